This design comes from an exercise in tuning for small area and a short achievable clock period on the open sky130 flow, not from production work.
At most, simulation tests tie the RTL to the original design; equivalence was not proved.
Order is by start time. A run may have started before the one above it ended, and the first run may already hold edits.
Not every run is shown, and edits may drop behaviour that the tests do not exercise.
Only the layout flow was run in runs 3 to 8; the RTL was not checked for function there.
Power is estimated from default activity; no workload was simulated.

### design/flow/constraint.sdc
create_clock -name core_clock -period 4.2 [get_ports {clk_i}]
set_input_delay 0.8400 -clock core_clock [delete_from_list [all_inputs] [get_ports {clk_i}]]
set_output_delay 0.8400 -clock core_clock [all_outputs]
set_load 0.01 [all_outputs]
### design/flow/design.v
package mcdt_dist_pkg;
  localparam int DIST_DW    = 32;
  localparam int DIST_DEPTH = 16;
  localparam int NUM_CH     = 3;
  typedef logic [1:0] ch_id_t;
  localparam ch_id_t ID_BAD = 2'b11;
  function automatic int ptr_width(input int depth);
    ptr_width = $clog2(depth);
  endfunction
  localparam int DIST_PTR_W = ptr_width(DIST_DEPTH);
  localparam int DIST_CNT_W = DIST_PTR_W + 1;
endpackage
module dist_fifo
#(
  parameter  int DW    = mcdt_dist_pkg::DIST_DW,
  parameter  int DEPTH = mcdt_dist_pkg::DIST_DEPTH,
  localparam int PTR_W = mcdt_dist_pkg::ptr_width(DEPTH),
  localparam int CNT_W = PTR_W + 1
) (
  input  logic             clk_i,
  input  logic             rstn_i,
  input  logic             push_i,
  input  logic [DW-1:0]    wdata_i,
  input  logic             pop_i,
  output logic [DW-1:0]    rdata_o,
  output logic             valid_o,
  output logic [CNT_W-1:0] margin_o,
  output logic             full_o
);
  logic [DW-1:0]    mem [DEPTH];
  logic [PTR_W-1:0] wr_ptr;
  logic [PTR_W-1:0] rd_ptr;
  logic [CNT_W-1:0] count;
  logic             do_pop;
  logic             do_push;
  assign valid_o  = (count != '0);
  assign full_o   = (count == CNT_W'(DEPTH));
  assign margin_o = CNT_W'(DEPTH) - count;
  assign do_pop  = pop_i && valid_o;
  assign do_push = push_i && (!full_o || do_pop);
  always_ff @(posedge clk_i or negedge rstn_i) begin
    if (!rstn_i) begin
      wr_ptr <= '0;
      rd_ptr <= '0;
      count  <= '0;
    end else begin
      if (do_push) wr_ptr <= wr_ptr + PTR_W'(1);
      if (do_pop)  rd_ptr <= rd_ptr + PTR_W'(1);
      case ({do_push, do_pop})
        2'b10:   count <= count + CNT_W'(1);
        2'b01:   count <= count - CNT_W'(1);
        default: count <= count;
      endcase
    end
  end
  always_ff @(posedge clk_i) begin
    if (do_push) mem[wr_ptr] <= wdata_i;
  end
  assign rdata_o = valid_o ? mem[rd_ptr] : '0;
endmodule
module mcdt_dist
#(
  parameter  int DW    = mcdt_dist_pkg::DIST_DW,
  parameter  int DEPTH = mcdt_dist_pkg::DIST_DEPTH,
  localparam int CNT_W = mcdt_dist_pkg::ptr_width(DEPTH) + 1
) (
  input  logic             clk_i,
  input  logic             rstn_i,
  input  logic [DW-1:0]    mcdt_data_i,
  input  logic             mcdt_val_i,
  input  logic [1:0]       mcdt_id_i,
  output logic [DW-1:0]    ch0_data_o,
  output logic             ch0_valid_o,
  input  logic             ch0_ready_i,
  output logic [CNT_W-1:0] ch0_margin_o,
  output logic [DW-1:0]    ch1_data_o,
  output logic             ch1_valid_o,
  input  logic             ch1_ready_i,
  output logic [CNT_W-1:0] ch1_margin_o,
  output logic [DW-1:0]    ch2_data_o,
  output logic             ch2_valid_o,
  input  logic             ch2_ready_i,
  output logic [CNT_W-1:0] ch2_margin_o,
  output logic [2:0]       ovf_o,
  output logic             bad_id_o,
  input  logic             err_clr_i
);
  logic [mcdt_dist_pkg::NUM_CH-1:0] ready;
  logic [mcdt_dist_pkg::NUM_CH-1:0] valid;
  logic [mcdt_dist_pkg::NUM_CH-1:0] full;
  logic [mcdt_dist_pkg::NUM_CH-1:0] push_sel;
  logic [mcdt_dist_pkg::NUM_CH-1:0] ovf_set;
  logic [DW-1:0]     data   [mcdt_dist_pkg::NUM_CH];
  logic [CNT_W-1:0]  margin [mcdt_dist_pkg::NUM_CH];
  logic              bad_set;
  assign ready = {ch2_ready_i, ch1_ready_i, ch0_ready_i};
  for (genvar n = 0; n < mcdt_dist_pkg::NUM_CH; n++) begin : g_ch
    assign push_sel[n] = mcdt_val_i && (mcdt_id_i == 2'(n));
    assign ovf_set[n]  = push_sel[n] && full[n] && !(valid[n] && ready[n]);
    dist_fifo #(
      .DW    (DW),
      .DEPTH (DEPTH)
    ) u_fifo (
      .clk_i    (clk_i),
      .rstn_i   (rstn_i),
      .push_i   (push_sel[n]),
      .wdata_i  (mcdt_data_i),
      .pop_i    (ready[n]),
      .rdata_o  (data[n]),
      .valid_o  (valid[n]),
      .margin_o (margin[n]),
      .full_o   (full[n])
    );
  end
  assign bad_set = mcdt_val_i && (mcdt_id_i == mcdt_dist_pkg::ID_BAD);
  always_ff @(posedge clk_i or negedge rstn_i) begin
    if (!rstn_i) begin
      ovf_o    <= '0;
      bad_id_o <= 1'b0;
    end else if (err_clr_i) begin
      ovf_o    <= ovf_set;
      bad_id_o <= bad_set;
    end else begin
      ovf_o    <= ovf_o | ovf_set;
      bad_id_o <= bad_id_o | bad_set;
    end
  end
  assign ch0_data_o   = data[0];
  assign ch0_valid_o  = valid[0];
  assign ch0_margin_o = margin[0];
  assign ch1_data_o   = data[1];
  assign ch1_valid_o  = valid[1];
  assign ch1_margin_o = margin[1];
  assign ch2_data_o   = data[2];
  assign ch2_valid_o  = valid[2];
  assign ch2_margin_o = margin[2];
endmodule
### design/flow/run.sh
#!/bin/bash
# synth_recipe.tcl (not shown) runs the flow's synth.tcl, then flattens the netlist and writes it again
# the make line also repeats each setting of config.mk as NAME=value (left out here)
make -C /OpenROAD-flow-scripts/flow DESIGN_CONFIG=/design/flow/config.mk WORK_HOME=/design/flow/orfs CLKGATE_MAP_FILE= SYNTH_SCRIPT=/design/flow/synth_recipe.tcl finish
### design/flow/config.mk
export PLATFORM = sky130hd
export DESIGN_NAME = mcdt_dist
export DESIGN_NICKNAME = mcdt_dist
export VERILOG_FILES = /design/flow/design.v
export SDC_FILE = /design/flow/constraint.sdc
export NUM_CORES = 4
export LEC_CHECK = 0
export CAP_MARGIN = 20
export CORE_MARGIN = 2
export CORE_UTILIZATION = 40
export SLEW_MARGIN = 20
==> out/qor.yml, run 1 <==
finalCritPeriodShare_pct: 99.64
endpoint_kind: "output pin"
final_cell_mix: "1536 x edfxtp_1, 324 x mux4_2, 167 x clkbuf_16"
coreArea_um2: 152100
worstSetupPathType: "register to output pin"
nFillCells: 12400
die_w_um: 395.6
io_pins: 159
final_nets: 3313
power_density_nw_per_um2: 676.0
routed.top_layer: "met4"
cts_tree: "done"
rsz0062_at_grt: "true"
r2r_start: "g_ch[1].u_fifo.count[0]$_DFFE_PN0P_"
drt_wl_total_um: 154200
seqPwrFrac_pct: 37.5
dr_wl_met3_um: 8128
hpwl_um: 89280
final_common_cell: "edfxtp_1"
synth-seq-area-share_pct: 76.95
route.detailed.drc: 0
swShare_pct: 31.52
syn_avg_cell_area_um2: 21.23
finalNonFillerCells: 5406
clockBufferDepth: 3
grt_pass1_vias: 30900
overflow: 0
hold_viol_final: 0
reg2reg_depth: 11
drt_iter0_drc: 3025
period_needed_ns: 4.185
grt_pass1_wl_um: 221700
cts-root-buf: "clkbuf_16"
worst_setup_path_start_kind: "register"
area_growth_syn_to_layout_pct: 19.00
slew_violations: 0
place_inst: 5073
fp.dieH_um: 395.6
p_clk_share_pct: 28.6
initial_core_util_pct: 40.33
synth_area_um2: 61340
ys_types: 43
grt_max_degree: 51
synth_warnings: 4
routedWlPerCell_um: 28.52
critPathSlowestCell: "dfrtp_2"
hp-class: "input port to async pin"
antenna_found_initial: 7
layout-drive-gt1-share_pct: 28.05
p_switching_mw: 15.55
slew_headroom_pct: 25.68
vias: 30210
fmax_mhz: 239.0
r2r-end: "g_ch[1].u_fifo.mem[10][29]$_DFFE_PP_"
pwr-share-comb_pct: 33.9
hold_buffers: 0
critPathMaxFanout: 50
antenna_left: 0
cts.sinks: 1579
cap_violations: 0
arrival_ns: 3.34
dieArea_um2: 156500
reg2reg_slack_ns: 0.60
fp-row-count: 143
io_buffers: 158
gp_congestion: 0.7862
setup-violations-final: 0
clk_latency_ns: 0.80
wl_met1_um: 64650
slowest_delay_ns: 0.64
cts_buffers: 161
viasPerCell: 5.587
ir_worst_vdd_v: 0.0004685
tns_ns: 0
cts-htree-levels: 4
synth-seq-cells: 1579
firstDrtPassIters: 5
clk_pin_slew_ns: 0.06
leakagePower_nw: 23.53
cp.required_ns: 3.36
skew_ns: 0.03483
power.internal_mw: 33.79
synthCells: 2889
path_cells: "buf_12, mux4_2, mux2i_1, o22ai_1, clkdlybuf4s50_1"
worst_pin_slew_ns: 1.115
route.met2.wl_um: 76360
grt_usage_pct: 19.78
run_status: "timing/DRC/antenna clean"
syn_nets: 2964
power groups by stage:
stage	Clock, mW	Sequential (mW)	Combinational, mW
after floorplan	0	18.4	9.51
after global placement	0	19.0	15.4
after detailed placement	0	19.0	15.5
after CTS	14.4	18.5	16.7
after global routing	15.0	18.6	17.7
final	14.1	18.5	16.7
final cells by class:
cell class                      count  area [µm²]  area share [%]
Antenna cell                        3       7.507         0.01028
Timing Repair Buffer              343        3749           5.136
Clock buffer                      214        4436           6.077
Tap cell                         2030        2540           3.480
Clock inverter                     84       788.3           1.080
Multi-Input combinational cell   1117       14100           19.31
Inverter                           36       142.6          0.1954
Sequential cell                  1579       47230           64.71
critical path, delay by kind of cell, from the launching register on:
family                 cells  cell delay, ns
flip-flops                 1            0.64
AO/OA/AOI/OAI              1            0.22
multiplexers               2            0.78
buffers and inverters      2            0.86
how the worst max path moves through the flow:
stage,startpoint,endpoint,depth (start not counted)
final,g_ch[1].u_fifo.rd_ptr[2]$_DFFE_PN0P_,ch1_data_o[15],5
after global routing,g_ch[2].u_fifo.count[0]$_DFFE_PN0P_,ch2_data_o[26],10
after CTS,g_ch[0].u_fifo.count[0]$_DFFE_PN0P_,ch0_data_o[22],10
after detailed placement,g_ch[0].u_fifo.count[0]$_DFFE_PN0P_,ch0_data_o[18],9
after global placement,g_ch[0].u_fifo.count[0]$_DFFE_PN0P_,ch0_data_o[20],7
after floorplan,g_ch[2].u_fifo.count[1]$_DFFE_PN0P_,g_ch[2].u_fifo.mem[15][0]$_DFFE_PP_,10
Yosys cell counts:
cell | n | area share [%]
nand3b_1 | 3 | 0.037
nor3_1 | 16 | 0.13
buf_1 | 12 | 0.073
or3b_1 | 1 | 0.014
o22ai_1 | 54 | 0.55
fa_1 | 1 | 0.033
nand2b_1 | 9 | 0.092
o21ai_0 | 37 | 0.30
and3b_1 | 1 | 0.014
inv_1 | 35 | 0.21
xor2_1 | 12 | 0.17
mux2i_1 | 181 | 3.0
nor2b_1 | 38 | 0.39
a311oi_1 | 44 | 0.63
edfxtp_1 | 1536 | 75
nand3_1 | 2 | 0.016
mux2_2 | 19 | 0.35
nor2_1 | 54 | 0.33
a22oi_1 | 30 | 0.37
ha_1 | 33 | 0.67
xnor2_1 | 28 | 0.40
a21oi_2 | 3 | 0.043
buf_6 | 13 | 0.24
a31oi_1 | 18 | 0.18
nand4_1 | 6 | 0.061
clkbuf_1 | 50 | 0.31
o21ai_1 | 21 | 0.17
o31ai_1 | 1 | 0.012
mux4_2 | 324 | 12
nand2b_2 | 1 | 0.014
nor3b_1 | 3 | 0.037
or2_0 | 1 | 0.010
o2111ai_1 | 16 | 0.23
a21oi_1 | 50 | 0.41
a211oi_1 | 28 | 0.34
buf_4 | 33 | 0.40
dfrtp_1 | 43 | 1.8
nand2_1 | 73 | 0.45
or2_2 | 2 | 0.020
buf_2 | 50 | 0.41
clkinv_1 | 1 | 0.0061
nor2_2 | 1 | 0.010
a21o_1 | 5 | 0.061
flip-flops by register name, indices dropped and copies added (netlist names):
name                flops
ovf_o                   3
g_ch.u_fifo.count      15
bad_id_o                1
g_ch.u_fifo.mem      1536
g_ch.u_fifo.wr_ptr     12
g_ch.u_fifo.rd_ptr     12
cell families (layout without fill, tap and decap cells):
kind of cell             after synthesis  after routing  share of synthesized area [%]
flip-flops                          1579           1579                          76.95
multiplexers                         524            524                          15.20
AO/OA/AOI/OAI                        307            307                          3.299
AND/OR/NAND/NOR                      211            212                          1.622
buffers and inverters                194            677                          1.650
XOR/XNOR                              40             40                         0.5712
adder cells (fa/ha/maj)               34             34                         0.7058
other                                  0              3                              0
per-layer routing:
layer | track usage (%) | vias to the layer above
li1 | - | 12770
met1 | 26.72 | 16290
met2 | 32.53 | 916
met3 | 3.395 | 235
met4 | 6.824 | 0
met5 | 0 | -
metrics by stage:
stage / cell area, µm² / hold WS, ns / setup WS, ns / power (mW) / util, %
CTS: 72660 / 0.1173 / -0.007888 / 49.58 / 47.78
detailed placement: 66620 / 0.5262 / 0.3355 / 34.47 / 43.80
global route: 72990 / 0.1532 / -0.08410 / 51.30 / 47.99
floorplan: 61400 / 0.4733 / 0.4744 / 27.86 / -
finish: 72990 / 0.1562 / 0.01528 / 49.34 / 48.00
global placement: 66620 / 0.5094 / 0.3861 / 34.42 / 43.80
what timing repair did:
| item | CTS | global route |
|---|---|---|
| pin swaps | 10 | 5 |
| setup endpoints to repair | 96 | 64 |
| cloned | 4 | 0 |
| setup buffers | 18 | 10 |
| resized for setup | 123 | 56 |
| hold endpoints to repair | 0 | 0 |
==> inputs of run 2 (changes only) <==
--- a/design/flow/design.v
+++ b/design/flow/design.v
@@ -17,3 +17,4 @@
   localparam int PTR_W = mcdt_dist_pkg::ptr_width(DEPTH),
-  localparam int CNT_W = PTR_W + 1
+  localparam int CNT_W = PTR_W + 1,
+  localparam int BDEP  = DEPTH - 1
 ) (
@@ -29,25 +30,57 @@
 );
-  logic [DW-1:0]    mem [DEPTH];
+  logic [DW-1:0]    head_q;
+  logic [DW-1:0]    mem [BDEP];
   logic [PTR_W-1:0] wr_ptr;
   logic [PTR_W-1:0] rd_ptr;
-  logic [CNT_W-1:0] count;
-  logic             do_pop;
-  logic             do_push;
-  assign valid_o  = (count != '0);
-  assign full_o   = (count == CNT_W'(DEPTH));
-  assign margin_o = CNT_W'(DEPTH) - count;
-  assign do_pop  = pop_i && valid_o;
-  assign do_push = push_i && (!full_o || do_pop);
+  logic [CNT_W-1:0] margin_q;
+  logic             valid_q;    
+  logic             more_q;     
+  logic             two_q;      
+  logic             full_q;     
+  logic             nfull1_q;   
+  logic do_pop, acc, head_en, buf_push, buf_pop;
+  assign do_pop   = pop_i && valid_q;
+  assign acc      = push_i && (!full_q || pop_i);
+  assign head_en  = !valid_q || pop_i;
+  assign buf_push = acc && valid_q && (!pop_i || more_q);
+  assign buf_pop  = do_pop && more_q;
   always_ff @(posedge clk_i or negedge rstn_i) begin
     if (!rstn_i) begin
-      wr_ptr <= '0;
-      rd_ptr <= '0;
-      count  <= '0;
+      head_q <= '0;
+    end else if (head_en) begin
+      if (more_q) head_q <= mem[rd_ptr];
+      else        head_q <= push_i ? wdata_i : '0;
+    end
+  end
+  always_ff @(posedge clk_i or negedge rstn_i) begin
+    if (!rstn_i) begin
+      wr_ptr   <= '0;
+      rd_ptr   <= '0;
+      margin_q <= CNT_W'(DEPTH);
+      valid_q  <= 1'b0;
+      more_q   <= 1'b0;
+      two_q    <= 1'b0;
+      full_q   <= 1'b0;
+      nfull1_q <= 1'b0;
     end else begin
-      if (do_push) wr_ptr <= wr_ptr + PTR_W'(1);
-      if (do_pop)  rd_ptr <= rd_ptr + PTR_W'(1);
-      case ({do_push, do_pop})
-        2'b10:   count <= count + CNT_W'(1);
-        2'b01:   count <= count - CNT_W'(1);
-        default: count <= count;
+      if (buf_push) wr_ptr <= (wr_ptr == PTR_W'(BDEP - 1)) ? '0 : wr_ptr + PTR_W'(1);
+      if (buf_pop)  rd_ptr <= (rd_ptr == PTR_W'(BDEP - 1)) ? '0 : rd_ptr + PTR_W'(1);
+      case ({acc, do_pop})
+        2'b10: begin
+          margin_q <= margin_q - CNT_W'(1);
+          valid_q  <= 1'b1;
+          more_q   <= valid_q;
+          two_q    <= valid_q && !more_q;
+          full_q   <= nfull1_q;
+          nfull1_q <= (margin_q == CNT_W'(2));
+        end
+        2'b01: begin
+          margin_q <= margin_q + CNT_W'(1);
+          valid_q  <= more_q;
+          more_q   <= more_q && !two_q;
+          two_q    <= (margin_q == CNT_W'(DEPTH - 3));
+          full_q   <= 1'b0;
+          nfull1_q <= full_q;
+        end
+        default: ;
       endcase
@@ -56,5 +89,9 @@
   always_ff @(posedge clk_i) begin
-    if (do_push) mem[wr_ptr] <= wdata_i;
+    for (int e = 0; e < BDEP; e++)
+      if (buf_push && wr_ptr == PTR_W'(e)) mem[e] <= wdata_i;
   end
-  assign rdata_o = valid_o ? mem[rd_ptr] : '0;
+  assign rdata_o  = head_q;
+  assign valid_o  = valid_q;
+  assign margin_o = margin_q;
+  assign full_o   = full_q;
 endmodule
==> run 2 against run 1 <==
Against the previous run:
- routed wire length increased by 21%
- non-clock buffer count rose by 30
- area after synthesis rose by 2.6%
- hold slack got worse by 0.14 ns
- global-route usage increased by 2.9 points
- design area grew 0.80%
- register-to-register slack better by 0.33 ns
==> out/qor.yml, run 2 <==
synth-edff-count: 1440
cap_violations: 0
pwr-share-comb_pct: 29.9
worst_pin_slew_ns: 1.189
cp.required_ns: 4.83
grt_pass1_wl_um: 266800
antenna_found_initial: 11
worstSetupPathType: "register to register"
ys_types: 90
route.detailed.drc: 0
skew_ns: 0.04146
async_flop_share_pct: 9.661
cts_tree: "done"
cts_buffers: 166
synth_flop_cell: "edfxtp_1"
slew_violations: 0
r2r_start: "g_ch[1].u_fifo.rd_ptr[3]$_DFFE_PN0P_"
final_common_cell: "edfxtp_1"
final_cell_mix: "1440 x edfxtp_1, 288 x o21ai_0, 270 x a22oi_1"
run_status: "timing/DRC/antenna clean"
r2r-end: "g_ch[1].u_fifo.head_q[28]$_DFFE_PN0P_"
arrival_ns: 3.90
fp.dieH_um: 400.6
p_switching_mw: 16.79
coreArea_um2: 156200
firstDrtPassIters: 7
synth.most_common_cell: "edfxtp_1"
routedWlPerCell_um: 28.85
initial_core_util_pct: 40.27
clockBufferDepth: 3
leakagePower_nw: 23.89
cts.sinks: 1594
clk_pin_slew_ns: 0.06
power_density_nw_per_um2: 665.6
tns_ns: 0
synth_area_um2: 62900
slew_headroom_pct: 20.30
synth_commonest_cells: "1440 x edfxtp_1, 288 x o21ai_0, 271 x a22oi_1"
critPathMaxFanout: 26
synth_warnings: 5
finalNonFillerCells: 6457
p_clk_share_pct: 30.3
syn_avg_cell_area_um2: 15.73
synth_top_area_share_pct: 68.74
rsz0062_at_grt: "false"
area_growth_syn_to_layout_pct: 16.97
reg_top3: "g_ch.u_fifo.mem x1440, g_ch.u_fifo.head_q x96, g_ch.u_fifo.margin_q x15"
fp-row-count: 145
final_nets: 4309
top_register: "g_ch.u_fifo.mem"
seqPwrFrac_pct: 39.8
swShare_pct: 34.29
synth-seq-cells: 1594
ir_worst_vdd_v: 0.0003615
grt_max_degree: 68
gp_congestion: 0.8380
syn_nets: 4057
layout-drive-gt1-share_pct: 14.58
pre_cts_slack_ns: 0.3249
ctsResizeCount: 0
overflow: 0
hold_buffers: 0
antenna_left: 0
reg2reg_slack_ns: 0.93
drt_wl_total_um: 186300
io_buffers: 158
viasPerCell: 6.013
grt_usage_pct: 22.73
hold_viol_final: 0
dieArea_um2: 160400
synth-seq-area-share_pct: 74.87
io_pins: 159
cts_setup_buffers: 0
synth_area_leaders: "edfxtp_1 69%, dfrtp_1 6.0%, a22oi_1 3.2%"
endpoint_kind: "register"
grt_pass1_vias: 37340
setup_slack_ns: 0.9294
setup-violations-final: 0
finalCritPeriodShare_pct: 77.87
yosys.area.top_type: "edfxtp_1"
whs_ns: 0.02019
power.internal_mw: 32.18
period_needed_ns: 3.271
drt_iter0_drc: 4838
fmax_mhz: 305.8
synthCells: 3998
worst_setup_path_start_kind: "register"
cts-root-buf: "clkbuf_16"
place_inst: 6140
die_w_um: 400.6
largest_register_ffs: 1440
hp-class: "input port to async pin"
cts-htree-levels: 4
reg2reg_depth: 6
vias: 38830
clk_latency_ns: 0.80
hpwl_um: 115700
-- run 2: stage by stage --
stage          util, %  power [mW]  cell area [µm²]
6_report         47.10       48.97            73580
3_5_place_dp     43.56       34.25            68050
5_1_grt          47.10       50.85            73570
4_1_cts          47.09       49.03            73560
2_1_floorplan        -       27.86            62960
3_3_place_gp     43.56       34.10            68040
-- run 2: critical path, cell delays in order, from the launching register on --
cell and delay, ns:
dfrtp_4 0.64, buf_4 0.32, and3b_1 0.46, a22oi_1 0.41, o221ai_1 0.17, nor4_1 0.91, o21ai_0 0.16
-- run 2: worst max path at each step --
stage	startpoint	to	slack, ns
6_report	g_ch[1].u_fifo.rd_ptr[3]$_DFFE_PN0P_	g_ch[1].u_fifo.head_q[28]$_DFFE_PN0P_	0.93
5_1_grt	g_ch[0].u_fifo.rd_ptr[3]$_DFFE_PN0P_	g_ch[0].u_fifo.head_q[26]$_DFFE_PN0P_	0.81
4_1_cts	g_ch[0].u_fifo.rd_ptr[2]$_DFFE_PN0P_	g_ch[0].u_fifo.head_q[13]$_DFFE_PN0P_	1.07
3_5_place_dp	mcdt_id_i[0]	g_ch[1].u_fifo.margin_q[4]$_DFFE_PN1P_	0.32
3_3_place_gp	mcdt_id_i[0]	g_ch[1].u_fifo.margin_q[4]$_DFFE_PN1P_	0.31
2_1_floorplan	mcdt_id_i[1]	g_ch[1].u_fifo.mem[10][0]$_DFFE_PP_	-0.21
-- run 2: logic make-up (layout without fill, tap and decap cells) --
kind of cell	after synthesis	in the layout	share of synthesized area [%]
flops	1594	1594	74.87
compound gates	1323	1323	15.11
simple gates	592	592	4.897
buf+inv	345	742	2.620
mux	114	114	1.937
fa+ha+maj	18	18	0.3938
xor+xnor	12	12	0.1671
other cells	0	4	0
-- run 2: final cells by class --
cell class	count	area (µm²)
diodes	4	10.01
clock inverters	76	884.6
clock buffers	237	4634
repair buffers	373	3517
inverters	56	210.2
multi-input cells	2059	14630
well taps	2058	2575
fillers	13220	82630
flip-flops and latches	1594	47120
-- run 2: metal layers --
metal  global-route usage [%]  routed length (µm)  vias up
li1                         -                   -    16720
met1                    32.58               78570    19880
met2                    33.90               83570     1983
met3                    6.201               19780      250
met4                    6.586                4354        0
met5                        0                   0        -
-- run 2: power groups by stage --
stage          Clock [mW]  Combinational [mW]  Sequential, mW
2_1_floorplan           0                8.75            19.1
3_3_place_gp            0                14.3            19.8
3_5_place_dp            0                14.4            19.8
4_1_cts              15.0                14.5            19.5
5_1_grt              15.6                15.7            19.6
6_report             14.8                14.7            19.5
==> inputs of run 3 (changes only) <==
--- a/design/flow/design.v
+++ b/design/flow/design.v
@@ -41,2 +41,11 @@
   logic do_pop, acc, head_en, buf_push, buf_pop;
+  logic [BDEP-1:0]  rd_sel;
+  logic [DW-1:0]    rd_word;
+  always_comb begin
+    rd_word = '0;
+    for (int e = 0; e < BDEP; e++) begin
+      rd_sel[e] = (rd_ptr == PTR_W'(e));
+      rd_word   = rd_word | ({DW{rd_sel[e]}} & mem[e]);
+    end
+  end
   assign do_pop   = pop_i && valid_q;
@@ -50,3 +59,3 @@
     end else if (head_en) begin
-      if (more_q) head_q <= mem[rd_ptr];
+      if (more_q) head_q <= rd_word;
       else        head_q <= push_i ? wdata_i : '0;
--- a/design/flow/config.mk
+++ b/design/flow/config.mk
@@ -7,2 +7,3 @@
 export LEC_CHECK = 0
+export ABC_CLOCK_PERIOD_IN_PS = 2500
 export CAP_MARGIN = 20
@@ -10,2 +11,3 @@
 export CORE_UTILIZATION = 40
+export SETUP_SLACK_MARGIN = 1.5
 export SLEW_MARGIN = 20
==> run 3 against run 2 <==
Against the previous run:
- first-iteration DRC count down 16%
- synthesized cell count decreased by 2.9%
- core utilization is essentially flat
- clock-buffer cell count decreased by 3
- cell count fell by 1.6%
- area after synthesis grew 1.1%
- register-to-register slack improved by 0.48 ns
- fmax up 17%
- critical path depth shrank 1
- setup slack gained 0.48 ns
- die area rose by 1.1%
- sequential cell count is the same
- largest power group unchanged
==> out/qor.yml, run 3 <==
cts-root-buf: "clkbuf_16"
synth-seq-cells: 1594
synth-edff-count: 1440
fp.dieH_um: 402.7
ir_worst_vdd_v: 0.0005558
worst_pin_slew_ns: 1.092
fmax_mhz: 358.2
slew_headroom_pct: 27.22
viasPerCell: 5.935
run_status: "timing/DRC/antenna clean"
route.detailed.drc: 0
fin_util_pct: 47.10
reg2reg_slack_ns: 1.41
hold_viol_final: 0
synth_warnings: 5
tns_ns: 0
path_cells: "buf_4, and3b_2, and3_1, a2111oi_1, a21oi_1"
dieArea_um2: 162100
die_w_um: 402.7
grt_pass1_vias: 36640
antenna_left: 0
slew_violations: 0
critPathSlowestCell: "dfrtp_4"
drt_wl_total_um: 181400
synth.most_common_cell: "edfxtp_1"
leakagePower_nw: 24.30
routedWlPerCell_um: 28.54
cts-htree-levels: 4
firstDrtPassIters: 5
crit_family: "compound AO/OA/AOI/OAI gates"
yosys.area.top_type: "edfxtp_1"
rsz0062_at_grt: "true"
cts.sinks: 1594
power_density_nw_per_um2: 641.0
synthCells: 3882
nFillCells: 13450
synth_commonest_cells: "1440 x edfxtp_1, 255 x mux2i_1, 157 x a22oi_1"
clk_latency_ns: 0.81
layout-drive-gt1-share_pct: 18.05
cts_buffers: 168
overflow: 0
initial_core_util_pct: 40.19
final_common_cell: "edfxtp_1"
setup-violations-final: 0
cp.required_ns: 4.81
largest_register_ffs: 1440
hp-class: "input port to async pin"
async_flop_share_pct: 9.661
ys_types: 87
synth_area_leaders: "edfxtp_1 68%, dfrtp_1 5.9%, mux2i_1 4.0%"
skew_ns: 0.04695
finalCritPeriodShare_pct: 66.47
grt_max_degree: 75
cts_tree: "done"
worstSetupPathType: "register to register"
io_buffers: 158
fp-row-count: 146
r2r_start: "g_ch[1].u_fifo.rd_ptr[2]$_DFFE_PN0P_"
gp_congestion: 0.8270
area_growth_syn_to_layout_pct: 17.20
final_nets: 4192
top_register: "g_ch.u_fifo.mem"
synth_area_um2: 63580
drt_iter0_drc: 4081
worst_setup_path_start_kind: "register"
worst-path-buf-inv: 1
syn_nets: 3938
antenna_found_initial: 6
clk_pin_slew_ns: 0.06
grt_usage_pct: 22.11
endpoint_kind: "register"
setup.worst_path.start: "g_ch[1].u_fifo.rd_ptr[2]$_DFFE_PN0P_"
grt_pass1_wl_um: 262700
io_pins: 159
r2r-end: "g_ch[1].u_fifo.head_q[29]$_DFFE_PN0P_"
synth-seq-area-share_pct: 74.08
final_cell_mix: "1440 x edfxtp_1, 255 x mux2i_1, 172 x clkbuf_16"
reg2reg_depth: 5
period_needed_ns: 2.792
synth_top_area_share_pct: 68.02
cap_violations: 0
multiInputGateArea_um2: 15500
synth_flop_cell: "edfxtp_1"
coreArea_um2: 158200
slowest_delay_ns: 0.64
vias: 37730
syn_avg_cell_area_um2: 16.38
critPathMaxFanout: 35
register_area_um2: 47190
reg_top3: "g_ch.u_fifo.mem x1440, g_ch.u_fifo.head_q x96, g_ch.u_fifo.margin_q x15"
arrival_ns: 3.41
hpwl_um: 105800
clockBufferDepth: 3
-- run 3: cell count changes after synthesis, sizes merged, moves of 30 or more --
cell / change
o21bai: +34
a222oi: -37
mux2i: +185
nor2: -71
or3b: +30
a22o: -61
a22oi: -115
and3b: +35
o22a: +36
o21ai: -200
a211oi: +38
a221o: -52
-- run 3: final cells by class --
class / instances / area share (%)
antenna: 2 / 0.006717
sequential: 1594 / 63.34
clock buffer: 234 / 6.233
inverter: 32 / 0.1730
tap: 2072 / 3.479
clock inverter: 82 / 1.086
timing repair buffer: 367 / 4.878
multi-input combinational: 1973 / 20.80
-- run 3: where the power goes --
part / leakage, nW / switching, mW / internal [mW]
Sequential: 14.8 / 1.58 / 18.3
Combinational: 6.88 / 7.86 / 5.37
Clock: 2.67 / 6.21 / 8.44
Total: 24.3 / 15.7 / 32.1
-- run 3: per-stage QoR --
step           setup slack [ns]  hold slack [ns]  area, µm²  total power [mW]  instances
6_report                  1.408           0.1163      74510             47.76       6356
5_1_grt                   1.405           0.1547      74500             49.62       6354
4_1_cts                   1.339           0.1285      74300             47.90       6343
3_5_place_dp             0.4015           0.4723      68580             33.09       6014
3_3_place_gp             0.4257           0.4721      68580             32.97       6014
2_1_floorplan             1.110           0.4502      64060             27.78       3882
-- run 3: logic make-up (layout without fill, tap and decap cells) --
group	Yosys count	after routing	share of synthesized area, %
DFF	1594	1594	74.08
buffers and inverters	315	715	2.539
xor gates and xnor gates	12	12	0.1653
AOI/OAI and AO/OA	1036	1036	11.96
other	0	2	0
muxes	317	317	5.432
and+or+nand+nor	593	593	5.487
adders and majority gates	15	15	0.3306
-- run 3: worst max-delay path by stage --
| stage | end | cells past startpoint |
|---|---|---|
| 2_1_floorplan | g_ch[0].u_fifo.mem[2][0]$_DFFE_PP_ | 4 |
| 3_3_place_gp | g_ch[0].u_fifo.margin_q[4]$_DFFE_PN1P_ | 10 |
| 3_5_place_dp | g_ch[0].u_fifo.margin_q[4]$_DFFE_PN1P_ | 10 |
| 4_1_cts | g_ch[1].u_fifo.head_q[29]$_DFFE_PN0P_ | 5 |
| 5_1_grt | g_ch[1].u_fifo.head_q[29]$_DFFE_PN0P_ | 5 |
| 6_report | g_ch[1].u_fifo.head_q[29]$_DFFE_PN0P_ | 5 |
-- run 3: per-layer routing --
metal | GRT usage, % | routed length, µm | vias to the layer above
met2 | 35.39 | 85930 | 1547
li1 | - | - | 16260
met3 | 3.283 | 12820 | 247
met4 | 6.229 | 4495 | 2
met5 | 0 | 7 | -
met1 | 31.51 | 78170 | 19670
-- run 3: timing repair --
item | in CTS | in global routing
setup buffers | 13 | 9
gates cloned | 0 | 2
resized for setup | 68 | 27
pin swaps | 1 | 5
setup endpoints to repair | 368 | 263
endpoints found under the hold margin | 0 | 0
hold buffers | 0 | 0
==> inputs of run 4 (changes only) <==
--- a/design/flow/config.mk
+++ b/design/flow/config.mk
@@ -10,3 +10,3 @@
 export CORE_MARGIN = 2
-export CORE_UTILIZATION = 40
+export CORE_UTILIZATION = 65
 export SETUP_SLACK_MARGIN = 1.5
==> run 4 against run 3 <==
Against the previous run:
- critical endpoint unchanged
- synthesized cell count did not move
- still clean on timing, DRC and antenna
- clock-buffer cell count decreased by 6
- design area fell by 2.3%
- hold slack gained 0.048 ns
- sequential power is essentially flat
- clock power shrank 7%
- die area shrank 38%
- area after synthesis did not move
==> out/qor.yml, run 4 <==
drt_wl_total_um: 175200
p_clk_share_pct: 29.2
cts.sinks: 1594
power_density_nw_per_um2: 640.6
synth.most_common_cell: "edfxtp_1"
initial_core_util_pct: 65.64
hold_viol_final: 0
synth_top_area_share_pct: 68.02
vias: 38620
placed_area_um2: 67350
yosys.area.top_type: "edfxtp_1"
synth-seq-cells: 1594
cts_buffers: 157
syn_nets: 3938
path_cells: "buf_4, and4bb_2, a32o_1, a2111oi_1, a21oi_1"
io_buffers: 158
io_pins: 159
coreArea_um2: 96850
synth-seq-area-share_pct: 74.08
seqPwrFrac_pct: 42.4
gp_congestion: 0.8974
routedWlPerCell_um: 31.60
p_switching_mw: 15.14
syn_avg_cell_area_um2: 16.38
hold_buffers: 0
clk_latency_ns: 0.76
hp-class: "input port to async pin"
setup-violations-final: 0
endpoint_kind: "register"
largest_register_ffs: 1440
critPathMaxFanout: 34
cap_violations: 0
synth_flop_cell: "edfxtp_1"
skew_ns: 0.02711
final_cell_mix: "1440 x edfxtp_1, 255 x mux2i_1, 182 x buf_4"
drt_iter0_drc: 5167
antenna_left: 0
ir_worst_vdd_v: 0.0005839
fin_util_pct: 75.15
ys_types: 87
stdcell_area_um2: 72780
grt_pass1_vias: 38090
die_w_um: 316.7
fp.dieH_um: 316.7
power.internal_mw: 31.48
pwr-share-comb_pct: 28.5
setup.worst_path.start: "g_ch[1].u_fifo.rd_ptr[3]$_DFFE_PN0P_"
worst-path-buf-inv: 1
hpwl_um: 104600
period_needed_ns: 2.692
reg2reg_depth: 5
async_flop_share_pct: 9.661
clockBufferDepth: 3
reg2reg_slack_ns: 1.51
final_common_cell: "edfxtp_1"
synth_warnings: 5
run_status: "timing/DRC/antenna clean"
grt_max_degree: 75
worst_pin_slew_ns: 1.162
finalNonFillerCells: 5545
leakagePower_nw: 24.02
r2r-end: "g_ch[1].u_fifo.head_q[29]$_DFFE_PN0P_"
fmax_mhz: 371.5
synth_area_leaders: "edfxtp_1 68%, dfrtp_1 5.9%, mux2i_1 4.0%"
critPathSlowestCell: "dfrtp_4"
synth_commonest_cells: "1440 x edfxtp_1, 255 x mux2i_1, 157 x a22oi_1"
r2r_start: "g_ch[1].u_fifo.rd_ptr[3]$_DFFE_PN0P_"
finalCritPeriodShare_pct: 64.09
worstSetupPathType: "register to register"
synth-edff-count: 1440
pre_cts_slack_ns: 0.4661
slowest_delay_ns: 0.66
grt_usage_pct: 35.00
reg_top3: "g_ch.u_fifo.mem x1440, g_ch.u_fifo.head_q x96, g_ch.u_fifo.margin_q x15"
setup_slack_ns: 1.508
swShare_pct: 32.48
p_total_mw: 46.63
overflow: 0
crit_family: "compound AO/OA/AOI/OAI gates"
top_register: "g_ch.u_fifo.mem"
final_nets: 4190
whs_ns: 0.1643
grt_pass1_wl_um: 253100
synth_area_um2: 63580
tns_ns: 0
layout-drive-gt1-share_pct: 16.73
dieArea_um2: 100300
cts_tree: "done"
firstDrtPassIters: 7
antenna_found_initial: 5
cp.required_ns: 4.80
cts-root-buf: "clkbuf_16"
slew_violations: 0
cts-htree-levels: 4
synthCells: 3882
fp-row-count: 114
place_inst: 5225
clk_pin_slew_ns: 0.06
arrival_ns: 3.29
route.detailed.drc: 0
rsz0062_at_grt: "true"
slew_headroom_pct: 22.50
viasPerCell: 6.966
cp_num_cells: 5
worst_setup_path_start_kind: "register"
area_growth_syn_to_layout_pct: 14.48
endpoint: "g_ch[1].u_fifo.head_q[29]$_DFFE_PN0P_"
[run 4: changes by cell type in the layout (fill, tap and decap cells not counted), sizes merged]
cell	previous run	this run
dlymetal6s2s	5	0
clkinvlp	5	2
dlygate4sd2	15	5
buf	239	248
inv	37	38
clkdlybuf4s50	105	120
clkinv	61	46
clkbuf	237	231
bufinv	11	10
[run 4: routing by layer]
layer	up-vias	GRT usage (%)	part of all wire, %
li1	16230	-	-
met1	19610	47.84	38
met2	2387	56.55	48
met3	399	6.052	9.5
met4	0	14.78	4.3
met5	-	0	0
[run 4: worst register-to-register path, cell delays in order, from the launching register on]
cell	delay [ns]
dfrtp_4	0.66
buf_4	0.43
and4bb_2	0.49
a32o_1	0.29
a2111oi_1	0.50
a21oi_1	0.17
[run 4: power groups by stage]
| stage | Combinational, mW | Clock, mW | Sequential (mW) |
|---|---|---|---|
| CTS | 12.9 | 13.7 | 19.8 |
| global placement | 12.2 | 0 | 20.2 |
| floorplan | 8.49 | 0 | 19.3 |
| detailed placement | 12.5 | 0 | 20.2 |
| finish | 13.3 | 13.6 | 19.8 |
| global route | 14.0 | 14.3 | 19.8 |
[run 4: worst min-delay path by stage]
stage	startpoint	end	slack [ns]
floorplan	g_ch[0].u_fifo.nfull1_q$_DFFE_PN0P_	g_ch[0].u_fifo.nfull1_q$_DFFE_PN0P_	0.45
global placement	g_ch[0].u_fifo.nfull1_q$_DFFE_PN0P_	g_ch[0].u_fifo.nfull1_q$_DFFE_PN0P_	0.47
detailed placement	g_ch[2].u_fifo.nfull1_q$_DFFE_PN0P_	g_ch[2].u_fifo.nfull1_q$_DFFE_PN0P_	0.48
CTS	rstn_i	g_ch[0].u_fifo.margin_q[0]$_DFFE_PN0P_	0.17
global route	rstn_i	g_ch[0].u_fifo.margin_q[0]$_DFFE_PN0P_	0.20
finish	rstn_i	g_ch[0].u_fifo.margin_q[0]$_DFFE_PN0P_	0.16
[run 4: repair_timing]
action,4_1_cts,5_1_grt
endpoints found under the hold margin,0,0
pin swaps,4,6
setup buffers,7,19
endpoints found under the setup margin,316,196
cloned,0,0
resized for setup,32,16
[run 4: layout make-up]
class / count / area (µm²)
diodes: 2 / 5.005
clock buffers: 228 / 4382
clock inverters: 64 / 583.1
fillers: 5735 / 24070
inverters: 32 / 125.1
multi-input cells: 1973 / 15500
flip-flops and latches: 1594 / 47150
well taps: 1276 / 1597
repair buffers: 376 / 3445
[run 4: kinds of logic (layout without fill, tap and decap cells)]
family	count (synthesis)	count (layout)	synth area share, %
xor+xnor	12	12	0.1653
compound gates	1036	1036	11.96
mux	317	317	5.432
flops	1594	1594	74.08
fa+ha+maj	15	15	0.3306
simple gates	593	593	5.487
buf+inv	315	700	2.539
other cells	0	2	0
==> inputs of run 5 (changes only) <==
--- a/design/flow/design.v
+++ b/design/flow/design.v
@@ -32,4 +32,4 @@
   logic [DW-1:0]    mem [BDEP];
-  logic [PTR_W-1:0] wr_ptr;
-  logic [PTR_W-1:0] rd_ptr;
+  logic [BDEP-1:0]  rd_sel;     
+  logic [DW-1:0]    rd_word;
   logic [CNT_W-1:0] margin_q;
@@ -41,11 +41,2 @@
   logic do_pop, acc, head_en, buf_push, buf_pop;
-  logic [BDEP-1:0]  rd_sel;
-  logic [DW-1:0]    rd_word;
-  always_comb begin
-    rd_word = '0;
-    for (int e = 0; e < BDEP; e++) begin
-      rd_sel[e] = (rd_ptr == PTR_W'(e));
-      rd_word   = rd_word | ({DW{rd_sel[e]}} & mem[e]);
-    end
-  end
   assign do_pop   = pop_i && valid_q;
@@ -55,2 +46,7 @@
   assign buf_pop  = do_pop && more_q;
+  always_comb begin
+    rd_word = '0;
+    for (int e = 0; e < BDEP; e++)
+      rd_word = rd_word | ({DW{rd_sel[e]}} & mem[e]);
+  end
   always_ff @(posedge clk_i or negedge rstn_i) begin
@@ -65,4 +61,3 @@
     if (!rstn_i) begin
-      wr_ptr   <= '0;
-      rd_ptr   <= '0;
+      rd_sel   <= '0;
       margin_q <= CNT_W'(DEPTH);
@@ -74,4 +69,7 @@
     end else begin
-      if (buf_push) wr_ptr <= (wr_ptr == PTR_W'(BDEP - 1)) ? '0 : wr_ptr + PTR_W'(1);
-      if (buf_pop)  rd_ptr <= (rd_ptr == PTR_W'(BDEP - 1)) ? '0 : rd_ptr + PTR_W'(1);
+      case ({buf_push, buf_pop})
+        2'b10:   rd_sel <= {rd_sel[BDEP-2:0], !more_q};
+        2'b01:   rd_sel <= {1'b0, rd_sel[BDEP-1:1]};
+        default: ;
+      endcase
       case ({acc, do_pop})
@@ -98,4 +96,6 @@
   always_ff @(posedge clk_i) begin
-    for (int e = 0; e < BDEP; e++)
-      if (buf_push && wr_ptr == PTR_W'(e)) mem[e] <= wdata_i;
+    if (buf_push) begin
+      mem[0] <= wdata_i;
+      for (int e = 1; e < BDEP; e++) mem[e] <= mem[e-1];
+    end
   end
--- a/design/flow/config.mk
+++ b/design/flow/config.mk
@@ -10,3 +10,3 @@
 export CORE_MARGIN = 2
-export CORE_UTILIZATION = 65
+export CORE_UTILIZATION = 40
 export SETUP_SLACK_MARGIN = 1.5
==> run 5 against run 4 <==
Against the previous run:
- largest power group unchanged
- global-route usage shrank 14 points
- clock skew increased by 0.012 ns
- largest cell class unchanged
- highest routed layer is now met5
- combinational power decreased by 23%
==> out/qor.yml, run 5 <==
synth_warnings: 5
dieArea_um2: 153600
antenna_found_initial: 16
top_register: "g_ch.u_fifo.mem"
ir_worst_vdd_v: 0.0003933
r2r-end: "g_ch[2].u_fifo.head_q[30]$_DFFE_PN0P_"
worst_setup_path_start_kind: "register"
io_pins: 159
fp-row-count: 142
synth_flop_cell: "edfxtp_1"
period_needed_ns: 2.652
p_total_mw: 46.42
cts-root-buf: "clkbuf_16"
rsz0062_at_grt: "false"
endpoint_kind: "output pin"
stdcell_area_um2: 69610
reg2reg_depth: 5
fp.dieH_um: 391.9
cts_buffers: 161
ys_types: 49
firstDrtPassIters: 6
coreArea_um2: 149600
cts-htree-levels: 4
register_area_um2: 47690
viasPerCell: 5.945
antenna_left: 0
antennaDiodeCount: 0
drt_wl_total_um: 164500
setup_slack_ns: 1.548
slew_violations: 0
r2r_start: "g_ch[2].u_fifo.rd_sel[6]$_DFFE_PN0P_"
synth.most_common_cell: "edfxtp_1"
slew_headroom_pct: 20.22
finalCritPeriodShare_pct: 63.14
crit_family: "buffers and inverters"
drt_iter0_drc: 4450
final_nets: 3781
hold_buffers: 0
synth-seq-cells: 1615
async_flop_share_pct: 10.84
grt_max_degree: 116
cts.sinks: 1615
synth_area_leaders: "edfxtp_1 72%, dfrtp_1 7.2%, a22o_1 3.6%"
grt_pass1_vias: 34170
fmax_mhz: 377.1
layout-drive-gt1-share_pct: 11.38
syn_avg_cell_area_um2: 17.05
route.detailed.drc: 0
worst-path-buf-inv: 1
run_status: "timing/DRC/antenna clean"
power_density_nw_per_um2: 666.9
multiInputGateArea_um2: 11160
syn_nets: 3588
routedWlPerCell_um: 28.00
cap_violations: 0
yosys.area.top_type: "edfxtp_1"
clk_latency_ns: 0.78
synth_top_area_share_pct: 71.86
slowest_delay_ns: 0.58
critPathMaxFanout: 2
die_w_um: 391.9
grt_pass1_wl_um: 236400
whs_ns: 0.05079
reg2reg_slack_ns: 1.63
hpwl_um: 94580
final_cell_mix: "1440 x edfxtp_1, 305 x nand2_1, 288 x a22oi_1"
critPathSlowestCell: "clkdlybuf4s50_1"
reg_top3: "g_ch.u_fifo.mem x1440, g_ch.u_fifo.head_q x96, g_ch.u_fifo.rd_sel x45"
placed_area_um2: 64290
path_cells: "clkdlybuf4s50_1"
hold_viol_final: 0
worstSetupPathType: "register to output pin"
fin_util_pct: 46.53
final_common_cell: "edfxtp_1"
overflow: 0
cts_tree: "done"
clockBufferDepth: 3
setup-violations-final: 0
synthCells: 3529
largest_register_ffs: 1440
clk_pin_slew_ns: 0.06
grt_usage_pct: 21.12
io_buffers: 158
synth_commonest_cells: "1440 x edfxtp_1, 306 x nand2_1, 288 x a22oi_1"
nFillCells: 12850
area_growth_syn_to_layout_pct: 15.67
vias: 34930
hp-class: "input port to async pin"
gp_congestion: 0.8010
synth_area_um2: 60180
initial_core_util_pct: 40.23
synth-edff-count: 1440
cp.required_ns: 3.36
worst_pin_slew_ns: 1.197
leakagePower_nw: 22.91
pre_cts_slack_ns: 0.4370
arrival_ns: 1.81
skew_ns: 0.03899
synth-seq-area-share_pct: 79.14
-- run 5: cell count changes in the layout (fill, tap and decap cells not counted), moves of 46 or more --
cell and change:
a22oi_1 +131, a31oi_1 -50, o22a_1 -46, mux2i_1 -213
a22o_1 +194, o22ai_1 -70, buf_4 -85, a221oi_1 +159
nand2_1 +175, a211oi_1 -53
-- run 5: layout make-up --
cell class,instances,share of cell area [%]
Sequential cell,1615,68.51
Clock inverter,71,1.125
Timing Repair Buffer,286,4.158
Inverter,12,0.08089
Clock buffer,229,6.462
Tap cell,2016,3.624
Multi-Input combinational cell,1646,16.04
-- run 5: what timing repair did --
action,in CTS,in global routing
resized for setup,54,10
endpoints found under the setup margin,52,6
pin swaps,0,1
setup buffers,0,3
cloned,0,0
-- run 5: per-layer routing --
layer | track usage, % | vias up | part of all wire, %
met5 | 0 | - | 0.020
met4 | 6.699 | 4 | 2.7
met3 | 5.673 | 256 | 11
met2 | 31.69 | 1872 | 45
met1 | 29.96 | 18040 | 41
li1 | - | 14760 | -
-- run 5: worst max-delay path by stage --
stage,start,end,slack [ns],cells past startpoint
floorplan,mcdt_id_i[0],g_ch[1].u_fifo.mem[0][0]$_DFFE_PP_,-4.78,5
detailed placement,mcdt_val_i,g_ch[0].u_fifo.margin_q[4]$_DFFE_PN1P_,0.44,11
global route,g_ch[0].u_fifo.valid_q$_DFFE_PN0P_,ch0_valid_o,1.50,1
global placement,mcdt_val_i,g_ch[0].u_fifo.margin_q[4]$_DFFE_PN1P_,0.40,11
CTS,g_ch[2].u_fifo.head_q[15]$_DFFE_PN0P_,ch2_data_o[15],1.50,1
finish,g_ch[1].u_fifo.head_q[23]$_DFFE_PN0P_,ch1_data_o[23],1.55,1
-- run 5: cell families after synthesis --
family,synth area share [%]
XOR/XNOR,0.1310
flip-flops,79.14
AO/OA/AOI/OAI,12.42
AND/OR/NAND/NOR,4.597
adder cells (fa/ha/maj),0.4117
buffers and inverters,2.487
multiplexers,0.8109
-- run 5: per-stage QoR --
stage	cells	setup TNS, ns
4_1_cts	5872	0
3_3_place_gp	5572	0
2_1_floorplan	3529	-6731.73
3_5_place_dp	5572	0
6_report	5875	0
5_1_grt	5875	0
-- run 5: report_power, final --
part	internal, mW	switching (mW)
clock network	8.31	6.18
logic	4.23	6.07
registers	19.5	2.15
total	32.0	14.4
==> inputs of run 6 (changes only) <==
==> design/flow/flow/run.sh (new file) <==
#!/bin/bash
# Standard ORFS layout, with two changes to how it is made:
#  - port buffers are buf_4 cells instead of the default pick (a delay cell);
#  - the resizer may change a cell's footprint when it sizes it.
# The make output goes to flow_make.log in the work folder.
set -euo pipefail
bash standard.sh MATCH_CELL_FOOTPRINT=0 \
  "BUFFER_PORTS_ARGS=-buffer_cell sky130_fd_sc_hd__buf_4" \
  finish > flow_make.log 2>&1
==> design/flow/standard.sh (new file) <==
#!/bin/bash
# synth_recipe.tcl (not shown) runs the flow's synth.tcl, then flattens the netlist and writes it again
# the make line also repeats each setting of config.mk as NAME=value (left out here)
make -C /OpenROAD-flow-scripts/flow DESIGN_CONFIG=/design/flow/config.mk WORK_HOME=/design/flow/orfs CLKGATE_MAP_FILE= SYNTH_SCRIPT=/design/flow/synth_recipe.tcl "${@:-finish}"
removed: design/flow/run.sh
==> run 6 against run 5 <==
Against the previous run:
- combinational power about the same
- setup slack better by 0.14 ns
- first-iteration DRC count is 5.1% higher
- sequential power barely moved
- sequential cell count is the same
- clock skew is 0.0073 ns higher
- sequential share of layout area up 0.65 points
- hold slack got worse by 0.048 ns
- core utilization decreased by 0.47 points
- critical path depth up 7
- die area is the same
==> out/qor.yml, run 6 <==
run_status: "timing/DRC/antenna clean"
synth_area_um2: 60180
yosys.area_share.adder_pct: 0.4117
power.internal_mw: 31.65
synth_xor_xnor_area_share_pct: 0.1310
firstDrtPassIters: 8
area_growth_syn_to_layout_pct: 14.50
slew_violations: 0
vias: 34740
cts.sinks: 1615
io_pins: 159
antenna_left: 0
critPathMaxFanout: 8
ys_types: 49
seqPwrFrac_pct: 47.1
final_common_cell: "edfxtp_1"
endpoint_kind: "register"
cts_buffers: 160
pwr-share-comb_pct: 21.7
synth_commonest_cells: "1440 x edfxtp_1, 306 x nand2_1, 288 x a22oi_1"
cap_violations: 0
clk_pin_slew_ns: 0.06
synth_warnings: 5
synth_flop_cell: "edfxtp_1"
cts-root-buf: "clkbuf_16"
leakagePower_nw: 22.85
final_nets: 3753
drt_wl_total_um: 164200
met2_usage_pct: 31.61
power_density_nw_per_um2: 668.6
viasPerCell: 5.944
antennaDiodeCount: 0
antenna_found_initial: 12
yosys.area.top_type: "edfxtp_1"
syn_nets: 3588
gp_congestion: 0.8094
p_total_mw: 46.07
ir_worst_vdd_v: 0.0004142
p_switching_mw: 14.42
slew_headroom_pct: 20.96
p_clk_share_pct: 31.1
grt_util_met3_pct: 5.538
stdcell_area_um2: 68900
grt_pass1_vias: 33830
route.detailed.drc: 0
hpwl_um: 93130
cp.required_ns: 4.89
worstSetupPathType: "register to register"
synth-compound-area-share_pct: 12.42
synth_area_leaders: "edfxtp_1 72%, dfrtp_1 7.2%, a22o_1 3.6%"
synth-seq-area-share_pct: 79.14
fp-row-count: 142
synth-edff-count: 1440
largest_register_ffs: 1440
pre_cts_slack_ns: 0.8103
gr-max-usage-layer: "met2"
arrival_ns: 3.21
fp.dieH_um: 391.9
synth.most_common_cell: "edfxtp_1"
cts-htree-levels: 4
setup-violations-final: 0
hp-class: "input port to async pin"
initial_core_util_pct: 40.23
setup_slack_ns: 1.688
clockBufferDepth: 3
synth_top_area_share_pct: 71.86
routedWlPerCell_um: 28.10
fmax_mhz: 398.0
reg_top3: "g_ch.u_fifo.mem x1440, g_ch.u_fifo.head_q x96, g_ch.u_fifo.rd_sel x45"
coreArea_um2: 149600
overflow: 0
placed_area_um2: 63620
grt_usage_pct: 21.12
final_cell_mix: "1440 x edfxtp_1, 305 x nand2_1, 288 x a22oi_1"
hold_viol_final: 0
synth.area.mux_share_pct: 0.8109
worst_setup_path_start_kind: "register"
whs_ns: 0.002659
tns_ns: 0
period_needed_ns: 2.512
synth-seq-cells: 1615
layout-drive-gt1-share_pct: 14.21
finalCritPeriodShare_pct: 59.82
drt_iter0_drc: 4676
synth_comb_area_leader: "compound AO/OA/AOI/OAI gates"
top_register: "g_ch.u_fifo.mem"
synthSimpleGateAreaFrac_pct: 4.597
cts_tree: "done"
grt_max_degree: 125
clk_latency_ns: 0.79
grt_pass1_wl_um: 236200
io_buffers: 158
async_flop_share_pct: 10.84
syn_avg_cell_area_um2: 17.05
die_w_um: 391.9
skew_ns: 0.04633
globalRouteMet1Util_pct: 30.07
rsz0062_at_grt: "true"
worst_pin_slew_ns: 1.186
nFillCells: 12850
synthCells: 3529
dieArea_um2: 153600
swShare_pct: 31.31
## run 6: cell types whose count changed in the layout (fill, tap and decap cells not counted), sizes merged
cell	delta
dlygate4sd2	-27
bufinv	-2
clkinv	+7
clkdlybuf4s50	-123
clkbuf	-6
buf	+127
inv	-6
clkdlybuf4s15	-1
dlymetal6s2s	-3
clkinvlp	+3
## run 6: per-stage QoR
stage / std cells / utilization, %
after floorplan: 3529 / -
after global placement: 5544 / 42.53
after detailed placement: 5544 / 42.53
after CTS: 5840 / 46.03
after global routing: 5844 / 46.06
final: 5844 / 46.06
## run 6: final timing paths
kind	startpoint	endpoint	slack, ns	cells past startpoint
hold / removal	rstn_i	g_ch[1].u_fifo.head_q[1]$_DFFE_PN0P_	0.003	1
setup reg to reg	g_ch[1].u_fifo.full_q$_DFFE_PN0P_	g_ch[1].u_fifo.margin_q[4]$_DFFE_PN1P_	1.69	8
hold reg to reg	g_ch[1].u_fifo.mem[8][8]$_DFFE_PP_	g_ch[1].u_fifo.mem[9][8]$_DFFE_PP_	0.43	0
max in group asynchronous	rstn_i	g_ch[1].u_fifo.head_q[25]$_DFFE_PN0P_	3.31	2
min in group core_clock	mcdt_id_i[0]	ovf_o[2]$_DFF_PN0_	0.32	2
setup / recovery	g_ch[1].u_fifo.full_q$_DFFE_PN0P_	g_ch[1].u_fifo.margin_q[4]$_DFFE_PN1P_	1.69	8
## run 6: cell type report
| type | count | area, µm² | area share [%] |
|---|---|---|---|
| clock buffers | 223 | 4486 | 6.510 |
| inverters | 12 | 63.81 | 0.09261 |
| flip-flops and latches | 1615 | 47650 | 69.16 |
| clock inverters | 73 | 752.0 | 1.091 |
| repair buffers | 259 | 2265 | 3.287 |
| multi-input cells | 1646 | 11160 | 16.20 |
| well taps | 2016 | 2522 | 3.661 |
## run 6: kinds of logic after synthesis
kind of cell               count (synthesis)
AOI/OAI and AO/OA                        979
xor gates and xnor gates                   9
adders and majority gates                 18
buffers and inverters                    268
DFF                                     1615
muxes                                     48
and+or+nand+nor                          592
## run 6: timing repair
action,4_1_cts,5_1_grt
setup buffers,0,4
endpoints found under the setup margin,0,6
resized for setup,0,6
hold buffers,0,0
## run 6: power groups by stage
stage	clock network [mW]	logic [mW]	registers, mW
after detailed placement	0	9.92	22.0
after global placement	0	9.81	22.0
final	14.3	10.0	21.7
after CTS	14.6	9.96	21.7
after global routing	15.2	10.9	21.9
after floorplan	0	6.74	21.0
## run 6: metal layers
layer	vias to the layer above	share of wire [%]
met5	-	0.033
met4	8	3.0
met3	286	10
met2	1767	45
met1	18000	42
li1	14680	-
## run 6: critical path, cell delays in order (launching register included)
cell	delay [ns]
dfrtp_1	0.38
inv_1	0.09
o21ai_0	0.18
ha_1	0.34
clkinvlp_4	0.23
fa_1	0.44
a21o_1	0.21
a2111oi_1	0.41
o31ai_1	0.14
==> inputs of run 7 (changes only) <==
--- a/design/flow/design.v
+++ b/design/flow/design.v
@@ -41,2 +41,14 @@
   logic do_pop, acc, head_en, buf_push, buf_pop;
+  logic [CNT_W-1:0] margin_inc, margin_dec;
+  always_comb begin
+    logic all1, all0;
+    all1 = 1'b1;
+    all0 = 1'b1;
+    for (int i = 0; i < CNT_W; i++) begin
+      margin_inc[i] = margin_q[i] ^ all1;
+      margin_dec[i] = margin_q[i] ^ all0;
+      all1 = all1 & margin_q[i];
+      all0 = all0 & !margin_q[i];
+    end
+  end
   assign do_pop   = pop_i && valid_q;
@@ -76,3 +88,3 @@
         2'b10: begin
-          margin_q <= margin_q - CNT_W'(1);
+          margin_q <= margin_dec;
           valid_q  <= 1'b1;
@@ -84,3 +96,3 @@
         2'b01: begin
-          margin_q <= margin_q + CNT_W'(1);
+          margin_q <= margin_inc;
           valid_q  <= more_q;
--- a/design/flow/config.mk
+++ b/design/flow/config.mk
@@ -7,7 +7,7 @@
 export LEC_CHECK = 0
-export ABC_CLOCK_PERIOD_IN_PS = 2500
+export ABC_CLOCK_PERIOD_IN_PS = 2000
 export CAP_MARGIN = 20
 export CORE_MARGIN = 2
-export CORE_UTILIZATION = 40
-export SETUP_SLACK_MARGIN = 1.5
+export CORE_UTILIZATION = 65
+export SETUP_SLACK_MARGIN = 2.5
 export SLEW_MARGIN = 20
==> run 7 against run 6 <==
Against the previous run:
- still clean
- global-route usage rose by 15 points
- non-clock buffer count rose by 511
- sequential cell count did not move
- synthesized cell count fell by 0.88%
- setup slack improved by 0.26 ns
- critical endpoint is now ch1_margin_o[4]
==> out/qor.yml, run 7 <==
seqPwrFrac_pct: 39.8
synth_flop_cell: "edfxtp_1"
run_status: "timing/DRC/antenna clean"
arrival_ns: 1.41
swShare_pct: 32.27
hp-class: "input port to async pin"
synth_comb_area_leader: "compound AO/OA/AOI/OAI gates"
antenna_found_initial: 9
synth_commonest_cells: "1440 x edfxtp_1, 294 x nand2_1, 288 x a22oi_1"
routedWlPerCell_um: 35.26
cts_tree: "done"
worst_setup_path_start_kind: "register"
final_cell_mix: "1440 x edfxtp_1, 285 x clkbuf_16, 284 x a22oi_1"
cts_buffers: 157
p_switching_mw: 16.92
synth_area_um2: 59470
slowest_delay_ns: 0.55
vias: 40050
cap_violations: 0
slew_headroom_pct: 42.07
whs_ns: 0.1034
grt_pass1_vias: 37750
hold_buffers: 0
async_flop_share_pct: 10.84
skew_ns: 0.02663
top_register: "g_ch.u_fifo.mem"
fmax_mhz: 444.6
power.internal_mw: 35.51
synth-seq-area-share_pct: 80.08
synth.area.mux_share_pct: 0.8079
ys_types: 42
synth_top_area_share_pct: 72.71
layout-drive-gt1-share_pct: 30.34
rsz0062_at_grt: "true"
area_growth_syn_to_layout_pct: 30.63
drt_wl_total_um: 193700
ir_worst_vdd_v: 0.0005243
worst-path-buf-inv: 1
fp-row-count: 110
hold_viol_final: 0
route.detailed.drc: 0
endpoint_kind: "output pin"
syn_nets: 3545
clk_latency_ns: 0.78
antenna_left: 0
synth_xor_xnor_area_share_pct: 0.2651
synth_warnings: 5
synth-seq-cells: 1615
clockBufferDepth: 3
yosys.area.top_type: "edfxtp_1"
largest_register_ffs: 1440
viasPerCell: 7.290
period_needed_ns: 2.249
dieArea_um2: 93930
synth_area_leaders: "edfxtp_1 73%, dfrtp_1 7.2%, a22oi_1 3.6%"
grt_max_degree: 72
firstDrtPassIters: 8
final_common_cell: "edfxtp_1"
grt_usage_pct: 36.19
gp_congestion: 0.8517
synth-edff-count: 1440
cp.required_ns: 3.36
critPathMaxFanout: 2
synth.most_common_cell: "edfxtp_1"
slew_violations: 0
reg_top3: "g_ch.u_fifo.mem x1440, g_ch.u_fifo.head_q x96, g_ch.u_fifo.rd_sel x45"
clk_pin_slew_ns: 0.06
p_clk_share_pct: 28.3
yosys.area_share.adder_pct: 0.1262
grt_pass1_wl_um: 246900
crit_family: "flip-flops"
nFillCells: 3725
worstSetupPathType: "register to output pin"
synthCells: 3498
initial_core_util_pct: 65.87
setup-violations-final: 0
worst_pin_slew_ns: 0.8689
drt_iter0_drc: 6009
overflow: 0
synth-compound-area-share_pct: 12.41
finalCritPeriodShare_pct: 53.55
final_nets: 4222
multiInputGateArea_um2: 12120
register_area_um2: 47820
io_buffers: 158
cts.sinks: 1615
pwr-share-comb_pct: 31.9
cts-root-buf: "clkbuf_16"
syn_avg_cell_area_um2: 17.00
synthSimpleGateAreaFrac_pct: 4.530
leakagePower_nw: 27.15
die_w_um: 306.5
hpwl_um: 86880
critPathSlowestCell: "dfstp_2"
path_cells: "buf_6"
fp.dieH_um: 306.5
coreArea_um2: 90290
io_pins: 159
cts-htree-levels: 4
tns_ns: 0
power_density_nw_per_um2: 674.9
## run 7: metal layers
metal  vias to the layer above  routed length, µm  track usage, %
met5                         -                 66               0
met4                        10              12700           16.93
met3                       803              28020           9.995
met2                      3539              88390           55.33
met1                     20050              64520           49.13
li1                      15640                  -               -
## run 7: power by group through the flow
stage | clock network, mW | logic (mW) | registers [mW]
floorplan | 0 | 6.47 | 20.9
global placement | 0 | 9.53 | 21.7
detailed placement | 0 | 9.71 | 21.8
CTS | 14.7 | 13.2 | 20.7
global route | 15.5 | 17.2 | 21.0
finish | 14.8 | 16.7 | 20.9
## run 7: layout make-up
class,count,area share (%)
antenna,7,0.02255
clock buffer,220,5.830
clock inverter,75,1.082
timing repair buffer,770,13.91
tap,1176,1.894
inverter,16,0.1015
multi-input combinational,1615,15.61
sequential,1615,61.55
## run 7: worst register-to-register path: stages, from the launching register on
cell and delay, ns:
dfrtp_2 0.43, buf_6 0.12, buf_6 0.10, o2111ai_4 0.14
buf_6 0.17, buf_6 0.10, buf_6 0.11, ha_4 0.17
buf_8 0.14, buf_4 0.13, mux2i_1 0.11, o21ai_0 0.25
## run 7: repair_timing
item,CTS,global route
endpoints found under the setup margin,1723,1526
resized for setup,439,466
setup buffers,210,108
cloned,84,115
pin swaps,26,69
## run 7: cell families (layout without fill, tap and decap cells)
kind of cell             after synthesis  after routing
other                                  0              7
flip-flops                          1615           1615
AO/OA/AOI/OAI                        966            966
AND/OR/NAND/NOR                      575            578
adder cells (fa/ha/maj)                6              6
XOR/XNOR                              18             18
buffers and inverters                271           1081
multiplexers                          47             47
## run 7: final timing paths
| check | startpoint | cells past startpoint | end | slack (ns) |
|---|---|---|---|---|
| setup reg to reg | g_ch[2].u_fifo.valid_q$_DFFE_PN0P_ | 11 | g_ch[2].u_fifo.rd_sel[11]$_DFFE_PN0P_ | 2.12 |
| max in group asynchronous | rstn_i | 2 | g_ch[2].u_fifo.margin_q[4]$_DFFE_PN1P_ | 3.04 |
| setup / recovery | g_ch[1].u_fifo.margin_q[4]$_DFFE_PN1P_ | 1 | ch1_margin_o[4] | 1.95 |
| hold reg to reg | g_ch[0].u_fifo.mem[4][0]$_DFFE_PP_ | 0 | g_ch[0].u_fifo.mem[5][0]$_DFFE_PP_ | 0.44 |
| hold / removal | rstn_i | 1 | g_ch[2].u_fifo.head_q[27]$_DFFE_PN0P_ | 0.10 |
| min in group core_clock | mcdt_id_i[1] | 2 | ovf_o[1]$_DFF_PN0_ | 0.35 |
## run 7: metrics by stage
stage               cells  worst slack (ns)  area [µm²]  total power [mW]  util, %
floorplan            3498            -4.774       59590             27.35        -
global placement     4675             1.108       62240             31.28    68.94
detailed placement   4675             1.037       62240             31.53    68.94
CTS                  5264             1.925       72690             48.63    80.51
global route         5488             1.918       77670             53.58    86.03
finish               5494             1.951       77690             52.43    86.04
==> inputs of run 8 (changes only) <==
--- a/design/flow/design.v
+++ b/design/flow/design.v
@@ -34,4 +34,5 @@
   logic [DW-1:0]    rd_word;
-  logic [CNT_W-1:0] margin_q;
+  logic [PTR_W-1:0] mlo_q;      
   logic             valid_q;    
+  logic             empty_q;    
   logic             more_q;     
@@ -40,4 +41,4 @@
   logic             nfull1_q;   
-  logic do_pop, acc, head_en, buf_push, buf_pop;
-  logic [CNT_W-1:0] margin_inc, margin_dec;
+  logic do_pop, acc, head_en, buf_push, buf_pop, ld_beat;
+  logic [PTR_W-1:0] mlo_inc, mlo_dec;
   always_comb begin
@@ -46,13 +47,13 @@
     all0 = 1'b1;
-    for (int i = 0; i < CNT_W; i++) begin
-      margin_inc[i] = margin_q[i] ^ all1;
-      margin_dec[i] = margin_q[i] ^ all0;
-      all1 = all1 & margin_q[i];
-      all0 = all0 & !margin_q[i];
+    for (int i = 0; i < PTR_W; i++) begin
+      mlo_inc[i] = mlo_q[i] ^ all1;
+      mlo_dec[i] = mlo_q[i] ^ all0;
+      all1 = all1 & mlo_q[i];
+      all0 = all0 & !mlo_q[i];
     end
   end
-  assign do_pop   = pop_i && valid_q;
+  assign do_pop   = pop_i && !empty_q;
   assign acc      = push_i && (!full_q || pop_i);
-  assign head_en  = !valid_q || pop_i;
-  assign buf_push = acc && valid_q && (!pop_i || more_q);
+  assign head_en  = empty_q || pop_i;
+  assign buf_push = acc && !empty_q && (!pop_i || more_q);
   assign buf_pop  = do_pop && more_q;
@@ -63,2 +64,3 @@
   end
+  assign ld_beat = push_i && !more_q;
   always_ff @(posedge clk_i or negedge rstn_i) begin
@@ -67,4 +69,3 @@
     end else if (head_en) begin
-      if (more_q) head_q <= rd_word;
-      else        head_q <= push_i ? wdata_i : '0;
+      head_q <= rd_word | (wdata_i & {DW{ld_beat}});
     end
@@ -74,4 +75,5 @@
       rd_sel   <= '0;
-      margin_q <= CNT_W'(DEPTH);
+      mlo_q    <= '0;
       valid_q  <= 1'b0;
+      empty_q  <= 1'b1;
       more_q   <= 1'b0;
@@ -88,14 +90,16 @@
         2'b10: begin
-          margin_q <= margin_dec;
+          mlo_q    <= mlo_dec;
           valid_q  <= 1'b1;
-          more_q   <= valid_q;
-          two_q    <= valid_q && !more_q;
+          empty_q  <= 1'b0;
+          more_q   <= !empty_q;
+          two_q    <= !empty_q && !more_q;
           full_q   <= nfull1_q;
-          nfull1_q <= (margin_q == CNT_W'(2));
+          nfull1_q <= (mlo_q == PTR_W'(2));
         end
         2'b01: begin
-          margin_q <= margin_inc;
+          mlo_q    <= mlo_inc;
           valid_q  <= more_q;
+          empty_q  <= !more_q;
           more_q   <= more_q && !two_q;
-          two_q    <= (margin_q == CNT_W'(DEPTH - 3));
+          two_q    <= (mlo_q == PTR_W'(DEPTH - 3));
           full_q   <= 1'b0;
@@ -115,3 +119,3 @@
   assign valid_o  = valid_q;
-  assign margin_o = margin_q;
+  assign margin_o = {!valid_q, mlo_q};
   assign full_o   = full_q;
@@ -156,3 +160,3 @@
     assign push_sel[n] = mcdt_val_i && (mcdt_id_i == 2'(n));
-    assign ovf_set[n]  = push_sel[n] && full[n] && !(valid[n] && ready[n]);
+    assign ovf_set[n]  = push_sel[n] && full[n] && !ready[n];
     dist_fifo #(
--- a/design/flow/config.mk
+++ b/design/flow/config.mk
@@ -7,3 +7,2 @@
 export LEC_CHECK = 0
-export ABC_CLOCK_PERIOD_IN_PS = 2000
 export CAP_MARGIN = 20
@@ -11,3 +10,3 @@
 export CORE_UTILIZATION = 65
-export SETUP_SLACK_MARGIN = 2.5
+export SETUP_SLACK_MARGIN = 1.9
 export SLEW_MARGIN = 20
==> run 8 against run 7 <==
Against the previous run:
- still clean on timing, DRC and antenna
- design area shrank 14%
- power down 13%
- clock-buffer cell count increased by 10
- critical path depth up 6
- fmax shrank 3.7%
- cell count down 13%
- combinational power is 38% lower
- register-to-register slack got worse by 0.17 ns
- clock power is 6% lower
==> out/qor.yml, run 8 <==
arrival_ns: 2.74
whs_ns: 0.08189
setup_slack_ns: 1.864
slowest_delay_ns: 0.51
cts-root-buf: "clkbuf_16"
rsz0062_at_grt: "true"
multiInputGateArea_um2: 10190
layout-drive-gt1-share_pct: 15.06
synth_top_area_share_pct: 73.29
skew_ns: 0.02805
ys_types: 53
firstDrtPassIters: 5
fmax_mhz: 428.2
place_inst: 4475
clk_pin_slew_ns: 0.06
hpwl_um: 84560
grt_pass1_vias: 33420
reg_top3: "g_ch.u_fifo.mem x1440, g_ch.u_fifo.head_q x96, g_ch.u_fifo.rd_sel x45"
final_common_cell: "edfxtp_1"
placed_area_um2: 61510
die_w_um: 305.3
coreArea_um2: 90010
path_cells: "buf_4, or3b_4, nand2b_4, a211o_1, clkinvlp_4, buf_4, buf_16"
critPathMaxFanout: 75
grt_pass1_wl_um: 220500
power_density_nw_per_um2: 683.3
slew_violations: 0
initial_core_util_pct: 65.55
routedWlPerCell_um: 31.61
synth-edff-count: 1440
syn_avg_cell_area_um2: 17.97
yosys.area.top_type: "edfxtp_1"
grt_usage_pct: 32.39
leakagePower_nw: 21.91
hp-class: "input port to async pin"
drt_wl_total_um: 151000
viasPerCell: 7.063
synth.most_common_cell: "edfxtp_1"
synth_area_leaders: "edfxtp_1 73%, dfrtp_1 7.3%, a22oi_1 3.7%"
cp.required_ns: 4.60
final_cell_mix: "1440 x edfxtp_1, 293 x a22oi_1, 234 x buf_4"
synth_warnings: 5
syn_nets: 3331
pre_cts_slack_ns: 0.9376
synth-seq-area-share_pct: 80.71
worst_setup_path_start_kind: "input port"
nFillCells: 5386
drt_iter0_drc: 4556
period_needed_ns: 2.336
power.internal_mw: 31.72
synth-seq-cells: 1615
worst-path-buf-inv: 4
top_register: "g_ch.u_fifo.mem"
p_total_mw: 45.70
clk_latency_ns: 0.76
synth_flop_cell: "edfxtp_1"
p_clk_share_pct: 30.5
cts.sinks: 1615
synth_area_um2: 59000
seqPwrFrac_pct: 46.8
overflow: 0
largest_register_ffs: 1440
ir_worst_vdd_v: 0.0005237
cp_common_cell: "buf_4"
finalCritPeriodShare_pct: 55.61
run_status: "timing/DRC/antenna clean"
fp-row-count: 110
critPathSlowestCell: "or3b_4"
cts_buffers: 157
clockBufferDepth: 3
crit_family: "buffers and inverters"
synth_commonest_cells: "1440 x edfxtp_1, 293 x a22oi_1, 225 x nand2_1"
async_flop_share_pct: 10.84
area_growth_syn_to_layout_pct: 13.34
cts-htree-levels: 4
hold_viol_final: 0
p_switching_mw: 13.98
cts_tree: "done"
route.detailed.drc: 0
gp_congestion: 0.8429
stdcell_area_um2: 66870
io_pins: 159
vias: 33750
antenna_left: 0
finalNonFillerCells: 4779
worst_pin_slew_ns: 1.125
setup-violations-final: 0
register_area_um2: 47640
grt_max_degree: 151
dieArea_um2: 93200
endpoint_kind: "register"
fp.dieH_um: 305.3
antenna_found_initial: 4
final_nets: 3520
swShare_pct: 30.58
io_buffers: 158
fin_util_pct: 74.30
tns_ns: 0
hold_buffers: 0
slew_headroom_pct: 25.00
cap_violations: 0
worstSetupPathType: "input port to register"
pwr-share-comb_pct: 22.7
synthCells: 3284
## run 8: cell types whose count changed in the layout (fill, tap and decap cells not counted), sizes merged, moves of 32 or more
cell	before	now
o31ai	35	3
and3	67	0
a21oi	109	18
buf	652	261
a22o	238	187
nand4	49	158
nand2	294	225
clkbuf	338	234
nor2	63	10
o22a	0	64
## run 8: power groups by stage
| stage | clock network, mW | registers (mW) | logic [mW] |
|---|---|---|---|
| after floorplan | 0 | 20.8 | 6.87 |
| after detailed placement | 0 | 21.6 | 10.2 |
| final | 13.9 | 21.4 | 10.4 |
| after global placement | 0 | 21.6 | 9.99 |
| after CTS | 14.1 | 21.3 | 10.2 |
| after global routing | 14.7 | 21.5 | 11.1 |
## run 8: kinds of logic (layout without fill, tap and decap cells)
group / Yosys count / count (layout) / share of synthesized area, %
multiplexers: 42 / 42 / 0.7146
buffers and inverters: 255 / 570 / 2.065
other: 0 / 4 / 0
AO/OA/AOI/OAI: 858 / 858 / 11.91
flip-flops: 1615 / 1615 / 80.71
adder cells (fa/ha/maj): 6 / 6 / 0.1272
XOR/XNOR: 15 / 15 / 0.2227
AND/OR/NAND/NOR: 493 / 493 / 4.243
## run 8: layout make-up
| cell class | instances | area share, % |
|---|---|---|
| clock inverter | 55 | 0.7559 |
| timing repair buffer | 265 | 3.594 |
| multi-input combinational | 1414 | 15.24 |
| clock buffer | 230 | 6.823 |
| sequential | 1615 | 71.24 |
| timing repair inverter | 1 | 0.007484 |
| tap | 1176 | 2.200 |
| inverter | 19 | 0.1235 |
| antenna | 4 | 0.01497 |
## run 8: layer usage
metal / vias to the layer above / share of wire [%] / track usage, %
met1: 17400 / 39 / 47.02
met3: 272 / 11 / 7.585
met5: - / 0 / 0
met2: 2101 / 47 / 48.96
li1: 13980 / - / -
met4: 0 / 3.0 / 11.77
## run 8: path summary, 6_finish.rpt
path / start / end / slack (ns) / depth (start not counted)
min in group core_clock: mcdt_id_i[1] / ovf_o[1]$_DFF_PN0_ / 0.36 / 2
worst max-delay path: mcdt_id_i[0] / g_ch[0].u_fifo.mem[11][12]$_DFFE_PP_ / 1.86 / 7
worst min-delay path: rstn_i / g_ch[2].u_fifo.head_q[3]$_DFFE_PN0P_ / 0.08 / 1
worst max register to register: g_ch[0].u_fifo.rd_sel[3]$_DFFE_PN0P_ / g_ch[0].u_fifo.head_q[31]$_DFFE_PN0P_ / 1.95 / 4
max in group asynchronous: rstn_i / g_ch[0].u_fifo.head_q[21]$_DFFE_PN0P_ / 3.08 / 2
worst min register to register: g_ch[0].u_fifo.mem[8][21]$_DFFE_PP_ / g_ch[0].u_fifo.mem[9][21]$_DFFE_PP_ / 0.44 / 0
## run 8: what timing repair did
action	in CTS	in global routing
setup endpoints to repair	610	575
gates resized for setup	13	11
setup buffers	3	6
gates cloned	3	3
==> inputs of run 9 (changes only) <==
--- a/design/flow/design.v
+++ b/design/flow/design.v
@@ -34,5 +34,4 @@
   logic [DW-1:0]    rd_word;
-  logic [PTR_W-1:0] mlo_q;      
+  logic [CNT_W-1:0] margin_q;
   logic             valid_q;    
-  logic             empty_q;    
   logic             more_q;     
@@ -42,3 +41,3 @@
   logic do_pop, acc, head_en, buf_push, buf_pop, ld_beat;
-  logic [PTR_W-1:0] mlo_inc, mlo_dec;
+  logic [CNT_W-1:0] margin_inc, margin_dec;
   always_comb begin
@@ -47,13 +46,13 @@
     all0 = 1'b1;
-    for (int i = 0; i < PTR_W; i++) begin
-      mlo_inc[i] = mlo_q[i] ^ all1;
-      mlo_dec[i] = mlo_q[i] ^ all0;
-      all1 = all1 & mlo_q[i];
-      all0 = all0 & !mlo_q[i];
+    for (int i = 0; i < CNT_W; i++) begin
+      margin_inc[i] = margin_q[i] ^ all1;
+      margin_dec[i] = margin_q[i] ^ all0;
+      all1 = all1 & margin_q[i];
+      all0 = all0 & !margin_q[i];
     end
   end
-  assign do_pop   = pop_i && !empty_q;
+  assign do_pop   = pop_i && valid_q;
   assign acc      = push_i && (!full_q || pop_i);
-  assign head_en  = empty_q || pop_i;
-  assign buf_push = acc && !empty_q && (!pop_i || more_q);
+  assign head_en  = !valid_q || pop_i;
+  assign buf_push = acc && valid_q && (!pop_i || more_q);
   assign buf_pop  = do_pop && more_q;
@@ -75,5 +74,4 @@
       rd_sel   <= '0;
-      mlo_q    <= '0;
+      margin_q <= CNT_W'(DEPTH);
       valid_q  <= 1'b0;
-      empty_q  <= 1'b1;
       more_q   <= 1'b0;
@@ -90,16 +88,14 @@
         2'b10: begin
-          mlo_q    <= mlo_dec;
+          margin_q <= margin_dec;
           valid_q  <= 1'b1;
-          empty_q  <= 1'b0;
-          more_q   <= !empty_q;
-          two_q    <= !empty_q && !more_q;
+          more_q   <= valid_q;
+          two_q    <= valid_q && !more_q;
           full_q   <= nfull1_q;
-          nfull1_q <= (mlo_q == PTR_W'(2));
+          nfull1_q <= (margin_q == CNT_W'(2));
         end
         2'b01: begin
-          mlo_q    <= mlo_inc;
+          margin_q <= margin_inc;
           valid_q  <= more_q;
-          empty_q  <= !more_q;
           more_q   <= more_q && !two_q;
-          two_q    <= (mlo_q == PTR_W'(DEPTH - 3));
+          two_q    <= (margin_q == CNT_W'(DEPTH - 3));
           full_q   <= 1'b0;
@@ -119,3 +115,3 @@
   assign valid_o  = valid_q;
-  assign margin_o = {!valid_q, mlo_q};
+  assign margin_o = margin_q;
   assign full_o   = full_q;
@@ -160,3 +156,3 @@
     assign push_sel[n] = mcdt_val_i && (mcdt_id_i == 2'(n));
-    assign ovf_set[n]  = push_sel[n] && full[n] && !ready[n];
+    assign ovf_set[n]  = push_sel[n] && full[n] && !(valid[n] && ready[n]);
     dist_fifo #(
==> run 9 against run 8 <==
Against the previous run:
- clock skew is 0.0075 ns lower
- first-iteration DRC count is 2.2% higher
- area after synthesis is 0.61% lower
- clock-buffer cell count is 11 lower
- via count is 0.72% higher
- combinational power is 4% lower
- synthesized cell count is 0.33% higher
- clock power is 4% higher
- register-to-register slack worse by 0.02 ns
==> out/qor.yml, run 9 <==
run_status: "timing/DRC/antenna clean"
rsz0062_at_grt: "true"
syn_nets: 3342
synth_commonest_cells: "1440 x edfxtp_1, 288 x a22oi_1, 248 x nand2_1"
synth_flop_cell: "edfxtp_1"
drt_wl_total_um: 151300
final_cell_mix: "1440 x edfxtp_1, 288 x a22oi_1, 245 x nand2_1"
path_cells: "inv_1, nand2_1, nand3_2, clkinvlp_4, buf_12, buf_12"
hold_buffers: 0
cts-root-buf: "clkbuf_16"
setup_slack_ns: 1.934
tns_ns: 0
yosys.area.top_type: "edfxtp_1"
nFillCells: 5242
io_buffers: 158
synth-edff-count: 1440
initial_core_util_pct: 65.35
drt_iter0_drc: 4658
swShare_pct: 29.91
ys_types: 41
slowest_delay_ns: 0.45
synthCells: 3295
cts-htree-levels: 4
grt_pass1_wl_um: 223100
hp-class: "input port to async pin"
reg_top3: "g_ch.u_fifo.mem x1440, g_ch.u_fifo.head_q x96, g_ch.u_fifo.rd_sel x45"
async_flop_share_pct: 10.84
skew_ns: 0.02058
cts_tree: "done"
gp_congestion: 0.8377
p_total_mw: 45.75
power_density_nw_per_um2: 682.7
hpwl_um: 84280
dieArea_um2: 92640
arrival_ns: 2.68
synth.most_common_cell: "edfxtp_1"
viasPerCell: 7.071
cts.sinks: 1615
largest_register_ffs: 1440
fmax_mhz: 441.3
antenna_left: 0
ir_worst_vdd_v: 0.0004459
worst_setup_path_start_kind: "register"
power.internal_mw: 32.06
worst_pin_slew_ns: 1.133
fp-row-count: 110
route.detailed.drc: 0
cp_common_cell: "buf_12"
worstSetupPathType: "register to register"
pwr-share-comb_pct: 21.9
multiInputGateArea_um2: 10070
seqPwrFrac_pct: 46.6
overflow: 0
grt_usage_pct: 32.82
synth_top_area_share_pct: 73.74
io_pins: 159
synth-seq-cells: 1615
synth_area_um2: 58640
synth-seq-area-share_pct: 81.21
period_needed_ns: 2.266
layout-drive-gt1-share_pct: 15.20
area_growth_syn_to_layout_pct: 14.27
clk_pin_slew_ns: 0.07
p_switching_mw: 13.68
clk_latency_ns: 0.76
fp.dieH_um: 304.4
cp.required_ns: 4.61
leakagePower_nw: 21.92
setup-violations-final: 0
finalCritPeriodShare_pct: 53.95
die_w_um: 304.4
top_register: "g_ch.u_fifo.mem"
coreArea_um2: 89740
critPathSlowestCell: "dfrtp_1"
synth_area_leaders: "edfxtp_1 74%, dfrtp_1 7.3%, a22oi_1 3.7%"
firstDrtPassIters: 5
cap_violations: 0
syn_avg_cell_area_um2: 17.80
pre_cts_slack_ns: 1.008
hold_viol_final: 0
routedWlPerCell_um: 31.47
endpoint_kind: "register"
fin_util_pct: 74.67
worst-path-buf-inv: 4
grt_max_degree: 90
crit_family: "buffers and inverters"
register_area_um2: 47640
cts_buffers: 158
synth_warnings: 5
p_clk_share_pct: 31.6
slew_violations: 0
final_common_cell: "edfxtp_1"
vias: 34000
clockBufferDepth: 3
critPathMaxFanout: 72
grt_pass1_vias: 33920
antenna_found_initial: 2
final_nets: 3538
slew_headroom_pct: 24.44
run 9: power groups by stage:
stage | clock network [mW] | logic, mW | registers, mW
finish | 14.4 | 10.0 | 21.3
global route | 15.2 | 10.7 | 21.4
CTS | 14.6 | 9.88 | 21.3
detailed placement | 0 | 9.77 | 21.6
global placement | 0 | 9.58 | 21.5
floorplan | 0 | 6.18 | 21.0
run 9: worst paths after layout:
kind / start / endpoint / slack [ns] / cells after the start
max: g_ch[1].u_fifo.more_q$_DFFE_PN0P_ / g_ch[1].u_fifo.mem[14][8]$_DFFE_PP_ / 1.93 / 6
min: rstn_i / g_ch[0].u_fifo.margin_q[3]$_DFFE_PN0P_ / 0.04 / 1
max reg2reg: g_ch[1].u_fifo.more_q$_DFFE_PN0P_ / g_ch[1].u_fifo.mem[14][8]$_DFFE_PP_ / 1.93 / 6
min reg2reg: g_ch[1].u_fifo.mem[9][5]$_DFFE_PP_ / g_ch[1].u_fifo.mem[10][5]$_DFFE_PP_ / 0.44 / 0
max in group asynchronous: rstn_i / g_ch[0].u_fifo.rd_sel[8]$_DFFE_PN0P_ / 3.26 / 2
min in group core_clock: err_clr_i / bad_id_o$_DFF_PN0_ / 0.33 / 2
run 9: layout make-up:
type	instances	area share, %
multi-input combinational	1419	15.03
inverter	26	0.1624
sequential	1615	71.09
timing repair buffer	269	3.564
antenna	6	0.02241
tap	1176	2.196
clock buffer	219	6.737
clock inverter	76	1.184
timing repair inverter	2	0.01494
run 9: repair_timing:
action                     4_1_cts  5_1_grt
setup endpoints to repair      633      209
gates resized for setup          7        6
cloned                           2        0
pin swaps                        0        0
setup buffers                    4        9
run 9: logic make-up (layout without fill, tap and decap cells):
logic type,Yosys count,after routing,share of synthesized area (%)
compound gates,849,849,11.59
xor+xnor,18,18,0.2688
simple gates,501,501,4.289
other cells,0,6,0
fa+ha+maj,6,6,0.1280
flops,1615,1615,81.21
mux,45,45,0.7766
buf+inv,261,592,1.730
run 9: metal layers:
metal,track usage [%],share of wire [%],up-vias
li1,-,-,14040
met1,47.83,39,17530
met2,49.90,47,2121
met3,7.577,11,305
met4,11.12,3.4,0
met5,0,0,-
run 9: through the flow:
step                hold slack, ns  cell area (µm²)  cells
finish                     0.03770            67010   4808
global route               0.08632            66990   4802
floorplan                   0.4262            58660   3295
global placement            0.4293            61510   4492
detailed placement          0.4330            61510   4492
CTS                        0.04893            66890   4793
==> inputs of run 10 (changes only) <==
--- a/design/flow/design.v
+++ b/design/flow/design.v
@@ -34,4 +34,5 @@
   logic [DW-1:0]    rd_word;
-  logic [CNT_W-1:0] margin_q;
+  logic [PTR_W-1:0] mlo_q;      
   logic             valid_q;    
+  logic             empty_q;    
   logic             more_q;     
@@ -40,4 +41,5 @@
   logic             nfull1_q;   
+  logic             mid_q;      
   logic do_pop, acc, head_en, buf_push, buf_pop, ld_beat;
-  logic [CNT_W-1:0] margin_inc, margin_dec;
+  logic [PTR_W-1:0] mlo_inc, mlo_dec;
   always_comb begin
@@ -46,13 +48,13 @@
     all0 = 1'b1;
-    for (int i = 0; i < CNT_W; i++) begin
-      margin_inc[i] = margin_q[i] ^ all1;
-      margin_dec[i] = margin_q[i] ^ all0;
-      all1 = all1 & margin_q[i];
-      all0 = all0 & !margin_q[i];
-    end
-  end
-  assign do_pop   = pop_i && valid_q;
+    for (int i = 0; i < PTR_W; i++) begin
+      mlo_inc[i] = mlo_q[i] ^ all1;
+      mlo_dec[i] = mlo_q[i] ^ all0;
+      all1 = all1 & mlo_q[i];
+      all0 = all0 & !mlo_q[i];
+    end
+  end
+  assign do_pop   = pop_i && !empty_q;
   assign acc      = push_i && (!full_q || pop_i);
-  assign head_en  = !valid_q || pop_i;
-  assign buf_push = acc && valid_q && (!pop_i || more_q);
+  assign head_en  = empty_q || pop_i;
+  assign buf_push = push_i && (pop_i ? more_q : mid_q);
   assign buf_pop  = do_pop && more_q;
@@ -74,4 +76,5 @@
       rd_sel   <= '0;
-      margin_q <= CNT_W'(DEPTH);
+      mlo_q    <= '0;
       valid_q  <= 1'b0;
+      empty_q  <= 1'b1;
       more_q   <= 1'b0;
@@ -80,2 +83,3 @@
       nfull1_q <= 1'b0;
+      mid_q    <= 1'b0;
     end else begin
@@ -88,16 +92,20 @@
         2'b10: begin
-          margin_q <= margin_dec;
+          mlo_q    <= mlo_dec;
           valid_q  <= 1'b1;
-          more_q   <= valid_q;
-          two_q    <= valid_q && !more_q;
+          empty_q  <= 1'b0;
+          more_q   <= !empty_q;
+          two_q    <= !empty_q && !more_q;
           full_q   <= nfull1_q;
-          nfull1_q <= (margin_q == CNT_W'(2));
+          nfull1_q <= (mlo_q == PTR_W'(2));
+          mid_q    <= !nfull1_q;
         end
         2'b01: begin
-          margin_q <= margin_inc;
+          mlo_q    <= mlo_inc;
           valid_q  <= more_q;
+          empty_q  <= !more_q;
           more_q   <= more_q && !two_q;
-          two_q    <= (margin_q == CNT_W'(DEPTH - 3));
+          two_q    <= (mlo_q == PTR_W'(DEPTH - 3));
           full_q   <= 1'b0;
           nfull1_q <= full_q;
+          mid_q    <= more_q;
         end
@@ -115,3 +123,3 @@
   assign valid_o  = valid_q;
-  assign margin_o = margin_q;
+  assign margin_o = {!valid_q, mlo_q};
   assign full_o   = full_q;
@@ -156,3 +164,3 @@
     assign push_sel[n] = mcdt_val_i && (mcdt_id_i == 2'(n));
-    assign ovf_set[n]  = push_sel[n] && full[n] && !(valid[n] && ready[n]);
+    assign ovf_set[n]  = push_sel[n] && full[n] && !ready[n];
     dist_fifo #(
--- a/design/flow/config.mk
+++ b/design/flow/config.mk
@@ -10,3 +10,5 @@
 export CORE_UTILIZATION = 65
-export SETUP_SLACK_MARGIN = 1.9
+export CTS_CLUSTER_DIAMETER = 80
+export CTS_CLUSTER_SIZE = 30
+export SETUP_SLACK_MARGIN = 2.0
 export SLEW_MARGIN = 20
==> run 10 against run 9 <==
Against the previous run:
- setup slack improved by 0.055 ns
- first-iteration DRC count decreased by 7.8%
- clock-buffer cell count down 115
- combinational power about the same
- sequential power about the same
- fmax is 2.5% higher
- critical endpoint is now ch2_data_o[18]
- cell count down 3.0%
- critical path type is now register to output pin
- still clean on timing, DRC and antenna
- highest routed layer unchanged
- clock skew grew 0.0088 ns
==> out/qor.yml, run 10 <==
run_status: "timing/DRC/antenna clean"
cp.required_ns: 3.36
ys_types: 53
top_register: "g_ch.u_fifo.mem"
antenna_found_initial: 8
overflow: 0
viasPerCell: 7.151
synth-edff-count: 1440
syn_avg_cell_area_um2: 17.93
final_common_cell: "edfxtp_1"
dieArea_um2: 93960
finalNonFillerCells: 4665
initial_core_util_pct: 65.79
drt_wl_total_um: 149300
place_inst: 4510
hold_buffers: 0
synth-seq-cells: 1618
endpoint_kind: "output pin"
cap_violations: 0
synth_top_area_share_pct: 72.69
critPathSlowestCell: "dfrtp_2"
slew_violations: 0
grt_usage_pct: 31.60
worstSetupPathType: "register to output pin"
ir_worst_vdd_v: 0.0004699
die_w_um: 306.5
synth-seq-area-share_pct: 80.18
grt_max_degree: 133
layout-drive-gt1-share_pct: 13.75
route.detailed.drc: 0
area_growth_syn_to_layout_pct: 7.959
leakagePower_nw: 20.67
worst_pin_slew_ns: 1.239
synth_flop_cell: "edfxtp_1"
hpwl_um: 85950
cts_tree: "done"
coreArea_um2: 90420
cts.sinks: 1618
slowest_delay_ns: 0.49
fp.dieH_um: 306.5
power_density_nw_per_um2: 611.4
synth_area_um2: 59490
period_needed_ns: 2.211
cts-htree-levels: 2
clk_pin_slew_ns: 0.11
slew_headroom_pct: 17.41
synth_commonest_cells: "1440 x edfxtp_1, 295 x a22oi_1, 212 x nand2_1"
synthCells: 3318
arrival_ns: 1.37
reg_top3: "g_ch.u_fifo.mem x1440, g_ch.u_fifo.head_q x96, g_ch.u_fifo.rd_sel x45"
antenna_left: 0
reg2reg_depth: 4
grt_pass1_vias: 33060
fp-row-count: 110
clk_latency_ns: 0.74
setup-violations-final: 0
fmax_mhz: 452.3
largest_register_ffs: 1440
critPathMaxFanout: 2
crit_family: "flip-flops"
drt_iter0_drc: 4296
synth_warnings: 5
yosys.area.top_type: "edfxtp_1"
path_cells: "buf_6"
vias: 33360
p_total_mw: 39.27
async_flop_share_pct: 11.00
rsz0062_at_grt: "true"
routedWlPerCell_um: 32.00
io_buffers: 158
gp_congestion: 0.8366
nFillCells: 5691
cts_buffers: 61
hold_viol_final: 0
io_pins: 159
synth_area_leaders: "edfxtp_1 73%, dfrtp_1 7.4%, a22oi_1 3.7%"
skew_ns: 0.02934
hp-class: "input port to async pin"
tns_ns: 0
worst-path-buf-inv: 1
syn_nets: 3365
cp_num_cells: 1
clockBufferDepth: 3
cts-root-buf: "clkbuf_16"
synth.most_common_cell: "edfxtp_1"
grt_pass1_wl_um: 218100
firstDrtPassIters: 6
final_cell_mix: "1440 x edfxtp_1, 295 x a22oi_1, 247 x buf_4"
worst_setup_path_start_kind: "register"
final_nets: 3481
finalCritPeriodShare_pct: 52.64
run 10: logic make-up after synthesis:
logic type	Yosys count	share of synthesized area, %
buf+inv	259	2.259
xor+xnor	15	0.2208
fa+ha+maj	6	0.1262
simple gates	517	4.387
compound gates	858	12.06
flops	1618	80.18
mux	45	0.7635
run 10: path summary, 6_finish.rpt:
check                                                      start                               endpoint  slack, ns
min                                                       rstn_i   g_ch[2].u_fifo.head_q[4]$_DFFE_PN0P_       0.15
max                        g_ch[2].u_fifo.head_q[18]$_DFFE_PN0P_                         ch2_data_o[18]       1.99
min reg2reg                  g_ch[2].u_fifo.mem[1][29]$_DFFE_PP_    g_ch[2].u_fifo.mem[2][29]$_DFFE_PP_       0.45
max in group asynchronous                                 rstn_i  g_ch[2].u_fifo.head_q[23]$_DFFE_PN0P_       3.14
min in group core_clock                                err_clr_i                     ovf_o[1]$_DFF_PN0_       0.41
max reg2reg                 g_ch[2].u_fifo.rd_sel[6]$_DFFE_PN0P_  g_ch[2].u_fifo.head_q[17]$_DFFE_PN0P_       2.03
run 10: layout make-up:
cell class / count / area, µm² / area share, %
clock buffer: 104 / 1772 / 2.759
multi-input combinational: 1441 / 10480 / 16.32
inverter: 19 / 82.58 / 0.1286
timing repair buffer: 293 / 2577 / 4.013
clock inverter: 9 / 75.07 / 0.1169
tap: 1176 / 1471 / 2.291
sequential: 1618 / 47750 / 74.36
antenna: 5 / 12.51 / 0.01948
run 10: metal layers:
layer / vias to the layer above / global-route usage (%) / routed length, µm
met4: 0 / 9.074 / 4169
met1: 17380 / 46.06 / 57540
met3: 242 / 6.127 / 16260
met5: - / 0 / 0
li1: 13810 / - / -
met2: 1929 / 49.70 / 71300
run 10: report_power, final:
part	switching [mW]	internal [mW]	leakage (nW)
registers	2.14	19.2	15.1
clock network	4.69	2.95	0.891
logic	5.85	4.40	4.66
run 10: stage by stage:
| step | area, µm² | hold WS [ns] | utilization [%] | setup slack [ns] |
|---|---|---|---|---|
| 2_1_floorplan | 59530 | 0.4262 | - | -4.617 |
| 3_3_place_gp | 61940 | 0.4282 | 68.50 | 0.9672 |
| 3_5_place_dp | 61940 | 0.4329 | 68.50 | 0.9217 |
| 4_1_cts | 64020 | 0.1515 | 70.80 | 1.959 |
| 5_1_grt | 64210 | 0.1777 | 71.01 | 1.952 |
| 6_report | 64220 | 0.1520 | 71.03 | 1.989 |
run 10: repair_timing:
action | CTS | global route
endpoints found under the setup margin | 567 | 259
resized for setup | 54 | 12
setup buffers | 15 | 22
==> inputs of run 11 (changes only) <==
--- a/design/flow/config.mk
+++ b/design/flow/config.mk
@@ -9,6 +9,6 @@
 export CORE_MARGIN = 2
-export CORE_UTILIZATION = 65
+export CORE_UTILIZATION = 75
 export CTS_CLUSTER_DIAMETER = 80
 export CTS_CLUSTER_SIZE = 30
-export SETUP_SLACK_MARGIN = 2.0
+export SETUP_SLACK_MARGIN = 2.1
 export SLEW_MARGIN = 20
==> run 11 against run 10 <==
Against the previous run:
- hold slack better by 0.060 ns
- power up 1.6%
- via count up 2.4%
- fmax down 0.32%
- highest routed layer is now met5
- first-iteration DRC count up 8.1%
- die area down 13%
- cell count down 0.94%
- still clean
==> out/qor.yml, run 11 <==
hold_viol_final: 0
area_growth_syn_to_layout_pct: 9.219
synth_area_leaders: "edfxtp_1 73%, dfrtp_1 7.4%, a22oi_1 3.7%"
clk_latency_ns: 0.69
initial_core_util_pct: 75.55
endpoint_kind: "output pin"
synthCells: 3318
worstSetupPathType: "register to output pin"
yosys.area.top_type: "edfxtp_1"
synth_warnings: 5
setup-violations-final: 0
hp-class: "input port to async pin"
slew_headroom_pct: 32.01
io_buffers: 158
synth-seq-cells: 1618
drt_iter0_drc: 4644
viasPerCell: 7.392
cts.sinks: 1618
synth.most_common_cell: "edfxtp_1"
clockBufferDepth: 3
dieArea_um2: 81590
cts_tree: "done"
top_register: "g_ch.u_fifo.mem"
cts_buffers: 60
finalCritPeriodShare_pct: 52.81
p_total_mw: 39.89
arrival_ns: 1.38
hold_buffers: 0
clk_pin_slew_ns: 0.11
die_w_um: 285.6
worst_pin_slew_ns: 1.020
ys_types: 53
fp-row-count: 103
antenna_left: 0
firstDrtPassIters: 8
synth_flop_cell: "edfxtp_1"
grt_max_degree: 186
final_nets: 3556
fmax_mhz: 450.8
slew_violations: 0
coreArea_um2: 78740
layout-drive-gt1-share_pct: 15.48
critPathMaxFanout: 2
ir_worst_vdd_v: 0.0005481
syn_avg_cell_area_um2: 17.93
synth-edff-count: 1440
cap_violations: 0
cts-htree-levels: 2
run_status: "timing/DRC/antenna clean"
fp.dieH_um: 285.6
reg2reg_slack_ns: 2.04
hpwl_um: 83360
antenna_found_initial: 4
synth_area_um2: 59490
cts-root-buf: "clkbuf_16"
grt_pass1_wl_um: 214800
tns_ns: 0
syn_nets: 3365
grt_usage_pct: 35.84
r2r_start: "g_ch[0].u_fifo.valid_q$_DFFE_PN0P_"
routedWlPerCell_um: 31.99
gp_congestion: 0.8521
route.detailed.drc: 0
largest_register_ffs: 1440
worst_setup_path_start_kind: "register"
io_pins: 159
grt_pass1_vias: 33950
leakagePower_nw: 21.10
rsz0062_at_grt: "true"
vias: 34160
synth_commonest_cells: "1440 x edfxtp_1, 295 x a22oi_1, 212 x nand2_1"
power_density_nw_per_um2: 613.9
period_needed_ns: 2.218
placed_area_um2: 61650
stdcell_area_um2: 64970
setup.worst_path.start: "g_ch[2].u_fifo.valid_q$_DFFE_PN0P_"
final_common_cell: "edfxtp_1"
reg_top3: "g_ch.u_fifo.mem x1440, g_ch.u_fifo.head_q x96, g_ch.u_fifo.rd_sel x45"
synth-seq-area-share_pct: 80.18
overflow: 0
cp.required_ns: 3.36
skew_ns: 0.03243
final_cell_mix: "1440 x edfxtp_1, 295 x a22oi_1, 234 x buf_4"
reg2reg_depth: 15
drt_wl_total_um: 147800
async_flop_share_pct: 11.00
synth_top_area_share_pct: 72.69
run 11: cell types whose count changed in the layout (fill, tap and decap cells not counted), sizes merged:
cell | previous run | this run
clkinv | 5 | 2
clkbuf | 104 | 112
diode | 5 | 12
buf | 293 | 366
clkinvlp | 3 | 4
inv | 20 | 16
run 11: kinds of logic after synthesis:
family | after synthesis | share of synthesized area [%]
buffers and inverters | 259 | 2.259
flip-flops | 1618 | 80.18
multiplexers | 45 | 0.7635
AO/OA/AOI/OAI | 858 | 12.06
XOR/XNOR | 15 | 0.2208
adder cells (fa/ha/maj) | 6 | 0.1262
AND/OR/NAND/NOR | 517 | 4.387
run 11: worst paths after layout:
check,endpoint
setup / recovery,ch2_valid_o
hold / removal,g_ch[2].u_fifo.head_q[2]$_DFFE_PN0P_
setup reg to reg,g_ch[0].u_fifo.valid_q$_DFFE_PN0P_
hold reg to reg,g_ch[2].u_fifo.mem[10][3]$_DFFE_PP_
max in group asynchronous,g_ch[0].u_fifo.rd_sel[11]$_DFFE_PN0P_
min in group core_clock,g_ch[2].u_fifo.mem[10][3]$_DFFE_PP_
run 11: per-stage QoR:
stage / util (%) / hold slack (ns) / setup WS, ns / instances
floorplan: - / 0.4262 / -4.617 / 3318
global placement: 78.29 / 0.4281 / 0.8407 / 4375
detailed placement: 78.30 / 0.4338 / 0.7781 / 4375
CTS: 81.88 / 0.2476 / 2.026 / 4574
global route: 82.48 / 0.2536 / 1.950 / 4609
finish: 82.51 / 0.2117 / 1.982 / 4621
run 11: where the power goes:
| part | switching [mW] | leakage (nW) | internal (mW) | total, mW |
|---|---|---|---|---|
| clock network | 4.57 | 0.828 | 2.82 | 7.39 |
| registers | 1.91 | 15.1 | 19.3 | 21.2 |
| logic | 6.30 | 5.15 | 5.04 | 11.3 |
| total | 12.8 | 21.1 | 27.1 | 39.9 |
run 11: final cells by class:
class                   count  area (µm²)
diodes                     12       30.03
flip-flops and latches   1618       47760
inverters                  19       82.58
multi-input cells        1441       10510
fillers                  3766       13770
well taps                1050        1314
repair buffers            369        3518
clock inverters             3       40.04
clock buffers             109        1717
run 11: worst max-delay path: stages, from the launching register on:
cell,delay (ns)
dfrtp_1,0.44
buf_6,0.14
buf_6,0.11
run 11: what timing repair did:
item                        CTS  global route
gates resized for setup     119            48
pin swaps                     0             1
setup buffers                85            34
setup endpoints to repair  1006           349
gates cloned                  2             1
run 11: layer usage:
metal / vias to the layer above / routed length (µm) / global-route usage [%]
met5: - / 13 / 0
li1: 13990 / - / -
met4: 2 / 6163 / 14.53
met2: 2466 / 69920 / 55.25
met1: 17370 / 53040 / 51.44
met3: 334 / 18700 / 7.711
==> inputs of run 12 (changes only) <==
==> design/flow/flow/run.sh (replaced) <==
#!/bin/bash
# Standard ORFS layout, with two changes to how it is made:
#  - port buffers are buf_2 cells instead of the default pick (a delay cell);
#  - the resizer may change a cell's footprint when it sizes it.
# The make output goes to flow_make.log in the work folder.
set -euo pipefail
bash standard.sh MATCH_CELL_FOOTPRINT=0 \
  "BUFFER_PORTS_ARGS=-buffer_cell sky130_fd_sc_hd__buf_2" \
  finish > flow_make.log 2>&1
--- a/design/flow/config.mk
+++ b/design/flow/config.mk
@@ -12,3 +12,3 @@
 export CTS_CLUSTER_SIZE = 30
-export SETUP_SLACK_MARGIN = 2.1
+export SETUP_SLACK_MARGIN = 2.0
 export SLEW_MARGIN = 20
==> run 12 against run 11 <==
Against the previous run:
- routed wire length fell by 1.5%
- sequential cell count did not move
- highest routed layer is now met4
- critical endpoint is now ovf_o[1]
- register-to-register slack barely moved
==> out/qor.yml, run 12 <==
largest_register_ffs: 1440
routedWlPerCell_um: 32.22
power_density_nw_per_um2: 609.6
area_growth_syn_to_layout_pct: 6.547
nFillCells: 4036
synthCells: 3318
drt_wl_total_um: 145600
viasPerCell: 7.477
dieArea_um2: 81590
cts.sinks: 1618
final_common_cell: "edfxtp_1"
io_buffers: 158
synth_top_area_share_pct: 72.69
initial_core_util_pct: 75.55
skew_ns: 0.02350
layout-drive-gt1-share_pct: 12.68
period_needed_ns: 2.193
slew_violations: 0
synth-edff-count: 1440
final_nets: 3459
run_status: "timing/DRC/antenna clean"
route.detailed.drc: 0
cp_num_cells: 1
top_register: "g_ch.u_fifo.mem"
syn_nets: 3365
overflow: 0
globalRouteMet1Util_pct: 51.95
endpoint_kind: "output pin"
critPathMaxFanout: 2
die_w_um: 285.6
cp.required_ns: 3.36
drt_iter0_drc: 4814
critPathSlowestCell: "dfrtp_1"
placed_area_um2: 61310
worst_pin_slew_ns: 1.128
gp_congestion: 0.8604
synth-seq-area-share_pct: 80.18
pre_cts_slack_ns: 0.8940
stdcell_area_um2: 63380
cts_buffers: 60
antenna_left: 0
cts-root-buf: "clkbuf_16"
cts_tree: "done"
antenna_found_initial: 13
synth_commonest_cells: "1440 x edfxtp_1, 295 x a22oi_1, 212 x nand2_1"
grt_pass1_vias: 33340
fp.dieH_um: 285.6
syn_avg_cell_area_um2: 17.93
worstSetupPathType: "register to output pin"
synth_area_leaders: "edfxtp_1 73%, dfrtp_1 7.4%, a22oi_1 3.7%"
yosys.area.top_type: "edfxtp_1"
hpwl_um: 85160
finalCritPeriodShare_pct: 52.22
grt_usage_pct: 35.55
io_pins: 159
synth_area_um2: 59490
whs_ns: 0.1881
hold_buffers: 0
fp-row-count: 103
vias: 33780
synth.most_common_cell: "edfxtp_1"
path_cells: "buf_4"
grt_util_met3_pct: 6.699
clk_latency_ns: 0.69
hold_viol_final: 0
synth_flop_cell: "edfxtp_1"
synth-seq-cells: 1618
ir_worst_vdd_v: 0.0005051
final_cell_mix: "1440 x edfxtp_1, 295 x a22oi_1, 210 x nand2_1"
cts-htree-levels: 2
arrival_ns: 1.35
r2r_start: "g_ch[1].u_fifo.rd_sel[14]$_DFFE_PN0P_"
async_flop_share_pct: 11.00
synth_warnings: 5
rsz0062_at_grt: "true"
worst-path-buf-inv: 1
slew_headroom_pct: 24.78
setup_slack_ns: 2.007
coreArea_um2: 78740
leakagePower_nw: 20.33
grt_pass1_wl_um: 212700
hp-class: "input port to async pin"
worst_setup_path_start_kind: "register"
gr-max-usage-layer: "met2"
slowest_delay_ns: 0.47
crit_family: "flip-flops"
clk_pin_slew_ns: 0.11
fmax_mhz: 455.9
setup-violations-final: 0
reg2reg_depth: 5
cap_violations: 0
ys_types: 53
setup.worst_path.start: "ovf_o[1]$_DFF_PN0_"
met2_usage_pct: 55.00
grt_max_degree: 135
clockBufferDepth: 3
firstDrtPassIters: 6
reg_top3: "g_ch.u_fifo.mem x1440, g_ch.u_fifo.head_q x96, g_ch.u_fifo.rd_sel x45"
==> run 12: kinds of logic (layout without fill, tap and decap cells) <==
kind of cell,Yosys count,after routing,share of synthesized area [%]
other,0,7,0
DFF,1618,1618,80.18
adders and majority gates,6,6,0.1262
and+or+nand+nor,517,517,4.387
xor gates and xnor gates,15,15,0.2208
muxes,45,45,0.7635
buffers and inverters,259,402,2.259
AOI/OAI and AO/OA,858,858,12.06
==> run 12: final timing paths <==
check / endpoint / slack, ns
max: ovf_o[1] / 2.01
min: g_ch[2].u_fifo.head_q[3]$_DFFE_PN0P_ / 0.19
max reg2reg: g_ch[1].u_fifo.head_q[15]$_DFFE_PN0P_ / 2.04
min reg2reg: g_ch[0].u_fifo.mem[9][30]$_DFFE_PP_ / 0.45
max in group asynchronous: g_ch[0].u_fifo.rd_sel[11]$_DFFE_PN0P_ / 2.89
min in group core_clock: g_ch[0].u_fifo.mem[9][30]$_DFFE_PP_ / 0.45
==> run 12: what timing repair did <==
item	in CTS	in global routing
resized for setup	29	19
endpoints found under the setup margin	777	552
hold endpoints to repair	0	0
gates cloned	2	1
setup buffers	9	8
==> run 12: final cells by class <==
cell class	count	area (µm²)	area share (%)
repair inverters	3	15.01	0.02369
diodes	7	17.52	0.02764
inverters	19	82.58	0.1303
flip-flops and latches	1618	47750	75.33
repair buffers	269	1964	3.099
clock inverters	4	60.06	0.09475
multi-input cells	1441	10470	16.52
clock buffers	107	1709	2.696
well taps	1050	1314	2.073
==> run 12: layer usage <==
metal / vias up / share of wire (%)
met1: 17100 / 36
li1: 13790 / -
met2: 2531 / 47
met4: 0 / 4.1
met3: 359 / 13
met5: - / 0
==> run 12: metrics by stage <==
step	utilization, %	TNS, ns	std cells	total power, mW
detailed placement	77.86	0	4380	31.16
global placement	77.86	0	4380	30.70
CTS	80.33	0	4502	38.41
global route	80.48	0	4512	39.92
floorplan	-	-6612.36	3318	27.50
finish	80.50	0	4518	38.64
==> run 12: power breakdown <==
group          internal [mW]  switching [mW]
clock                   2.87            4.56
sequential              19.2            2.02
combinational           3.99            5.95
total                   26.1            12.5
==> inputs of run 13 (changes only) <==
--- a/design/flow/config.mk
+++ b/design/flow/config.mk
@@ -12,3 +12,3 @@
 export CTS_CLUSTER_SIZE = 30
-export SETUP_SLACK_MARGIN = 2.0
+export SETUP_SLACK_MARGIN = 2.1
 export SLEW_MARGIN = 20
==> run 13 against run 12 <==
Against the previous run:
- routed wire length rose by 0.86%
- register-to-register slack improved by 0.08 ns
- design area rose by 1.5%
- area after synthesis did not move
- power rose by 2.1%
- core utilization rose by 1.2 points
- first-iteration DRC count rose by 0.31%
- largest power group unchanged
==> out/qor.yml, run 13 <==
cts.sinks: 1618
routed.top_layer: "met5"
drt_iter0_drc: 4829
layout-drive-gt1-share_pct: 15.00
synth-edff-count: 1440
io_buffers: 158
slew_violations: 0
synth_area_leaders: "edfxtp_1 73%, dfrtp_1 7.4%, a22oi_1 3.7%"
final_common_cell: "edfxtp_1"
path_cells: "inv_2, buf_6"
drt_wl_total_um: 146800
crit_family: "flip-flops"
dieArea_um2: 81590
wl_met1_um: 52680
hold_viol_final: 0
run_status: "timing/DRC/antenna clean"
period_needed_ns: 2.163
synth_flop_cell: "edfxtp_1"
finalCritPeriodShare_pct: 51.51
syn_nets: 3365
fp.dieH_um: 285.6
synth-seq-cells: 1618
stdcell_area_um2: 64310
rsz0062_at_grt: "true"
ir_worst_vdd_v: 0.0005086
antenna_left: 0
synth_commonest_cells: "1440 x edfxtp_1, 295 x a22oi_1, 212 x nand2_1"
cts_tree: "done"
endpoint_kind: "output pin"
top_register: "g_ch.u_fifo.mem"
initial_core_util_pct: 75.55
whs_ns: 0.1876
overflow: 0
nFillCells: 3908
grt_max_degree: 135
slew_headroom_pct: 34.09
syn_avg_cell_area_um2: 17.93
synthCells: 3318
synth_warnings: 5
routedWlPerCell_um: 31.97
async_flop_share_pct: 11.00
coreArea_um2: 78740
leakagePower_nw: 20.80
cap_violations: 0
cts_buffers: 60
gp_congestion: 0.8604
slowest_delay_ns: 0.43
arrival_ns: 1.32
synth.most_common_cell: "edfxtp_1"
power_density_nw_per_um2: 613.3
firstDrtPassIters: 6
multiInputGateArea_um2: 10480
viasPerCell: 7.414
setup-violations-final: 0
synth_top_area_share_pct: 72.69
skew_ns: 0.02389
tns_ns: 0
yosys.area.top_type: "edfxtp_1"
dr_wl_met3_um: 18800
fmax_mhz: 462.2
critPathSlowestCell: "dfrtp_1"
p_total_mw: 39.44
clk_pin_slew_ns: 0.11
die_w_um: 285.6
cp.required_ns: 3.36
clk_latency_ns: 0.68
worstSetupPathType: "register to output pin"
clockBufferDepth: 3
synth_area_um2: 59490
worst_pin_slew_ns: 0.9887
cts-htree-levels: 2
final_nets: 3537
register_area_um2: 47770
synth-seq-area-share_pct: 80.18
hpwl_um: 85160
grt_pass1_vias: 33610
area_growth_syn_to_layout_pct: 8.097
placed_area_um2: 61310
critPathMaxFanout: 2
worst-path-buf-inv: 2
fp-row-count: 103
ys_types: 53
vias: 34050
route.met2.wl_um: 68680
reg_top3: "g_ch.u_fifo.mem x1440, g_ch.u_fifo.head_q x96, g_ch.u_fifo.rd_sel x45"
route.detailed.drc: 0
worst_setup_path_start_kind: "register"
antenna_found_initial: 12
grt_usage_pct: 35.75
fin_util_pct: 81.67
hp-class: "input port to async pin"
io_pins: 159
largest_register_ffs: 1440
grt_pass1_wl_um: 213900
final_cell_mix: "1440 x edfxtp_1, 295 x a22oi_1, 210 x nand2_1"
cts-root-buf: "clkbuf_16"
[run 13: stage by stage]
stage                     setup slack, ns  cells
after floorplan                    -4.617   3318
after detailed placement           0.8940   4380
final                               2.037   4593
after CTS                           2.008   4547
after global placement             0.9390   4380
after global routing                1.990   4589
[run 13: layer usage]
| layer | GRT usage [%] | vias to the layer above |
|---|---|---|
| met3 | 6.922 | 391 |
| met4 | 14.32 | 2 |
| met1 | 51.96 | 17210 |
| li1 | - | 13950 |
| met5 | 0 | - |
| met2 | 55.13 | 2499 |
[run 13: cells by family after synthesis]
kind of cell,Yosys count,synth area share (%)
xor+xnor,15,0.2208
compound gates,858,12.06
fa+ha+maj,6,0.1262
buf+inv,259,2.259
mux,45,0.7635
simple gates,517,4.387
flops,1618,80.18
[run 13: final timing paths]
check	cells past startpoint	startpoint	slack (ns)	to
setup / recovery	2	g_ch[1].u_fifo.valid_q$_DFFE_PN0P_	2.04	ch1_margin_o[4]
hold reg to reg	0	g_ch[2].u_fifo.mem[5][3]$_DFFE_PP_	0.45	g_ch[2].u_fifo.mem[6][3]$_DFFE_PP_
hold / removal	1	rstn_i	0.19	g_ch[2].u_fifo.head_q[9]$_DFFE_PN0P_
max in group asynchronous	2	rstn_i	2.88	g_ch[0].u_fifo.rd_sel[11]$_DFFE_PN0P_
setup reg to reg	5	g_ch[1].u_fifo.rd_sel[13]$_DFFE_PN0P_	2.12	g_ch[1].u_fifo.head_q[20]$_DFFE_PN0P_
min in group core_clock	0	g_ch[2].u_fifo.mem[5][3]$_DFFE_PP_	0.45	g_ch[2].u_fifo.mem[6][3]$_DFFE_PP_
[run 13: layout make-up]
cell class,instances,share of cell area [%]
Sequential cell,1618,74.28
Multi-Input combinational cell,1441,16.30
Timing Repair Buffer,347,4.461
Clock buffer,107,2.658
Tap cell,1050,2.043
Inverter,19,0.1284
Clock inverter,4,0.09339
Timing Repair inverter,3,0.02335
Antenna cell,4,0.01557
[run 13: worst reg2reg max path, cell delays in order, from the launching register on]
cell and delay (ns):
dfrtp_1 0.61, buf_6 0.34, a22o_1 0.28, a221oi_2 0.25, nand4_1 0.15, o32a_1 0.35
[run 13: where the power goes]
part | total, mW | switching (mW) | internal, mW
combinational | 10.9 | 6.25 | 4.62
sequential | 21.1 | 1.89 | 19.3
clock | 7.42 | 4.55 | 2.87
[run 13: repair_timing]
| action | 4_1_cts | 5_1_grt |
|---|---|---|
| pin swaps | 0 | 1 |
| endpoints found under the setup margin | 1284 | 470 |
| hold buffers | 0 | 0 |
| resized for setup | 90 | 47 |
| setup buffers | 53 | 41 |
| gates cloned | 3 | 1 |
==> inputs of run 14 (changes only) <==
--- a/design/flow/config.mk
+++ b/design/flow/config.mk
@@ -9,3 +9,3 @@
 export CORE_MARGIN = 2
-export CORE_UTILIZATION = 75
+export CORE_UTILIZATION = 80
 export CTS_CLUSTER_DIAMETER = 80
==> run 14 against run 13 <==
Against the previous run:
- still clean
- design area down 0.77%
- area after synthesis unchanged
- die area down 6.2%
- via count up 1.1%
- sequential cell count unchanged
- global-route usage up 2.1 points
- cell count down 2.6%
- clock skew down 0.0061 ns
- clock power down 1%
- power down 0.68%
- register-to-register slack worse by 0.05 ns
- synthesized cell count unchanged
- largest cell class unchanged
==> out/qor.yml, run 14 <==
top_register: "g_ch.u_fifo.mem"
synth_flop_cell: "edfxtp_1"
worst_pin_slew_ns: 0.9830
hold_buffers: 0
reg_top3: "g_ch.u_fifo.mem x1440, g_ch.u_fifo.head_q x96, g_ch.u_fifo.rd_sel x45"
finalNonFillerCells: 4474
crit_family: "flip-flops"
synth-seq-cells: 1618
initial_core_util_pct: 81.13
critPathMaxFanout: 2
register_area_um2: 47770
fp-row-count: 99
endpoint_kind: "output pin"
p_total_mw: 39.17
async_flop_share_pct: 11.00
leakagePower_nw: 20.59
vias: 34430
final_cell_mix: "1440 x edfxtp_1, 295 x a22oi_1, 210 x nand2_1"
rsz0062_at_grt: "true"
cap_violations: 0
hpwl_um: 85230
final_nets: 3506
r2r-end: "g_ch[0].u_fifo.head_q[3]$_DFFE_PN0P_"
cp_num_cells: 1
cts-htree-levels: 2
reg2reg_slack_ns: 2.07
synth_warnings: 5
cts.sinks: 1618
critPathSlowestCell: "dfrtp_2"
reg2reg_depth: 4
slowest_delay_ns: 0.50
nFillCells: 2929
clk_latency_ns: 0.67
final_common_cell: "edfxtp_1"
drt_wl_total_um: 147600
synth.most_common_cell: "edfxtp_1"
antenna_left: 0
skew_ns: 0.01780
cts-root-buf: "clkbuf_16"
area_growth_syn_to_layout_pct: 7.260
setup-violations-final: 0
power_density_nw_per_um2: 613.9
setup.worst_path.start: "g_ch[2].u_fifo.head_q[20]$_DFFE_PN0P_"
syn_nets: 3365
clockBufferDepth: 3
slew_headroom_pct: 34.47
die_w_um: 276.7
place_inst: 4289
antenna_found_initial: 5
synth_area_leaders: "edfxtp_1 73%, dfrtp_1 7.4%, a22oi_1 3.7%"
path_cells: "buf_6"
cts_buffers: 60
ir_worst_vdd_v: 0.0005380
firstDrtPassIters: 8
tns_ns: 0
hp-class: "input port to async pin"
arrival_ns: 1.33
r2r_start: "g_ch[0].u_fifo.rd_sel[4]$_DFFE_PN0P_"
coreArea_um2: 73330
ys_types: 53
grt_pass1_wl_um: 213200
cts_tree: "done"
viasPerCell: 7.695
worst-path-buf-inv: 1
overflow: 0
synth-edff-count: 1440
layout-drive-gt1-share_pct: 14.36
worst_setup_path_start_kind: "register"
endpoint: "ch2_data_o[20]"
synth-seq-area-share_pct: 80.18
io_pins: 159
synth_top_area_share_pct: 72.69
run_status: "timing/DRC/antenna clean"
gp_congestion: 0.8626
whs_ns: 0.2026
slew_violations: 0
worstSetupPathType: "register to output pin"
grt_max_degree: 96
grt_usage_pct: 37.90
fmax_mhz: 461.5
cp.required_ns: 3.36
grt_pass1_vias: 34030
multiInputGateArea_um2: 10510
finalCritPeriodShare_pct: 51.59
clk_pin_slew_ns: 0.11
yosys.area.top_type: "edfxtp_1"
largest_register_ffs: 1440
hold_viol_final: 0
fp.dieH_um: 276.7
routedWlPerCell_um: 32.98
syn_avg_cell_area_um2: 17.93
route.detailed.drc: 0
period_needed_ns: 2.167
drt_iter0_drc: 5479
synthCells: 3318
dieArea_um2: 76560
io_buffers: 158
synth_commonest_cells: "1440 x edfxtp_1, 295 x a22oi_1, 212 x nand2_1"
synth_area_um2: 59490
[run 14: cell counts after synthesis]
No cell type changed its count.
[run 14: cells by family (layout without fill, tap and decap cells)]
group	after synthesis	count (layout)	synth area share [%]
flip-flops	1618	1618	80.18
AO/OA/AOI/OAI	858	858	12.06
AND/OR/NAND/NOR	517	518	4.387
buffers and inverters	259	449	2.259
multiplexers	45	45	0.7635
XOR/XNOR	15	15	0.2208
adder cells (fa/ha/maj)	6	6	0.1262
other	0	6	0
[run 14: stage by stage]
stage / util (%) / setup WS [ns] / cell area [µm²]
finish: 87.02 / 2.033 / 63810
global route: 86.99 / 1.991 / 63790
CTS: 86.59 / 2.032 / 63490
detailed placement: 83.51 / 0.9522 / 61240
global placement: 83.50 / 1.002 / 61230
floorplan: - / -4.617 / 59530
[run 14: routing by layer]
metal,GRT usage [%],routed length [µm],vias to the layer above
li1,-,-,13870
met3,8.555,21970,445
met1,53.77,49910,17130
met5,0,30,-
met2,58.86,68760,2980
met4,15.57,6882,4
[run 14: final cells by class]
type | count | share of cell area [%]
antenna | 6 | 0.02353
clock buffer | 109 | 2.690
clock inverter | 3 | 0.06275
inverter | 19 | 0.1294
multi-input combinational | 1442 | 16.47
sequential | 1618 | 74.87
tap | 959 | 1.880
timing repair buffer | 316 | 3.859
timing repair inverter | 2 | 0.01569
[run 14: power by group]
group / switching, mW / leakage (nW) / internal [mW]
Clock: 4.52 / 0.834 / 2.82
Combinational: 6.13 / 4.65 / 4.37
Sequential: 2.08 / 15.1 / 19.3
Total: 12.7 / 20.6 / 26.4
[run 14: how the worst min path moves through the flow]
stage                                        startpoint                                   end  cells after the start  slack [ns]
detailed placement  g_ch[1].u_fifo.mem[6][15]$_DFFE_PP_   g_ch[1].u_fifo.mem[7][15]$_DFFE_PP_                      0        0.43
global placement    g_ch[2].u_fifo.mem[8][17]$_DFFE_PP_   g_ch[2].u_fifo.mem[9][17]$_DFFE_PP_                      0        0.43
finish                                           rstn_i  g_ch[2].u_fifo.head_q[5]$_DFFE_PN0P_                      1        0.20
floorplan           g_ch[0].u_fifo.mem[5][30]$_DFFE_PP_   g_ch[0].u_fifo.mem[6][30]$_DFFE_PP_                      0        0.43
CTS                                              rstn_i  g_ch[2].u_fifo.head_q[9]$_DFFE_PN0P_                      1        0.23
global route                                     rstn_i  g_ch[2].u_fifo.head_q[5]$_DFFE_PN0P_                      1        0.24
[run 14: repair_timing]
action	in CTS	in global routing
setup buffers	41	23
setup endpoints to repair	1365	284
cloned	2	1
gates resized for setup	64	35

## what the ideal ports hide
In the flow no input, the clock included, has a driving cell. The finished layouts below were timed again as built, in two steps.
Step 1, drivers: a clkbuf_16 drives clk_i and a buf_2 each remaining input, both assumed.
Step 2 moves the port delays by t, midway between the first and last clock arrival at a register: inputs arrive t later, outputs are due t later. That takes back most of the time a late clock gives input paths.
a / b / c = ideal / step 1 / step 2; a / b = the first two.
run | t, ns | setup slack, ns | hold WS [ns] | worst register clock-pin slew, ns | worst slew at a driven data input, ns
run 1 | 0.851 | 0.015 / -0.060 / 0.483 | 0.156 / 0.102 / 0.530 | 0.07 / 0.07 | 0.07
run 2 | 0.861 | 0.929 / 0.929 / 0.404 | 0.020 / -0.017 / 0.483 | 0.07 / 0.07 | 0.12
run 3 | 0.863 | 1.408 / 1.408 / 0.741 | 0.116 / 0.076 / 0.478 | 0.06 / 0.06 | 0.07
run 4 | 0.818 | 1.508 / 1.452 / 0.736 | 0.164 / 0.127 / 0.487 | 0.06 / 0.06 | 0.10
run 5 | 0.841 | 1.548 / 1.473 / 0.783 | 0.051 / 0.024 / 0.422 | 0.07 / 0.07 | 0.20
run 6 | 0.840 | 1.688 / 1.688 / 0.948 | 0.003 / -0.021 / 0.428 | 0.07 / 0.07 | 0.09
run 7 | 0.836 | 1.951 / 1.876 / 1.298 | 0.103 / 0.064 / 0.443 | 0.07 / 0.07 | 0.06
run 8 | 0.819 | 1.864 / 1.872 / 1.084 | 0.082 / 0.065 / 0.440 | 0.07 / 0.07 | 0.05
run 9 | 0.821 | 1.934 / 1.868 / 1.286 | 0.038 / 0.045 / 0.437 | 0.07 / 0.07 | 0.08
run 10 | 0.792 | 1.989 / 1.918 / 1.342 | 0.152 / 0.130 / 0.448 | 0.12 / 0.12 | 0.05
run 11 | 0.747 | 1.982 / 1.907 / 1.410 | 0.212 / 0.193 / 0.442 | 0.12 / 0.12 | 0.06
run 12 | 0.747 | 2.007 / 1.940 / 1.386 | 0.188 / 0.172 / 0.449 | 0.12 / 0.12 | 0.09
run 13 | 0.743 | 2.037 / 1.968 / 1.404 | 0.188 / 0.170 / 0.450 | 0.12 / 0.12 | 0.08
run 14 | 0.739 | 2.033 / 1.964 / 1.448 | 0.203 / 0.185 / 0.449 | 0.12 / 0.12 | 0.05
After both steps every run listed still meets setup and hold. The setup slack of run 8, which loses most, moves by +0.008 ns with the drivers and by -0.780 ns with both steps.
